Background: an optimization exercise with open tools, aiming at small area. Do not read the settings as production practice. Only simulation tests tie the RTL to the original design; equivalence was not proved. Runs are listed by start time; runs that overlapped did not see each other's results, and the first one shown may already differ from the original design. Not every run is shown, and edits may drop behaviour that the tests do not exercise. The flow treats the clock pin as an ideal source, which a real chip does not have. Power is estimated from default activity; no workload was simulated.

<file path="flow/run.sh">
#!/bin/bash
# synth_recipe.tcl (not shown) runs the flow's synth.tcl, then flattens the netlist and writes it again
# the make line also repeats each setting of config.mk as NAME=value (left out here)
make -C /OpenROAD-flow-scripts/flow DESIGN_CONFIG=/design/flow/config.mk WORK_HOME=/design/flow/orfs CLKGATE_MAP_FILE= SYNTH_SCRIPT=/design/flow/synth_recipe.tcl finish
</file>
<file path="flow/config.mk">
export PLATFORM = sky130hd
export DESIGN_NAME = nes_vga_scaler
export DESIGN_NICKNAME = nes_vga_scaler
export VERILOG_FILES = /design/flow/design.v
export SDC_FILE = /design/flow/constraint.sdc
export NUM_CORES = 4
export LEC_CHECK = 0
export CAP_MARGIN = 20
export CORE_MARGIN = 2
export CORE_UTILIZATION = 40
export SLEW_MARGIN = 20
</file>
<file path="flow/constraint.sdc">
create_clock -name core_clock -period 10.0 [get_ports {PCK}]
set_input_delay 2.0000 -clock core_clock [delete_from_list [all_inputs] [get_ports {PCK}]]
set_output_delay 2.0000 -clock core_clock [all_outputs]
set_load 0.01 [all_outputs]
</file>
<file path="flow/design.v">
package nes_vga_pkg;
    localparam int DEF_H_ACTIVE = 640;
    localparam int DEF_H_FP     = 16;
    localparam int DEF_H_SYNC   = 96;
    localparam int DEF_H_BP     = 48;
    localparam int DEF_V_ACTIVE = 480;
    localparam int DEF_V_FP     = 10;
    localparam int DEF_V_SYNC   = 2;
    localparam int DEF_V_BP     = 33;
    localparam int DEF_SRC_W    = 256;
    localparam int DEF_SRC_H    = 240;
    typedef enum logic [1:0] {IDLE, FETCH, DRAIN} fill_t;
    function automatic logic [11:0] pal(input logic [5:0] idx);
        case (idx)
            6'd0: pal = 12'h777;
            6'd1: pal = 12'h00F;
            6'd2: pal = 12'h00B;
            6'd3: pal = 12'h42B;
            6'd4: pal = 12'h908;
            6'd5: pal = 12'hA02;
            6'd6: pal = 12'hA10;
            6'd7: pal = 12'h810;
            6'd8: pal = 12'h530;
            6'd9: pal = 12'h070;
            6'd10: pal = 12'h060;
            6'd11: pal = 12'h050;
            6'd12: pal = 12'h045;
            6'd13: pal = 12'h000;
            6'd14: pal = 12'h000;
            6'd15: pal = 12'h000;
            6'd16: pal = 12'hBBB;
            6'd17: pal = 12'h07F;
            6'd18: pal = 12'h05F;
            6'd19: pal = 12'h64F;
            6'd20: pal = 12'hD0C;
            6'd21: pal = 12'hE05;
            6'd22: pal = 12'hF30;
            6'd23: pal = 12'hE51;
            6'd24: pal = 12'hA70;
            6'd25: pal = 12'h0B0;
            6'd26: pal = 12'h0A0;
            6'd27: pal = 12'h0A4;
            6'd28: pal = 12'h088;
            6'd29: pal = 12'h000;
            6'd30: pal = 12'h000;
            6'd31: pal = 12'h000;
            6'd32: pal = 12'hFFF;
            6'd33: pal = 12'h3BF;
            6'd34: pal = 12'h68F;
            6'd35: pal = 12'h97F;
            6'd36: pal = 12'hF7F;
            6'd37: pal = 12'hF59;
            6'd38: pal = 12'hF75;
            6'd39: pal = 12'hFA4;
            6'd40: pal = 12'hFB0;
            6'd41: pal = 12'hBF1;
            6'd42: pal = 12'h5D5;
            6'd43: pal = 12'h5F9;
            6'd44: pal = 12'h0ED;
            6'd45: pal = 12'h777;
            6'd46: pal = 12'h000;
            6'd47: pal = 12'h000;
            6'd48: pal = 12'hFFF;
            6'd49: pal = 12'hAEF;
            6'd50: pal = 12'hBBF;
            6'd51: pal = 12'hDBF;
            6'd52: pal = 12'hFBF;
            6'd53: pal = 12'hFAC;
            6'd54: pal = 12'hFDB;
            6'd55: pal = 12'hFEA;
            6'd56: pal = 12'hFD7;
            6'd57: pal = 12'hDF7;
            6'd58: pal = 12'hBFB;
            6'd59: pal = 12'hBFD;
            6'd60: pal = 12'h0FF;
            6'd61: pal = 12'hFDF;
            6'd62: pal = 12'h000;
            6'd63: pal = 12'h000;
            default: pal = 12'h000;
        endcase
    endfunction
endpackage
module nes_vga_line_buffer #(
    parameter int DEPTH = 256,
    localparam int AW = $clog2(DEPTH)
) (
    input  logic          clk,
    input  logic          wr_en,
    input  logic          wr_bank,
    input  logic [AW-1:0] wr_addr,
    input  logic [5:0]    wr_data,
    input  logic          rd_bank,
    input  logic [AW-1:0] rd_addr,
    output logic [5:0]    rd_data
);
    logic [5:0] mem [2][DEPTH];
    always_ff @(posedge clk) begin
        if (wr_en) mem[wr_bank][wr_addr] <= wr_data;
        rd_data <= mem[rd_bank][rd_addr];
    end
endmodule
import nes_vga_pkg::*;
module nes_vga_scaler #(
    parameter int H_ACTIVE = DEF_H_ACTIVE,
    parameter int H_FP     = DEF_H_FP,
    parameter int H_SYNC   = DEF_H_SYNC,
    parameter int H_BP     = DEF_H_BP,
    parameter int V_ACTIVE = DEF_V_ACTIVE,
    parameter int V_FP     = DEF_V_FP,
    parameter int V_SYNC   = DEF_V_SYNC,
    parameter int V_BP     = DEF_V_BP,
    parameter int SRC_W    = DEF_SRC_W,
    parameter int SRC_H    = DEF_SRC_H,
    parameter int SCALE    = 2,
    parameter int H_OFFSET = 64,
    parameter logic [5:0] BORDER_COLOR = 6'h0F
) (
    input  logic        PCK,
    input  logic        RST,
    output logic [15:0] vram_addr,
    output logic        vram_rd,
    input  logic [5:0]  vram_data,
    output logic [3:0]  vga_r,
    output logic [3:0]  vga_g,
    output logic [3:0]  vga_b,
    output logic        vga_hs,
    output logic        vga_vs,
    output logic        frame_start
);
    localparam int H_TOTAL = H_ACTIVE + H_FP + H_SYNC + H_BP;
    localparam int V_TOTAL = V_ACTIVE + V_FP + V_SYNC + V_BP;
    localparam int HW = $clog2(H_TOTAL);
    localparam int VW = $clog2(V_TOTAL);
    localparam int CW = $clog2(SRC_W);
    localparam int SW = SCALE > 1 ? $clog2(SCALE) : 1;
    logic [HW-1:0] hcnt;
    logic [VW-1:0] vcnt, row, frow;
    logic [CW-1:0] col, fcol, wr_col;
    logic [SW-1:0] sx, sy;
    logic [1:0] valid;
    logic [5:0] rd_data, idx;
    logic [11:0] rgb;
    logic h_end, v_end, in_hwin, in_vwin, trigger, nbank, fbank, wr_en, wr_bank;
    logic s1_act, s1_win, s1_valid, s1_hs, s1_vs, s1_fs;
    nes_vga_pkg::fill_t state, state_nx;
    assign h_end   = hcnt == HW'(H_TOTAL - 1);
    assign v_end   = vcnt == VW'(V_TOTAL - 1);
    assign in_hwin = hcnt >= HW'(H_OFFSET) && hcnt < HW'(H_OFFSET + SRC_W * SCALE);
    assign in_vwin = vcnt < VW'(SRC_H * SCALE);
    assign trigger = hcnt == '0 && (v_end || (in_vwin && sy == '0 && int'(row) + 1 < SRC_H));
    assign nbank   = v_end ? 1'b0 : ~row[0];
    always_ff @(posedge PCK or posedge RST) begin
        if (RST) begin
            hcnt <= '0;
            vcnt <= '0;
            col  <= '0;
            sx   <= '0;
            row  <= '0;
            sy   <= '0;
        end else begin
            hcnt <= h_end ? '0 : hcnt + 1'b1;
            sx   <= (!in_hwin || sx == SW'(SCALE - 1)) ? '0 : sx + 1'b1;
            col  <= !in_hwin ? '0 : (sx == SW'(SCALE - 1) ? col + 1'b1 : col);
            if (h_end) begin
                vcnt <= v_end ? '0 : vcnt + 1'b1;
                sy   <= (v_end || sy == SW'(SCALE - 1)) ? '0 : sy + 1'b1;
                row  <= v_end ? '0 : (sy == SW'(SCALE - 1) ? row + 1'b1 : row);
            end
        end
    end
    always_ff @(posedge PCK or posedge RST) begin
        if (RST) state <= IDLE;
        else state <= state_nx;
    end
    always_comb begin
        state_nx = (state == IDLE && trigger) ? FETCH :
                   (state == FETCH && fcol == CW'(SRC_W - 1)) ? DRAIN :
                   (state == DRAIN) ? IDLE : state;
    end
    always_comb begin
        vram_rd   = state == FETCH;
        vram_addr = 16'(int'(frow) * SRC_W + int'(fcol));
    end
    always_ff @(posedge PCK or posedge RST) begin
        if (RST) begin
            fcol    <= '0;
            frow    <= '0;
            fbank   <= 1'b0;
            valid   <= '0;
            wr_en   <= 1'b0;
            wr_col  <= '0;
            wr_bank <= 1'b0;
        end else begin
            wr_en   <= vram_rd;
            wr_col  <= fcol;
            wr_bank <= fbank;
            if (state == IDLE && trigger) begin
                fcol         <= '0;
                frow         <= v_end ? '0 : row + 1'b1;
                fbank        <= nbank;
                valid[nbank] <= 1'b0;
            end else if (state == FETCH) begin
                fcol <= fcol == CW'(SRC_W - 1) ? '0 : fcol + 1'b1;
            end
            if (state == DRAIN) valid[fbank] <= 1'b1;
        end
    end
    nes_vga_line_buffer #(.DEPTH(SRC_W)) u_buf (
        .clk     (PCK),
        .wr_en   (wr_en),
        .wr_bank (wr_bank),
        .wr_addr (wr_col),
        .wr_data (vram_data),
        .rd_bank (row[0]),
        .rd_addr (col),
        .rd_data (rd_data)
    );
    always_ff @(posedge PCK or posedge RST) begin
        if (RST) begin
            s1_act   <= 1'b0;
            s1_win   <= 1'b0;
            s1_valid <= 1'b0;
            s1_hs    <= 1'b1;
            s1_vs    <= 1'b1;
            s1_fs    <= 1'b0;
        end else begin
            s1_act   <= hcnt < HW'(H_ACTIVE) && vcnt < VW'(V_ACTIVE);
            s1_win   <= in_hwin && in_vwin;
            s1_valid <= valid[row[0]];
            s1_hs    <= !(hcnt >= HW'(H_ACTIVE + H_FP) && hcnt < HW'(H_ACTIVE + H_FP + H_SYNC));
            s1_vs    <= !(vcnt >= VW'(V_ACTIVE + V_FP) && vcnt < VW'(V_ACTIVE + V_FP + V_SYNC));
            s1_fs    <= hcnt == '0 && vcnt == '0;
        end
    end
    always_comb begin
        idx = !s1_win ? BORDER_COLOR : (s1_valid ? rd_data : 6'h0F);
        rgb = s1_act ? nes_vga_pkg::pal(idx) : 12'h000;
    end
    always_ff @(posedge PCK or posedge RST) begin
        if (RST) begin
            {vga_r, vga_g, vga_b} <= 12'h000;
            vga_hs      <= 1'b1;
            vga_vs      <= 1'b1;
            frame_start <= 1'b0;
        end else begin
            {vga_r, vga_g, vga_b} <= rgb;
            vga_hs      <= s1_hs;
            vga_vs      <= s1_vs;
            frame_start <= s1_fs;
        end
    end
endmodule
</file>
==> impl_results.html, run 1 <==
<table>
<tr><th>Metric</th><th>Value</th></tr>
<tr><th colspan="2">Status</th></tr>
<tr><td>Outcome</td><td>complete, no violations</td></tr>
<tr><th colspan="2">Synth</th></tr>
<tr><td>Number of flip-flops and latches in the synthesized netlist</td><td>3169</td></tr>
<tr><td>Async SR Flop Fraction</td><td>2.87%</td></tr>
<tr><td>Top FF cell, synth</td><td>sky130_fd_sc_hd__edfxtp_1</td></tr>
<tr><td>Gate count of the mapped netlist</td><td>6247</td></tr>
<tr><td>Number of synthesized flops with an enable pin</td><td>3072</td></tr>
<tr><td>Biggest area contributors in the synthesized netlist</td><td>sky130_fd_sc_hd__edfxtp_1, sky130_fd_sc_hd__mux4_2, sky130_fd_sc_hd__nor2_1</td></tr>
<tr><td>Avg Cell Area, Syn</td><td>20.0 um^2</td></tr>
<tr><td>Warnings, synthesis</td><td>2</td></tr>
<tr><td>Portion of synthesized cell area occupied by the leading cell type</td><td>73.8%</td></tr>
<tr><td>Post-synthesis cell type with the largest combined area</td><td>sky130_fd_sc_hd__edfxtp_1</td></tr>
<tr><td>Total standard cell area after synthesis</td><td>125000 um^2</td></tr>
<tr><td>Synth Net Count</td><td>6272</td></tr>
<tr><td>Library cell with the highest instance count after synthesis</td><td>sky130_fd_sc_hd__edfxtp_1</td></tr>
<tr><td>Commonest cells in the netlist</td><td>sky130_fd_sc_hd__edfxtp_1, sky130_fd_sc_hd__mux4_2, sky130_fd_sc_hd__nor2_1, sky130_fd_sc_hd__mux2i_1, sky130_fd_sc_hd__clkbuf_1</td></tr>
<tr><td>Count of different cell masters after synthesis</td><td>82</td></tr>
<tr><td>Register area share after synthesis</td><td>75.7%</td></tr>
<tr><th colspan="2">Critical path</th></tr>
<tr><td>Critical path start-end classification</td><td>register to register</td></tr>
<tr><td>Critical Path Start Type</td><td>register</td></tr>
<tr><td>Maximum fanout encountered on the critical timing path</td><td>79</td></tr>
<tr><td>Crit path arrival time</td><td>6230 ps</td></tr>
<tr><td>Type of destination of the critical path</td><td>register</td></tr>
<tr><td>Critical path required time</td><td>10800 ps</td></tr>
<tr><th colspan="2">Floorplan</th></tr>
<tr><td>Starting density of the core</td><td>40.1%</td></tr>
<tr><td>Number of rows in the core area</td><td>205</td></tr>
<tr><td>Die W</td><td>563 um</td></tr>
<tr><td>Die area</td><td>317000 um^2</td></tr>
<tr><td>Boundary pin count</td><td>40</td></tr>
<tr><td>Placeable core region</td><td>311000 um^2</td></tr>
<tr><td>Vertical die dimension</td><td>563 um</td></tr>
<tr><th colspan="2">Global routing</th></tr>
<tr><td>Overall routing resource usage</td><td>22.0%</td></tr>
<tr><td>Gr ovfl total</td><td>0</td></tr>
<tr><td>Pin count of the biggest net entering global routing</td><td>196</td></tr>
<tr><td>Number of global-route vias before repair</td><td>63.8k</td></tr>
<tr><td>Antenna violations before repair</td><td>24</td></tr>
<tr><td>Wire length of the first global-routing pass</td><td>496000 um</td></tr>
<tr><th colspan="2">Detailed routing</th></tr>
<tr><td>Number of vias per cell</td><td>6.04</td></tr>
<tr><td>Iter 0 DRT Violations</td><td>9616</td></tr>
<tr><td>Routed WL</td><td>354000 um</td></tr>
<tr><td>Remaining design rule violation count</td><td>0</td></tr>
<tr><td>Via count</td><td>65.1k</td></tr>
<tr><td>ANT nets after route</td><td>0</td></tr>
<tr><td>Drt pass-1 iters</td><td>5</td></tr>
<tr><td>Wire length per cell</td><td>32.8 um</td></tr>
<tr><th colspan="2">Finish</th></tr>
<tr><td>Filler instances</td><td>26.2k</td></tr>
<tr><td>Final standard cell area without fillers</td><td>141000 um^2</td></tr>
<tr><td>Core occupancy in the finished layout</td><td>45.1%</td></tr>
<tr><td>Proportion of layout cells with a drive suffix above 1</td><td>21.8%</td></tr>
<tr><td>Net count, final</td><td>6389</td></tr>
<tr><td>Storage cell area</td><td>94700 um^2</td></tr>
<tr><td>Multi-input gate area in the final layout</td><td>28300 um^2</td></tr>
<tr><td>Area growth from synthesis to final layout</td><td>12.4%</td></tr>
<tr><th colspan="2">STA</th></tr>
<tr><td>Sum Neg Setup Slack</td><td>0 ps</td></tr>
<tr><td>Final count of pins violating max slew</td><td>0</td></tr>
<tr><td>Slack of the critical path</td><td>4580 ps</td></tr>
<tr><td>Final period demand of the worst path</td><td>5420 ps</td></tr>
<tr><td>Worst hold slack</td><td>354 ps</td></tr>
<tr><td>Worst Max-Slew Pin Slew</td><td>1280 ps</td></tr>
<tr><td>Setup repair after global routing missed its margin</td><td>no</td></tr>
<tr><td>Worst-case clock skew</td><td>64.3 ps</td></tr>
<tr><td>Final period utilization</td><td>54.2%</td></tr>
<tr><td>Max Freq</td><td>184 MHz</td></tr>
<tr><td>Final setup viols</td><td>0</td></tr>
<tr><td>Hold violation count in the final report</td><td>0</td></tr>
<tr><td>Slew HR</td><td>14.4%</td></tr>
<tr><th colspan="2">Pwr</th></tr>
<tr><td>Internal cell power</td><td>0.0215 W</td></tr>
<tr><td>Total power density per cell area</td><td>191 nW/um^2</td></tr>
<tr><td>Logic gate share of total power</td><td>0.9%</td></tr>
<tr><td>Part of the total power dissipated in the clock network</td><td>44.9%</td></tr>
<tr><td>Sequential share of power</td><td>54.2%</td></tr>
<tr><td>Switching power as a share of total power</td><td>20.1%</td></tr>
<tr><td>Switching Power</td><td>0.00538 W</td></tr>
<tr><td>Peak VDD IR</td><td>0.137 mV</td></tr>
<tr><td>Static power due to leakage</td><td>42.3 nW</td></tr>
<tr><th colspan="2">Clocking</th></tr>
<tr><td>Number of cells upsized or downsized after cts</td><td>0</td></tr>
<tr><td>CTS max path bufs</td><td>4</td></tr>
<tr><td>Clock tree from TritonCTS</td><td>done</td></tr>
<tr><td>Reg clk slew, reported paths</td><td>60 ps</td></tr>
<tr><td>Number of buffers inserted by post-CTS setup repair</td><td>0</td></tr>
<tr><td>H-Tree Depth</td><td>5</td></tr>
<tr><td>Number of buffers added by the clock tree synthesis step</td><td>329</td></tr>
<tr><td>Clk Tree Root Cell</td><td>sky130_fd_sc_hd__clkbuf_16</td></tr>
<tr><td>Sink count of the clock tree</td><td>3169</td></tr>
<tr><td>Number of buffers added to fix hold violations after cts</td><td>0</td></tr>
<tr><td>Source-to-sink clock delay at the later pin of the worst-skew pair</td><td>900 ps</td></tr>
<tr><th colspan="2">Place</th></tr>
<tr><td>Routability Congestion</td><td>0.863</td></tr>
<tr><td>Area after detailed placement</td><td>130000 um^2</td></tr>
<tr><td>Number of buffers inserted by port buffering</td><td>39</td></tr>
<tr><td>Placement Setup Slack</td><td>4680 ps</td></tr>
<tr><td>Sum of net half-perimeters after detailed placement</td><td>209000 um</td></tr>
<tr><th colspan="2">Min path</th></tr>
<tr><td>Class of the most critical hold timing path</td><td>register to register</td></tr>
<tr><th colspan="2">Flow run</th></tr>
<tr><td>Max-capacitance violation count</td><td>0</td></tr>
</table>
[metal layers]
metal,track usage [%],wire [um]
met5,0,54
met4,8.02,13900
met3,4.59,35900
met2,34.1,165000
met1,30.9,139000
[power groups by stage]
stage	sequential (W)	clock, W	combinational, W
finish	0.0146	0.0121	0.000228
global route	0.0146	0.0127	0.000248
CTS	0.0146	0.0122	0.000228
detailed placement	0.0148	0	0.000229
global placement	0.0148	0	0.000212
floorplan	0.0148	0	0.00000574
[stage by stage]
stage / total power [W] / std cells
after floorplan: 0.0148 / 6247
after global placement: 0.0151 / 10200
after detailed placement: 0.0151 / 10200
after CTS: 0.0270 / 10800
after global routing: 0.0275 / 10800
final: 0.0268 / 10800
[logic make-up after synthesis]
group           share of synthesized area [%]
compound gates                           3.31
mux                                      15.4
simple gates                             3.41
flops                                    75.7
xor+xnor                                0.182
buf+inv                                  1.83
fa+ha+maj                               0.170
[worst max-delay path: stages (launching register included)]
cell and delay [ps]:
sky130_fd_sc_hd__dfrtp_4 790, sky130_fd_sc_hd__buf_12 550, sky130_fd_sc_hd__buf_4 820, sky130_fd_sc_hd__and2_1 360, sky130_fd_sc_hd__buf_4 300, sky130_fd_sc_hd__a221oi_1 170
sky130_fd_sc_hd__o2111ai_1 370, sky130_fd_sc_hd__o311ai_0 450, sky130_fd_sc_hd__a2111oi_0 1070, sky130_fd_sc_hd__o32a_1 280
[flip-flops by register name (all words and copies together), names as in the netlist, 2 cells and up]
name	cells
col	8
fcol	8
frow	8
hcnt	10
row	10
state	2
u_buf.mem	3072
u_buf.rd_data	6
valid	2
vcnt	10
vga_b	4
vga_g	4
vga_r	4
wr_col	8
[final timing paths]
check / slack (ps) / from / endpoint / cells after the start
setup / recovery: 4580 / col[0] / u_buf.rd_data[1] / 9
hold / removal: 350 / s1_fs / frame_start / 0
setup reg to reg: 4580 / col[0] / u_buf.rd_data[1] / 9
hold reg to reg: 350 / s1_fs / frame_start / 0
max in group asynchronous: 7340 / RST / wr_col[1] / 3
min in group asynchronous: 1470 / RST / vga_r[0] / 2
[cell type report]
class,count,area share [%]
well taps,4140,3.68
multi-input cells,2645,20.2
clock inverters,198,1.39
inverters,34,0.0961
repair buffers,185,1.23
flip-flops and latches,3169,67.3
clock buffers,395,6.08
diodes,11,0.0196
[placed cells by master (no fill, tap or decap), types with 44 or more instances in the layout]
cell type,netlist,routed
sky130_fd_sc_hd__edfxtp_1,3072,3072
sky130_fd_sc_hd__o21ai_0,97,95
sky130_fd_sc_hd__dfrtp_1,87,80
sky130_fd_sc_hd__a22oi_1,65,65
sky130_fd_sc_hd__buf_4,50,128
sky130_fd_sc_hd__mux4_2,735,735
sky130_fd_sc_hd__clkinv_1,4,81
sky130_fd_sc_hd__clkbuf_1,196,61
sky130_fd_sc_hd__a21oi_1,124,124
sky130_fd_sc_hd__nor2_1,594,589
sky130_fd_sc_hd__clkinv_2,0,52
sky130_fd_sc_hd__mux2i_1,219,219
sky130_fd_sc_hd__a221oi_1,44,44
sky130_fd_sc_hd__nand3_1,66,62
sky130_fd_sc_hd__clkbuf_16,0,330
sky130_fd_sc_hd__nand2_1,194,182
==> run 2: changes to the inputs <==
==> flow/design.v (replaced) <==
package nes_vga_pkg;
    localparam int DEF_H_ACTIVE = 640;
    localparam int DEF_H_FP     = 16;
    localparam int DEF_H_SYNC   = 96;
    localparam int DEF_H_BP     = 48;
    localparam int DEF_V_ACTIVE = 480;
    localparam int DEF_V_FP     = 10;
    localparam int DEF_V_SYNC   = 2;
    localparam int DEF_V_BP     = 33;
    localparam int DEF_SRC_W    = 256;
    localparam int DEF_SRC_H    = 240;
    typedef enum logic [1:0] {IDLE, FETCH, DRAIN} fill_t;
    function automatic logic [11:0] pal(input logic [5:0] idx);
        case (idx)
            6'd0: pal = 12'h777;
            6'd1: pal = 12'h00F;
            6'd2: pal = 12'h00B;
            6'd3: pal = 12'h42B;
            6'd4: pal = 12'h908;
            6'd5: pal = 12'hA02;
            6'd6: pal = 12'hA10;
            6'd7: pal = 12'h810;
            6'd8: pal = 12'h530;
            6'd9: pal = 12'h070;
            6'd10: pal = 12'h060;
            6'd11: pal = 12'h050;
            6'd12: pal = 12'h045;
            6'd13: pal = 12'h000;
            6'd14: pal = 12'h000;
            6'd15: pal = 12'h000;
            6'd16: pal = 12'hBBB;
            6'd17: pal = 12'h07F;
            6'd18: pal = 12'h05F;
            6'd19: pal = 12'h64F;
            6'd20: pal = 12'hD0C;
            6'd21: pal = 12'hE05;
            6'd22: pal = 12'hF30;
            6'd23: pal = 12'hE51;
            6'd24: pal = 12'hA70;
            6'd25: pal = 12'h0B0;
            6'd26: pal = 12'h0A0;
            6'd27: pal = 12'h0A4;
            6'd28: pal = 12'h088;
            6'd29: pal = 12'h000;
            6'd30: pal = 12'h000;
            6'd31: pal = 12'h000;
            6'd32: pal = 12'hFFF;
            6'd33: pal = 12'h3BF;
            6'd34: pal = 12'h68F;
            6'd35: pal = 12'h97F;
            6'd36: pal = 12'hF7F;
            6'd37: pal = 12'hF59;
            6'd38: pal = 12'hF75;
            6'd39: pal = 12'hFA4;
            6'd40: pal = 12'hFB0;
            6'd41: pal = 12'hBF1;
            6'd42: pal = 12'h5D5;
            6'd43: pal = 12'h5F9;
            6'd44: pal = 12'h0ED;
            6'd45: pal = 12'h777;
            6'd46: pal = 12'h000;
            6'd47: pal = 12'h000;
            6'd48: pal = 12'hFFF;
            6'd49: pal = 12'hAEF;
            6'd50: pal = 12'hBBF;
            6'd51: pal = 12'hDBF;
            6'd52: pal = 12'hFBF;
            6'd53: pal = 12'hFAC;
            6'd54: pal = 12'hFDB;
            6'd55: pal = 12'hFEA;
            6'd56: pal = 12'hFD7;
            6'd57: pal = 12'hDF7;
            6'd58: pal = 12'hBFB;
            6'd59: pal = 12'hBFD;
            6'd60: pal = 12'h0FF;
            6'd61: pal = 12'hFDF;
            6'd62: pal = 12'h000;
            6'd63: pal = 12'h000;
            default: pal = 12'h000;
        endcase
    endfunction
endpackage
module nes_vga_line_buffer #(
    parameter int DEPTH = 256,
    parameter int GRP   = 16
) (
    input  logic                 clk,
    input  logic                 shift,
    input  logic                 wr_en,
    input  logic [5:0]           wr_data,
    output logic [GRP-1:0][5:0]  head       
);
    logic [DEPTH-1:0][5:0] m;
    always_ff @(posedge clk) begin
        for (int g = 0; g < DEPTH / GRP; g++) begin
            for (int j = 1; j < GRP; j++) m[g*GRP+j] <= m[g*GRP+j-1];
            if (!shift) m[g*GRP] <= m[g*GRP+GRP-1];
            else if (g != 0) m[g*GRP] <= m[g*GRP-1];
            else m[0] <= wr_en ? wr_data : m[DEPTH-1];
        end
    end
    assign head = m[GRP-1:0];
endmodule
import nes_vga_pkg::*;
module nes_vga_scaler #(
    parameter int H_ACTIVE = DEF_H_ACTIVE,
    parameter int H_FP     = DEF_H_FP,
    parameter int H_SYNC   = DEF_H_SYNC,
    parameter int H_BP     = DEF_H_BP,
    parameter int V_ACTIVE = DEF_V_ACTIVE,
    parameter int V_FP     = DEF_V_FP,
    parameter int V_SYNC   = DEF_V_SYNC,
    parameter int V_BP     = DEF_V_BP,
    parameter int SRC_W    = DEF_SRC_W,
    parameter int SRC_H    = DEF_SRC_H,
    parameter int SCALE    = 2,
    parameter int H_OFFSET = 64,
    parameter logic [5:0] BORDER_COLOR = 6'h0F
) (
    input  logic        PCK,
    input  logic        RST,
    output logic [15:0] vram_addr,
    output logic        vram_rd,
    input  logic [5:0]  vram_data,
    output logic [3:0]  vga_r,
    output logic [3:0]  vga_g,
    output logic [3:0]  vga_b,
    output logic        vga_hs,
    output logic        vga_vs,
    output logic        frame_start
);
    logic [9:0] hc, vc;
    logic       seen;   
    always_ff @(posedge PCK or posedge RST) begin
        if (RST) begin
            hc   <= 10'd799;
            vc   <= 10'd524;
            seen <= 1'b0;
        end else begin
            hc   <= hc == 10'd799 ? 10'd0 : hc + 10'd1;
            if (hc == 10'd799) vc <= vc == 10'd524 ? 10'd0 : vc + 10'd1;
            seen <= seen | vc[1];
        end
    end
    logic fetch_line, fbank, wr_win, wr0, wr1;
    assign fetch_line = (!vc[0] && vc <= 10'd476) || vc == 10'd524;
    assign fbank      = !vc[9] && !vc[1];
    assign vram_rd    = fetch_line && hc[9:8] == 2'b00;
    assign vram_addr  = {vc[9] ? 8'd0 : vc[8:1] + 8'd1, hc[7:0]};
    assign wr_win     = fetch_line && hc >= 10'd1 && hc <= 10'd256;
    assign wr0        = wr_win && !fbank;
    assign wr1        = wr_win && fbank;
    logic [4:0] hm;
    logic sh_slot, dsp0, dsp1;
    assign hm      = hc[4:0] - 5'd1;
    assign sh_slot = hc >= 10'd49 && hc <= 10'd544 && hm[4];
    assign dsp0    = vc < 10'd480 && !vc[1] && sh_slot;
    assign dsp1    = vc < 10'd480 &&  vc[1] && sh_slot;
    logic [15:0][5:0] head0, head1;
    nes_vga_line_buffer u_b0 (.clk(PCK), .shift(wr0 || dsp0), .wr_en(wr0), .wr_data(vram_data), .head(head0));
    nes_vga_line_buffer u_b1 (.clk(PCK), .shift(wr1 || dsp1), .wr_en(wr1), .wr_data(vram_data), .head(head1));
    logic [4:0] hn;
    logic [3:0] tap;
    logic [5:0] d;
    logic       act, win, valid;
    logic [11:0] rgb;
    assign hn    = hc[4:0] + 5'd1;
    assign tap   = hn[4:1] + 4'd14;
    assign d     = vc[1] ? head1[tap] : head0[tap];
    assign act   = hc < 10'd640 && vc < 10'd480;
    assign win   = hc >= 10'd64 && hc < 10'd576;
    assign valid = seen || vc[8:1] != 8'd0;
    assign rgb   = (act && win && valid) ? nes_vga_pkg::pal(d) : 12'h000;
    always_ff @(posedge PCK or posedge RST) begin
        if (RST) begin
            {vga_r, vga_g, vga_b} <= 12'h000;
            vga_hs      <= 1'b1;
            vga_vs      <= 1'b1;
            frame_start <= 1'b0;
        end else begin
            {vga_r, vga_g, vga_b} <= rgb;
            vga_hs      <= !(hc >= 10'd656 && hc < 10'd752);
            vga_vs      <= !(vc == 10'd490 || vc == 10'd491);
            frame_start <= hc == 10'd0 && vc == 10'd0;
        end
    end
endmodule
==> run 2 against run 1 <==
Net effect: worst setup slack lost 260 ps; global-route usage is 12 points lower; sequential share of layout area increased by 9.8 points; non-clock buffer count is 133 lower; flip-flop and latch count fell by 61; largest cell class unchanged.
==> impl_results.html, run 2 <==
<table>
<tr><th>Metric</th><th>Value</th></tr>
<tr><th colspan="2">Synth</th></tr>
<tr><td>Async SR Flop Fraction</td><td>1.16%</td></tr>
<tr><td>Gate count of the mapped netlist</td><td>3891</td></tr>
<tr><td>Library cell with the highest instance count after synthesis</td><td>sky130_fd_sc_hd__dfxtp_1</td></tr>
<tr><td>Avg Cell Area, Syn</td><td>17.8 um^2</td></tr>
<tr><td>Register area share after synthesis</td><td>90.2%</td></tr>
<tr><td>Commonest cells in the netlist</td><td>sky130_fd_sc_hd__dfxtp_1, sky130_fd_sc_hd__mux2_2, sky130_fd_sc_hd__mux2_4, sky130_fd_sc_hd__mux2i_1, sky130_fd_sc_hd__nand2_1</td></tr>
<tr><td>Post-synthesis cell type with the largest combined area</td><td>sky130_fd_sc_hd__dfxtp_1</td></tr>
<tr><td>Number of flip-flops and latches in the synthesized netlist</td><td>3108</td></tr>
<tr><td>Portion of synthesized cell area occupied by the leading cell type</td><td>88.8%</td></tr>
<tr><td>Warnings, synthesis</td><td>2</td></tr>
<tr><td>Biggest area contributors in the synthesized netlist</td><td>sky130_fd_sc_hd__dfxtp_1, sky130_fd_sc_hd__mux2_2, sky130_fd_sc_hd__mux2_4</td></tr>
<tr><td>Total standard cell area after synthesis</td><td>69200 um^2</td></tr>
<tr><td>Top FF cell, synth</td><td>sky130_fd_sc_hd__dfxtp_1</td></tr>
<tr><td>Count of different cell masters after synthesis</td><td>72</td></tr>
<tr><td>Number of synthesized flops with an enable pin</td><td>0</td></tr>
<tr><td>Synth Net Count</td><td>3919</td></tr>
<tr><th colspan="2">Critical path</th></tr>
<tr><td>Critical-path cell with the highest stage delay</td><td>sky130_fd_sc_hd__clkinv_1</td></tr>
<tr><td>Crit path arrival time</td><td>6470 ps</td></tr>
<tr><td>Reg-to-reg slack, setup</td><td>4320 ps</td></tr>
<tr><td>Ordered cell list for the critical path</td><td>ha_1 -&gt; xor2_4 -&gt; buf_4 -&gt; inv_4 -&gt; ha_1 -&gt; xnor3_1 -&gt; nand3_1 -&gt; nand4_1 -&gt; clkinv_1 -&gt; ha_1 -&gt; inv_1 -&gt; o221ai_2 -&gt; and2_0 -&gt; a211oi_1</td></tr>
<tr><td>Critical Path Start Type</td><td>register</td></tr>
<tr><td>Type of destination of the critical path</td><td>register</td></tr>
<tr><td>Critical path required time</td><td>10790 ps</td></tr>
<tr><td>CP startpoint</td><td>hc[0]</td></tr>
<tr><td>Worst path top cell family by delay</td><td>buffers and inverters</td></tr>
<tr><td>Most repeated library cell on the critical path</td><td>sky130_fd_sc_hd__ha_1</td></tr>
<tr><td>Critical path start-end classification</td><td>register to register</td></tr>
<tr><td>Startpoint of the worst register-to-register path</td><td>hc[0]</td></tr>
<tr><td>Number of buffer and inverter stages on the critical path</td><td>4</td></tr>
<tr><td>Maximum fanout encountered on the critical timing path</td><td>28</td></tr>
<tr><td>CP peak stage delay</td><td>970 ps</td></tr>
<tr><th colspan="2">Detailed routing</th></tr>
<tr><td>Remaining design rule violation count</td><td>0</td></tr>
<tr><td>Drt pass-1 iters</td><td>5</td></tr>
<tr><td>Wire length per cell</td><td>12.8 um</td></tr>
<tr><td>Number of vias per cell</td><td>3.93</td></tr>
<tr><td>Iter 0 DRT Violations</td><td>1194</td></tr>
<tr><td>Routed WL</td><td>84800 um</td></tr>
<tr><td>ANT nets after route</td><td>0</td></tr>
<tr><td>Via count</td><td>26.1k</td></tr>
<tr><th colspan="2">STA</th></tr>
<tr><td>Worst Max-Slew Pin Slew</td><td>985 ps</td></tr>
<tr><td>Setup repair after global routing missed its margin</td><td>no</td></tr>
<tr><td>Worst hold slack</td><td>288 ps</td></tr>
<tr><td>Worst-case clock skew</td><td>46.2 ps</td></tr>
<tr><td>Slew HR</td><td>34.1%</td></tr>
<tr><td>Final setup viols</td><td>0</td></tr>
<tr><td>Final period utilization</td><td>56.8%</td></tr>
<tr><td>Final count of pins violating max slew</td><td>0</td></tr>
<tr><td>Hold violation count in the final report</td><td>0</td></tr>
<tr><td>Sum Neg Setup Slack</td><td>0 ps</td></tr>
<tr><td>Slack of the critical path</td><td>4320 ps</td></tr>
<tr><td>Final period demand of the worst path</td><td>5680 ps</td></tr>
<tr><td>Max Freq</td><td>176 MHz</td></tr>
<tr><th colspan="2">Global routing</th></tr>
<tr><td>Overall routing resource usage</td><td>9.82%</td></tr>
<tr><td>Antenna violations before repair</td><td>4</td></tr>
<tr><td>Number of global-route vias before repair</td><td>26.6k</td></tr>
<tr><td>Pin count of the biggest net entering global routing</td><td>62</td></tr>
<tr><td>Wire length of the first global-routing pass</td><td>140000 um</td></tr>
<tr><td>Gr ovfl total</td><td>0</td></tr>
<tr><th colspan="2">Clocking</th></tr>
<tr><td>Number of cells upsized or downsized after cts</td><td>0</td></tr>
<tr><td>Clk Tree Root Cell</td><td>sky130_fd_sc_hd__clkbuf_16</td></tr>
<tr><td>CTS max path bufs</td><td>4</td></tr>
<tr><td>Number of buffers added by the clock tree synthesis step</td><td>280</td></tr>
<tr><td>Source-to-sink clock delay at the later pin of the worst-skew pair</td><td>880 ps</td></tr>
<tr><td>Number of buffers added to fix hold violations after cts</td><td>0</td></tr>
<tr><td>Sink count of the clock tree</td><td>3108</td></tr>
<tr><td>H-Tree Depth</td><td>5</td></tr>
<tr><td>Reg clk slew, reported paths</td><td>70 ps</td></tr>
<tr><td>Number of buffers inserted by post-CTS setup repair</td><td>0</td></tr>
<tr><td>Clock tree from TritonCTS</td><td>done</td></tr>
<tr><th colspan="2">Finish</th></tr>
<tr><td>Net count, final</td><td>4170</td></tr>
<tr><td>Proportion of layout cells with a drive suffix above 1</td><td>15.2%</td></tr>
<tr><td>Filler instances</td><td>14.4k</td></tr>
<tr><td>Most common cell after layout, fill and taps aside</td><td>sky130_fd_sc_hd__dfxtp_1</td></tr>
<tr><td>Most frequent cells in the layout</td><td>sky130_fd_sc_hd__dfxtp_1, sky130_fd_sc_hd__clkbuf_16, sky130_fd_sc_hd__mux2_2</td></tr>
<tr><td>Registers with the most flip-flops</td><td>u_b0.m (1536), u_b1.m (1536)</td></tr>
<tr><td>Area growth from synthesis to final layout</td><td>16.8%</td></tr>
<tr><td>Core occupancy in the finished layout</td><td>47.1%</td></tr>
<tr><th colspan="2">Min path</th></tr>
<tr><td>Class of the most critical hold timing path</td><td>register to register</td></tr>
<tr><td>Worst min-delay path startpoint</td><td>u_b0.m[1310]</td></tr>
<tr><th colspan="2">Place</th></tr>
<tr><td>Sum of net half-perimeters after detailed placement</td><td>43200 um</td></tr>
<tr><td>Placement Setup Slack</td><td>4310 ps</td></tr>
<tr><td>Routability Congestion</td><td>0.776</td></tr>
<tr><td>Number of buffers inserted by port buffering</td><td>39</td></tr>
<tr><th colspan="2">Floorplan</th></tr>
<tr><td>Starting density of the core</td><td>40.3%</td></tr>
<tr><td>Number of rows in the core area</td><td>152</td></tr>
<tr><td>Die area</td><td>176000 um^2</td></tr>
<tr><td>Die W</td><td>420 um</td></tr>
<tr><td>Vertical die dimension</td><td>420 um</td></tr>
<tr><td>Boundary pin count</td><td>40</td></tr>
<tr><td>Placeable core region</td><td>172000 um^2</td></tr>
<tr><th colspan="2">Status</th></tr>
<tr><td>Outcome</td><td>complete, no violations</td></tr>
<tr><th colspan="2">Flow run</th></tr>
<tr><td>Max-capacitance violation count</td><td>0</td></tr>
</table>
run 2: cell count changes in the layout (fill, tap and decap cells not counted), moves of 62 or more:
cell,previous run,this run
sky130_fd_sc_hd__buf_4,128,13
sky130_fd_sc_hd__clkinv_1,81,1
sky130_fd_sc_hd__edfxtp_1,3072,0
sky130_fd_sc_hd__nand2_1,182,56
sky130_fd_sc_hd__mux4_2,735,28
sky130_fd_sc_hd__mux2_2,43,123
sky130_fd_sc_hd__nor2_1,589,46
sky130_fd_sc_hd__dfxtp_1,6,3072
sky130_fd_sc_hd__mux2_4,0,62
sky130_fd_sc_hd__a21oi_1,124,17
sky130_fd_sc_hd__mux2i_1,219,59
run 2: per-stage QoR:
step                      area (um^2)  instances
after global placement          72000       6170
after CTS                       80900       6640
final                           80900       6642
after floorplan                 69200       3891
after detailed placement        72000       6170
after global routing            80900       6642
run 2: final timing paths:
kind | to | depth (start not counted)
max | vga_b[0] | 14
min in group asynchronous | frame_start | 3
max in group asynchronous | vc[1] | 3
max reg2reg | vga_b[0] | 14
min | u_b0.m[1316] | 0
min reg2reg | u_b0.m[1316] | 0
run 2: kinds of logic (layout without fill, tap and decap cells):
kind of cell | after synthesis | after routing | synth area share, %
adder cells (fa/ha/maj) | 21 | 21 | 0.376
AND/OR/NAND/NOR | 222 | 222 | 1.65
other | 0 | 2 | 0
buffers and inverters | 113 | 552 | 1.01
XOR/XNOR | 22 | 22 | 0.345
AO/OA/AOI/OAI | 131 | 131 | 1.30
multiplexers | 274 | 274 | 5.16
flip-flops | 3108 | 3108 | 90.2
run 2: final cells by class:
| cell class | count | area [um^2] | share of cell area [%] |
|---|---|---|---|
| flip-flops and latches | 3108 | 62400 | 77.2 |
| clock buffers | 405 | 8130 | 10.0 |
| multi-input cells | 670 | 6120 | 7.57 |
| well taps | 2310 | 2890 | 3.57 |
| clock inverters | 65 | 706 | 0.873 |
| repair buffers | 52 | 488 | 0.603 |
| inverters | 30 | 115 | 0.142 |
| diodes | 2 | 5.00 | 0.00619 |
run 2: layer usage:
layer,track usage (%),up-vias,share of wire (%)
li1,-,13100,-
met1,14.4,12300,53
met2,13.1,401,39
met3,2.77,259,4.2
met4,5.02,0,3.6
met5,0,-,0
run 2: worst reg2reg max path, stage by stage, from the launching register on:
cell,delay (ps)
sky130_fd_sc_hd__dfstp_2,590
sky130_fd_sc_hd__ha_1,290
sky130_fd_sc_hd__xor2_4,150
sky130_fd_sc_hd__buf_4,420
sky130_fd_sc_hd__inv_4,270
sky130_fd_sc_hd__ha_1,320
sky130_fd_sc_hd__xnor3_1,530
sky130_fd_sc_hd__nand3_1,130
sky130_fd_sc_hd__nand4_1,710
sky130_fd_sc_hd__clkinv_1,970
sky130_fd_sc_hd__ha_1,510
sky130_fd_sc_hd__inv_1,150
sky130_fd_sc_hd__o221ai_2,130
sky130_fd_sc_hd__and2_0,190
sky130_fd_sc_hd__a211oi_1,220
Power of run 2 is not shown: the default activity estimate is doubtful for this run.
==> run 3: changes to the inputs <==
--- a/flow/design.v
+++ b/flow/design.v
@@ -81,25 +81,28 @@
     endfunction
 endpackage
 module nes_vga_line_buffer #(
-    parameter int DEPTH = 256,
-    parameter int GRP   = 16
+    parameter int DEPTH    = 256,
+    parameter int GRP      = 16,
+    parameter int XFER_TAP = 93
 ) (
     input  logic                 clk,
-    input  logic                 shift,
     input  logic                 wr_en,
     input  logic [5:0]           wr_data,
+    input  logic                 shift,
+    input  logic                 xfer,
     output logic [GRP-1:0][5:0]  head       
 );
-    logic [DEPTH-1:0][5:0] m;
+    logic [DEPTH-1:0][5:0] f, d;
     always_ff @(posedge clk) begin
+        f <= {f[DEPTH-2:0], wr_en ? wr_data : f[DEPTH-1]};
         for (int g = 0; g < DEPTH / GRP; g++) begin
-            for (int j = 1; j < GRP; j++) m[g*GRP+j] <= m[g*GRP+j-1];
-            if (!shift) m[g*GRP] <= m[g*GRP+GRP-1];
-            else if (g != 0) m[g*GRP] <= m[g*GRP-1];
-            else m[0] <= wr_en ? wr_data : m[DEPTH-1];
+            for (int j = 1; j < GRP; j++) d[g*GRP+j] <= d[g*GRP+j-1];
+            if (!shift) d[g*GRP] <= d[g*GRP+GRP-1];
+            else if (g != 0) d[g*GRP] <= d[g*GRP-1];
+            else d[0] <= xfer ? f[XFER_TAP] : d[DEPTH-1];
         end
     end
-    assign head = m[GRP-1:0];
+    assign head = d[GRP-1:0];
 endmodule
 import nes_vga_pkg::*;
 module nes_vga_scaler #(
@@ -142,31 +145,27 @@
             seen <= seen | vc[1];
         end
     end
-    logic fetch_line, fbank, wr_win, wr0, wr1;
+    logic fetch_line, wr;
     assign fetch_line = (!vc[0] && vc <= 10'd476) || vc == 10'd524;
-    assign fbank      = !vc[9] && !vc[1];
     assign vram_rd    = fetch_line && hc[9:8] == 2'b00;
     assign vram_addr  = {vc[9] ? 8'd0 : vc[8:1] + 8'd1, hc[7:0]};
-    assign wr_win     = fetch_line && hc >= 10'd1 && hc <= 10'd256;
-    assign wr0        = wr_win && !fbank;
-    assign wr1        = wr_win && fbank;
-    logic [4:0] hm;
-    logic sh_slot, dsp0, dsp1;
-    assign hm      = hc[4:0] - 5'd1;
-    assign sh_slot = hc >= 10'd49 && hc <= 10'd544 && hm[4];
-    assign dsp0    = vc < 10'd480 && !vc[1] && sh_slot;
-    assign dsp1    = vc < 10'd480 &&  vc[1] && sh_slot;
-    logic [15:0][5:0] head0, head1;
-    nes_vga_line_buffer u_b0 (.clk(PCK), .shift(wr0 || dsp0), .wr_en(wr0), .wr_data(vram_data), .head(head0));
-    nes_vga_line_buffer u_b1 (.clk(PCK), .shift(wr1 || dsp1), .wr_en(wr1), .wr_data(vram_data), .head(head1));
+    assign wr         = fetch_line && hc >= 10'd1 && hc <= 10'd256;
+    logic xfer;
+    assign xfer = (vc[0] && vc <= 10'd477 && hc >= 10'd575)
+               || (!vc[0] && vc >= 10'd2 && vc <= 10'd478 && hc <= 10'd30)
+               || (vc == 10'd524 && hc >= 10'd607)
+               || (vc == 10'd0 && hc <= 10'd62);
     logic [4:0] hn;
-    logic [3:0] tap;
+    logic       dsp;
+    assign hn  = hc[4:0] + 5'd1;
+    assign dsp = vc < 10'd480 && hc >= 10'd48 && hc < 10'd575 && !hn[4];
+    logic [15:0][5:0] head;
+    nes_vga_line_buffer u_buf (.clk(PCK), .wr_en(wr), .wr_data(vram_data),
+                               .shift(xfer || dsp), .xfer(xfer), .head(head));
     logic [5:0] d;
     logic       act, win, valid;
     logic [11:0] rgb;
-    assign hn    = hc[4:0] + 5'd1;
-    assign tap   = hn[4:1] + 4'd14;
-    assign d     = vc[1] ? head1[tap] : head0[tap];
+    assign d     = head[hn[4:1]];
     assign act   = hc < 10'd640 && vc < 10'd480;
     assign win   = hc >= 10'd64 && hc < 10'd576;
     assign valid = seen || vc[8:1] != 8'd0;
--- a/flow/config.mk
+++ b/flow/config.mk
@@ -7,5 +7,8 @@
 export LEC_CHECK = 0
 export CAP_MARGIN = 20
 export CORE_MARGIN = 2
-export CORE_UTILIZATION = 40
+export CORE_UTILIZATION = 65
+export CTS_BUF_LIST = sky130_fd_sc_hd__clkbuf_8
+export CTS_CLUSTER_DIAMETER = 50
+export CTS_CLUSTER_SIZE = 20
 export SLEW_MARGIN = 20
==> run 3 against run 2 <==
Net effect: sequential share of layout area rose by 9.9 points; clock skew fell by 2.7 ps; maximum frequency rose by 1.2%; synthesized cell count fell by 6.3%; hold slack improved by 25 ps; die area fell by 40%; critical endpoint is now vram_rd; largest cell class unchanged.
==> impl_results.html, run 3 <==
<table>
<tr><th>Metric</th><th>Value</th></tr>
<tr><th colspan="2">Synth</th></tr>
<tr><td>Total standard cell area after synthesis</td><td>66700 um^2</td></tr>
<tr><td>Async SR Flop Fraction</td><td>1.16%</td></tr>
<tr><td>Register area share after synthesis</td><td>93.5%</td></tr>
<tr><td>Library cell with the highest instance count after synthesis</td><td>sky130_fd_sc_hd__dfxtp_1</td></tr>
<tr><td>Number of synthesized flops with an enable pin</td><td>0</td></tr>
<tr><td>Portion of synthesized cell area occupied by the leading cell type</td><td>92.1%</td></tr>
<tr><td>Top FF cell, synth</td><td>sky130_fd_sc_hd__dfxtp_1</td></tr>
<tr><td>Number of flip-flops and latches in the synthesized netlist</td><td>3108</td></tr>
<tr><td>Warnings, synthesis</td><td>2</td></tr>
<tr><td>Gate count of the mapped netlist</td><td>3644</td></tr>
<tr><td>Synth Net Count</td><td>3677</td></tr>
<tr><td>Biggest area contributors in the synthesized netlist</td><td>sky130_fd_sc_hd__dfxtp_1, sky130_fd_sc_hd__mux2_2, sky130_fd_sc_hd__dfrtp_1</td></tr>
<tr><td>Post-synthesis cell type with the largest combined area</td><td>sky130_fd_sc_hd__dfxtp_1</td></tr>
<tr><td>Avg Cell Area, Syn</td><td>18.3 um^2</td></tr>
<tr><td>Count of different cell masters after synthesis</td><td>70</td></tr>
<tr><td>Commonest cells in the netlist</td><td>sky130_fd_sc_hd__dfxtp_1, sky130_fd_sc_hd__mux2_2, sky130_fd_sc_hd__nor2_1, sky130_fd_sc_hd__o21ai_0</td></tr>
<tr><th colspan="2">Finish</th></tr>
<tr><td>Most common cell after layout, fill and taps aside</td><td>sky130_fd_sc_hd__dfxtp_1</td></tr>
<tr><td>Net count, final</td><td>3855</td></tr>
<tr><td>Proportion of layout cells with a drive suffix above 1</td><td>9.85%</td></tr>
<tr><td>Area growth from synthesis to final layout</td><td>7.39%</td></tr>
<tr><td>Registers with the most flip-flops</td><td>u_buf.d (1536), u_buf.f (1536)</td></tr>
<tr><td>Most frequent cells in the layout</td><td>sky130_fd_sc_hd__dfxtp_1, sky130_fd_sc_hd__clkbuf_8, sky130_fd_sc_hd__mux2_2</td></tr>
<tr><th colspan="2">Min path</th></tr>
<tr><td>Class of the most critical hold timing path</td><td>register to register</td></tr>
<tr><th colspan="2">Global routing</th></tr>
<tr><td>Antenna violations before repair</td><td>2</td></tr>
<tr><td>Number of global-route vias before repair</td><td>24.6k</td></tr>
<tr><td>Gr ovfl total</td><td>0</td></tr>
<tr><td>Pin count of the biggest net entering global routing</td><td>54</td></tr>
<tr><td>Overall routing resource usage</td><td>15.0%</td></tr>
<tr><td>Wire length of the first global-routing pass</td><td>129000 um</td></tr>
<tr><th colspan="2">Place</th></tr>
<tr><td>Routability Congestion</td><td>0.838</td></tr>
<tr><td>Number of buffers inserted by port buffering</td><td>39</td></tr>
<tr><td>Sum of net half-perimeters after detailed placement</td><td>41700 um</td></tr>
<tr><th colspan="2">Detailed routing</th></tr>
<tr><td>Iter 0 DRT Violations</td><td>1050</td></tr>
<tr><td>Via count</td><td>23.2k</td></tr>
<tr><td>ANT nets after route</td><td>0</td></tr>
<tr><td>Number of vias per cell</td><td>4.43</td></tr>
<tr><td>Routed WL</td><td>76800 um</td></tr>
<tr><td>Wire length per cell</td><td>14.7 um</td></tr>
<tr><td>Remaining design rule violation count</td><td>0</td></tr>
<tr><td>Drt pass-1 iters</td><td>5</td></tr>
<tr><th colspan="2">Status</th></tr>
<tr><td>Outcome</td><td>complete, no violations</td></tr>
<tr><th colspan="2">Flow run</th></tr>
<tr><td>Max-capacitance violation count</td><td>0</td></tr>
<tr><th colspan="2">Clocking</th></tr>
<tr><td>CTS max path bufs</td><td>3</td></tr>
<tr><td>Reg clk slew, reported paths</td><td>100 ps</td></tr>
<tr><td>H-Tree Depth</td><td>4</td></tr>
<tr><td>Source-to-sink clock delay at the later pin of the worst-skew pair</td><td>860 ps</td></tr>
<tr><td>Number of buffers inserted by post-CTS setup repair</td><td>0</td></tr>
<tr><td>Number of buffers added by the clock tree synthesis step</td><td>183</td></tr>
<tr><td>Clk Tree Root Cell</td><td>sky130_fd_sc_hd__clkbuf_8</td></tr>
<tr><td>Clock tree from TritonCTS</td><td>done</td></tr>
<tr><td>Sink count of the clock tree</td><td>3108</td></tr>
<tr><td>Number of buffers added to fix hold violations after cts</td><td>0</td></tr>
<tr><td>Number of cells upsized or downsized after cts</td><td>0</td></tr>
<tr><th colspan="2">Floorplan</th></tr>
<tr><td>Placeable core region</td><td>102000 um^2</td></tr>
<tr><td>Die W</td><td>324 um</td></tr>
<tr><td>Boundary pin count</td><td>40</td></tr>
<tr><td>Starting density of the core</td><td>65.6%</td></tr>
<tr><td>Vertical die dimension</td><td>324 um</td></tr>
<tr><td>Number of rows in the core area</td><td>117</td></tr>
<tr><td>Die area</td><td>105000 um^2</td></tr>
<tr><th colspan="2">STA</th></tr>
<tr><td>Worst Max-Slew Pin Slew</td><td>926 ps</td></tr>
<tr><td>Final period demand of the worst path</td><td>5610 ps</td></tr>
<tr><td>Final setup viols</td><td>0</td></tr>
<tr><td>Sum Neg Setup Slack</td><td>0 ps</td></tr>
<tr><td>Setup repair after global routing missed its margin</td><td>no</td></tr>
<tr><td>Final period utilization</td><td>56.1%</td></tr>
<tr><td>Max Freq</td><td>178 MHz</td></tr>
<tr><td>Hold violation count in the final report</td><td>0</td></tr>
<tr><td>Slew HR</td><td>38.3%</td></tr>
<tr><td>Final count of pins violating max slew</td><td>0</td></tr>
<tr><td>Worst-case clock skew</td><td>43.5 ps</td></tr>
<tr><th colspan="2">Critical path</th></tr>
<tr><td>Crit path arrival time</td><td>3610 ps</td></tr>
<tr><td>CP peak stage delay</td><td>680 ps</td></tr>
<tr><td>Critical Path Start Type</td><td>register</td></tr>
<tr><td>Critical-path cell with the highest stage delay</td><td>sky130_fd_sc_hd__clkdlybuf4s50_1</td></tr>
<tr><td>Ordered cell list for the critical path</td><td>inv_1 -&gt; ha_1 -&gt; nand4_1 -&gt; nor2_1 -&gt; a21oi_1 -&gt; nor3_1 -&gt; clkdlybuf4s50_1</td></tr>
<tr><td>Maximum fanout encountered on the critical timing path</td><td>10</td></tr>
<tr><td>Type of destination of the critical path</td><td>output port</td></tr>
<tr><td>Number of buffer and inverter stages on the critical path</td><td>2</td></tr>
<tr><td>Critical path required time</td><td>8000 ps</td></tr>
<tr><td>Worst path top cell family by delay</td><td>simple AND/OR/NAND/NOR gates</td></tr>
<tr><td>Critical path start-end classification</td><td>register to output port</td></tr>
</table>
[run 3: cell families (layout without fill, tap and decap cells)]
logic type                 count (synthesis)  in the layout  synth area share [%]
buffers and inverters                     76            300                 0.559
and+or+nand+nor                          166            166                  1.30
AOI/OAI and AO/OA                        108            108                  1.02
xor gates and xnor gates                  13             13                 0.221
muxes                                    148            148                  2.92
other                                      0              2                     0
adders and majority gates                 25             25                 0.469
DFF                                     3108           3108                  93.5
[run 3: metrics by stage]
step | instances | area [um^2] | setup slack [ps] | utilization, % | hold slack [ps]
after floorplan | 3644 | 66700 | 6060 | - | 310
after global placement | 5005 | 68600 | 5390 | 67.4 | 310
after detailed placement | 5005 | 68600 | 5290 | 67.4 | 312
after CTS | 5236 | 71700 | 4310 | 70.4 | 311
after global routing | 5237 | 71700 | 4180 | 70.4 | 298
final | 5238 | 71700 | 4390 | 70.4 | 314
[run 3: path summary, 6_finish.rpt]
path                         startpoint           end  slack (ps)  cells after the start
max                               vc[1]       vram_rd        4390                      7
max in group asynchronous           RST      vga_b[3]        8000                      3
min                        u_buf.f[252]  u_buf.f[258]         310                      0
max reg2reg                       hc[0]      vga_g[2]        5610                     14
min in group asynchronous           RST         vc[8]        1560                      3
min reg2reg                u_buf.f[252]  u_buf.f[258]         310                      0
[run 3: metal layers]
| metal | track usage [%] | up-vias | share of wire, % | wire length [um] |
|---|---|---|---|---|
| li1 | - | 11800 | - | - |
| met1 | 22.7 | 10900 | 53 | 40600 |
| met2 | 21.5 | 322 | 41 | 31600 |
| met3 | 3.29 | 158 | 3.7 | 2850 |
| met4 | 5.50 | 0 | 2.3 | 1730 |
| met5 | 0 | - | 0 | 0 |
[run 3: final cells by class]
class	count	area, um^2
Timing Repair Buffer	46	443
Clock buffer	192	2640
Clock inverter	39	413
Tap cell	1368	1710
Multi-Input combinational cell	460	3960
Sequential cell	3108	62400
Antenna cell	2	5.00
Inverter	23	86.3
Fill cell	6342	30100
Power of run 3 is not shown: the default activity estimate is doubtful for this run.
==> run 4: changes to the inputs <==
--- a/flow/design.v
+++ b/flow/design.v
@@ -132,55 +132,42 @@
     output logic        vga_vs,
     output logic        frame_start
 );
-    logic [9:0] hc, vc;
+    logic [9:0] hc, vx;
     logic       seen;   
     always_ff @(posedge PCK or posedge RST) begin
         if (RST) begin
             hc   <= 10'd799;
-            vc   <= 10'd524;
+            vx   <= 10'd1;
             seen <= 1'b0;
         end else begin
             hc   <= hc == 10'd799 ? 10'd0 : hc + 10'd1;
-            if (hc == 10'd799) vc <= vc == 10'd524 ? 10'd0 : vc + 10'd1;
-            seen <= seen | vc[1];
+            if (hc == 10'd799) vx <= vx == 10'd524 ? 10'd0 : vx + 10'd1;
+            seen <= seen | vx[2];
         end
     end
     logic fetch_line, wr;
-    assign fetch_line = (!vc[0] && vc <= 10'd476) || vc == 10'd524;
+    assign fetch_line = (!vx[0] && vx >= 10'd2 && vx <= 10'd478) || vx == 10'd1;
     assign vram_rd    = fetch_line && hc[9:8] == 2'b00;
-    assign vram_addr  = {vc[9] ? 8'd0 : vc[8:1] + 8'd1, hc[7:0]};
+    assign vram_addr  = {vx[8:1], hc[7:0]};
     assign wr         = fetch_line && hc >= 10'd1 && hc <= 10'd256;
     logic xfer;
-    assign xfer = (vc[0] && vc <= 10'd477 && hc >= 10'd575)
-               || (!vc[0] && vc >= 10'd2 && vc <= 10'd478 && hc <= 10'd30)
-               || (vc == 10'd524 && hc >= 10'd607)
-               || (vc == 10'd0 && hc <= 10'd62);
-    logic [4:0] hn;
-    logic       dsp;
-    assign hn  = hc[4:0] + 5'd1;
-    assign dsp = vc < 10'd480 && hc >= 10'd48 && hc < 10'd575 && !hn[4];
+    assign xfer = (vx[0] && vx >= 10'd3 && vx <= 10'd479 && hc >= 10'd575)
+               || (!vx[0] && vx >= 10'd4 && vx <= 10'd480 && hc <= 10'd30)
+               || (vx == 10'd1 && hc >= 10'd607)
+               || (vx == 10'd2 && hc <= 10'd62);
+    logic vis, dsp;
+    assign vis = vx >= 10'd2 && vx <= 10'd481;
+    assign dsp = vis && hc >= 10'd48 && hc < 10'd575
+              && ((!hc[4] && hc[3:0] != 4'hF) || hc[4:0] == 5'h1F);
     logic [15:0][5:0] head;
     nes_vga_line_buffer u_buf (.clk(PCK), .wr_en(wr), .wr_data(vram_data),
                                .shift(xfer || dsp), .xfer(xfer), .head(head));
-    logic [5:0] d;
-    logic       act, win, valid;
-    logic [11:0] rgb;
-    assign d     = head[hn[4:1]];
-    assign act   = hc < 10'd640 && vc < 10'd480;
-    assign win   = hc >= 10'd64 && hc < 10'd576;
-    assign valid = seen || vc[8:1] != 8'd0;
-    assign rgb   = (act && win && valid) ? nes_vga_pkg::pal(d) : 12'h000;
-    always_ff @(posedge PCK or posedge RST) begin
-        if (RST) begin
-            {vga_r, vga_g, vga_b} <= 12'h000;
-            vga_hs      <= 1'b1;
-            vga_vs      <= 1'b1;
-            frame_start <= 1'b0;
-        end else begin
-            {vga_r, vga_g, vga_b} <= rgb;
-            vga_hs      <= !(hc >= 10'd656 && hc < 10'd752);
-            vga_vs      <= !(vc == 10'd490 || vc == 10'd491);
-            frame_start <= hc == 10'd0 && vc == 10'd0;
-        end
-    end
+    logic [15:0][5:0] rot;
+    logic       show;
+    assign rot  = {head[0], head[15:1]};
+    assign show = vis && hc >= 10'd65 && hc <= 10'd576 && (seen || vx[9:2] != 8'd0);
+    assign {vga_r, vga_g, vga_b} = show ? nes_vga_pkg::pal(rot[hc[4:1]]) : 12'h000;
+    assign vga_hs      = !(hc >= 10'd657 && hc <= 10'd752);
+    assign vga_vs      = !((vx == 10'd492 && hc != 10'd0) || vx == 10'd493 || (vx == 10'd494 && hc == 10'd0));
+    assign frame_start = vx == 10'd2 && hc == 10'd1;
 endmodule
==> run 4 against run 3 <==
Net effect: final cell count fell by 1.1%; first-iteration DRC count rose by 6.6%; via count fell by 0.59%; critical path type unchanged; highest routed layer unchanged; worst setup slack got worse by 1700 ps; register-to-register slack improved by 400 ps; flip-flop and latch count fell by 15; still clean; die area fell by 0.98%; utilization rose by 0.24 points.
==> impl_results.html, run 4 <==
<table>
<tr><th>Metric</th><th>Value</th></tr>
<tr><th colspan="2">Finish</th></tr>
<tr><td>Registers with the most flip-flops</td><td>u_buf.d (1536), u_buf.f (1536)</td></tr>
<tr><td>Most common cell after layout, fill and taps aside</td><td>sky130_fd_sc_hd__dfxtp_1</td></tr>
<tr><td>Area growth from synthesis to final layout</td><td>7.44%</td></tr>
<tr><td>Proportion of layout cells with a drive suffix above 1</td><td>7.18%</td></tr>
<tr><td>Net count, final</td><td>3801</td></tr>
<tr><td>Most frequent cells in the layout</td><td>sky130_fd_sc_hd__dfxtp_1, sky130_fd_sc_hd__clkbuf_8, sky130_fd_sc_hd__mux2_1</td></tr>
<tr><td>Filler instances</td><td>6334</td></tr>
<tr><th colspan="2">Synth</th></tr>
<tr><td>Avg Cell Area, Syn</td><td>18.4 um^2</td></tr>
<tr><td>Warnings, synthesis</td><td>2</td></tr>
<tr><td>Number of synthesized flops with an enable pin</td><td>0</td></tr>
<tr><td>Synth Net Count</td><td>3631</td></tr>
<tr><td>Portion of synthesized cell area occupied by the leading cell type</td><td>93.1%</td></tr>
<tr><td>Async SR Flop Fraction</td><td>0.679%</td></tr>
<tr><td>Library cell with the highest instance count after synthesis</td><td>sky130_fd_sc_hd__dfxtp_1</td></tr>
<tr><td>Total standard cell area after synthesis</td><td>66100 um^2</td></tr>
<tr><td>Register area share after synthesis</td><td>93.9%</td></tr>
<tr><td>Count of different cell masters after synthesis</td><td>65</td></tr>
<tr><td>Commonest cells in the netlist</td><td>sky130_fd_sc_hd__dfxtp_1, sky130_fd_sc_hd__mux2_1, sky130_fd_sc_hd__nand2_1, sky130_fd_sc_hd__nor2_1</td></tr>
<tr><td>Gate count of the mapped netlist</td><td>3600</td></tr>
<tr><td>Biggest area contributors in the synthesized netlist</td><td>sky130_fd_sc_hd__dfxtp_1, sky130_fd_sc_hd__mux2_1, sky130_fd_sc_hd__mux4_2</td></tr>
<tr><td>Post-synthesis cell type with the largest combined area</td><td>sky130_fd_sc_hd__dfxtp_1</td></tr>
<tr><td>Top FF cell, synth</td><td>sky130_fd_sc_hd__dfxtp_1</td></tr>
<tr><td>Number of flip-flops and latches in the synthesized netlist</td><td>3093</td></tr>
<tr><th colspan="2">Global routing</th></tr>
<tr><td>Antenna violations before repair</td><td>4</td></tr>
<tr><td>Pin count of the biggest net entering global routing</td><td>91</td></tr>
<tr><td>Number of global-route vias before repair</td><td>23.8k</td></tr>
<tr><td>Gr ovfl total</td><td>0</td></tr>
<tr><td>Wire length of the first global-routing pass</td><td>124000 um</td></tr>
<tr><td>Overall routing resource usage</td><td>14.9%</td></tr>
<tr><th colspan="2">STA</th></tr>
<tr><td>Final setup viols</td><td>0</td></tr>
<tr><td>Max Freq</td><td>136 MHz</td></tr>
<tr><td>Hold violation count in the final report</td><td>0</td></tr>
<tr><td>Sum Neg Setup Slack</td><td>0 ps</td></tr>
<tr><td>Final period demand of the worst path</td><td>7350 ps</td></tr>
<tr><td>Setup repair after global routing missed its margin</td><td>no</td></tr>
<tr><td>Worst Max-Slew Pin Slew</td><td>1010 ps</td></tr>
<tr><td>Slew HR</td><td>32.6%</td></tr>
<tr><td>Final period utilization</td><td>73.5%</td></tr>
<tr><td>Worst-case clock skew</td><td>23.5 ps</td></tr>
<tr><td>Final count of pins violating max slew</td><td>0</td></tr>
<tr><th colspan="2">Detailed routing</th></tr>
<tr><td>Drt pass-1 iters</td><td>9</td></tr>
<tr><td>Via count</td><td>23.1k</td></tr>
<tr><td>ANT nets after route</td><td>0</td></tr>
<tr><td>Remaining design rule violation count</td><td>0</td></tr>
<tr><td>Number of vias per cell</td><td>4.46</td></tr>
<tr><td>Routed WL</td><td>75200 um</td></tr>
<tr><td>Wire length per cell</td><td>14.5 um</td></tr>
<tr><td>Iter 0 DRT Violations</td><td>1119</td></tr>
<tr><th colspan="2">Clocking</th></tr>
<tr><td>Clock tree from TritonCTS</td><td>done</td></tr>
<tr><td>CTS max path bufs</td><td>3</td></tr>
<tr><td>Number of buffers inserted by post-CTS setup repair</td><td>0</td></tr>
<tr><td>H-Tree Depth</td><td>4</td></tr>
<tr><td>Number of buffers added by the clock tree synthesis step</td><td>180</td></tr>
<tr><td>Number of cells upsized or downsized after cts</td><td>0</td></tr>
<tr><td>Reg clk slew, reported paths</td><td>110 ps</td></tr>
<tr><td>Source-to-sink clock delay at the later pin of the worst-skew pair</td><td>870 ps</td></tr>
<tr><td>Sink count of the clock tree</td><td>3093</td></tr>
<tr><td>Clk Tree Root Cell</td><td>sky130_fd_sc_hd__clkbuf_8</td></tr>
<tr><td>Number of buffers added to fix hold violations after cts</td><td>0</td></tr>
<tr><th colspan="2">Floorplan</th></tr>
<tr><td>Die area</td><td>104000 um^2</td></tr>
<tr><td>Vertical die dimension</td><td>323 um</td></tr>
<tr><td>Die W</td><td>323 um</td></tr>
<tr><td>Number of rows in the core area</td><td>116</td></tr>
<tr><td>Placeable core region</td><td>100000 um^2</td></tr>
<tr><td>Boundary pin count</td><td>40</td></tr>
<tr><td>Starting density of the core</td><td>65.8%</td></tr>
<tr><th colspan="2">Critical path</th></tr>
<tr><td>Critical Path Start Type</td><td>register</td></tr>
<tr><td>Crit path arrival time</td><td>5350 ps</td></tr>
<tr><td>Type of destination of the critical path</td><td>output port</td></tr>
<tr><td>Critical path required time</td><td>8000 ps</td></tr>
<tr><td>Maximum fanout encountered on the critical timing path</td><td>25</td></tr>
<tr><td>Critical path start-end classification</td><td>register to output port</td></tr>
<tr><td>Length in cells of the worst reg-to-reg path</td><td>8</td></tr>
<tr><th colspan="2">Place</th></tr>
<tr><td>Sum of net half-perimeters after detailed placement</td><td>39800 um</td></tr>
<tr><td>Routability Congestion</td><td>0.741</td></tr>
<tr><td>Number of buffers inserted by port buffering</td><td>39</td></tr>
<tr><th colspan="2">Min path</th></tr>
<tr><td>Min-Delay Path Depth</td><td>0</td></tr>
<tr><td>Class of the most critical hold timing path</td><td>register to register</td></tr>
<tr><th colspan="2">Status</th></tr>
<tr><td>Outcome</td><td>complete, no violations</td></tr>
<tr><th colspan="2">Flow run</th></tr>
<tr><td>Max-capacitance violation count</td><td>0</td></tr>
</table>
[run 4: changes by cell type after synthesis, moves of 6 or more]
| cell | change |
|---|---|
| sky130_fd_sc_hd__dfrtp_1 | -11 |
| sky130_fd_sc_hd__inv_1 | -7 |
| sky130_fd_sc_hd__and3_1 | -6 |
| sky130_fd_sc_hd__mux2_2 | -89 |
| sky130_fd_sc_hd__mux2i_1 | -11 |
| sky130_fd_sc_hd__a21oi_1 | -7 |
| sky130_fd_sc_hd__mux2_1 | +90 |
| sky130_fd_sc_hd__nand2_1 | +16 |
| sky130_fd_sc_hd__o21ai_0 | -8 |
[run 4: layer usage]
layer	share of wire [%]	wire (um)	vias up	track usage [%]
met5	0	0	-	0
met4	2.5	1890	0	5.89
met3	3.9	2950	156	3.24
met2	40	30100	362	20.6
met1	54	40300	10900	22.8
li1	-	-	11600	-
[run 4: metrics by stage]
stage / worst slack, ps / hold WS [ps] / std cells / instance area [um^2] / util, %
finish: 2650 / 319 / 5181 / 71000 / 70.7
global route: 2210 / 318 / 5179 / 71000 / 70.7
CTS: 2520 / 316 / 5173 / 71000 / 70.6
floorplan: 4370 / 310 / 3600 / 66100 / -
detailed placement: 3520 / 312 / 4945 / 67900 / 67.6
global placement: 3510 / 310 / 4945 / 67900 / 67.6
[run 4: final cells by class]
type / count / area (um^2) / share of cell area, %
antenna: 8 / 20.0 / 0.0282
timing repair buffer: 45 / 435 / 0.613
tap: 1357 / 1700 / 2.39
inverter: 14 / 52.6 / 0.0740
clock inverter: 37 / 397 / 0.559
sequential: 3093 / 62000 / 87.4
multi-input combinational: 436 / 3730 / 5.25
clock buffer: 191 / 2630 / 3.70
[run 4: worst paths after layout]
path                       slack, ps          from            end
min in group asynchronous       1640           RST          vx[6]
max in group asynchronous       7800           RST          hc[5]
max                             2650         hc[1]       vga_g[1]
min                              320  u_buf.d[905]   u_buf.d[911]
max reg2reg                     6010         hc[1]  u_buf.d[1057]
min reg2reg                      320  u_buf.d[905]   u_buf.d[911]
[run 4: logic make-up after synthesis]
group	Yosys count	synth area share, %
fa+ha+maj	23	0.436
compound gates	115	1.19
xor+xnor	11	0.146
flops	3093	93.9
buf+inv	71	0.526
simple gates	152	1.11
mux	135	2.71
[run 4: critical path, cell delays in order (launching register included)]
cell and delay (ps):
sky130_fd_sc_hd__dfstp_2 530, sky130_fd_sc_hd__buf_4 400, sky130_fd_sc_hd__mux4_2 580, sky130_fd_sc_hd__mux4_2 620, sky130_fd_sc_hd__inv_1 180, sky130_fd_sc_hd__ha_1 490, sky130_fd_sc_hd__inv_1 170, sky130_fd_sc_hd__nor2_1 260
sky130_fd_sc_hd__o311ai_0 160, sky130_fd_sc_hd__a311oi_1 450, sky130_fd_sc_hd__clkdlybuf4s50_1 620
Power of run 4 is not shown: the default activity estimate is doubtful for this run.
==> run 5: changes to the inputs <==
==> flow/flow/run.sh (new file) <==
#!/bin/bash
# Own layout flow: the standard flow (standard.sh, ORFS synth -> finish, standard
# synthesis unchanged) with three settings passed to ORFS through its environment:
#  - clock tree: clkbuf_8 buffers, leaf clusters of at most 20 sinks within 50 um,
#    and no dummy loads (CTS_ARGS replaces ORFS's default clock_tree_synthesis options)
#  - port buffers: the smallest buffer, buf_1, instead of the resizer's default pick
# Every tool's output goes to make.log here; ORFS keeps each step's log under orfs/logs/.
set -euo pipefail
export CTS_ARGS="-sink_clustering_enable -repair_clock_nets -dont_use_dummy_load -buf_list sky130_fd_sc_hd__clkbuf_8 -sink_clustering_size 20 -sink_clustering_max_diameter 50"
export BUFFER_PORTS_ARGS="-buffer_cell sky130_fd_sc_hd__buf_1"
bash standard.sh finish > make.log 2>&1
test -s out/final.def
==> flow/standard.sh (new file) <==
#!/bin/bash
# synth_recipe.tcl (not shown) runs the flow's synth.tcl, then flattens the netlist and writes it again
# the make line also repeats each setting of config.mk as NAME=value (left out here)
make -C /OpenROAD-flow-scripts/flow DESIGN_CONFIG=/design/flow/config.mk WORK_HOME=/design/flow/orfs CLKGATE_MAP_FILE= SYNTH_SCRIPT=/design/flow/synth_recipe.tcl "${@:-finish}"
--- a/flow/config.mk
+++ b/flow/config.mk
@@ -8,7 +8,4 @@
 export CAP_MARGIN = 20
 export CORE_MARGIN = 2
 export CORE_UTILIZATION = 65
-export CTS_BUF_LIST = sky130_fd_sc_hd__clkbuf_8
-export CTS_CLUSTER_DIAMETER = 50
-export CTS_CLUSTER_SIZE = 20
 export SLEW_MARGIN = 20
removed: flow/run.sh
==> run 5 against run 4 <==
Net effect: non-clock buffer count up 1; design area decreased by 1.1%; clock-buffer cell count fell by 10; largest cell class unchanged.
==> impl_results.html, run 5 <==
<table>
<tr><th>Metric</th><th>Value</th></tr>
<tr><th colspan="2">Status</th></tr>
<tr><td>Outcome</td><td>complete, no violations</td></tr>
<tr><th colspan="2">Critical path</th></tr>
<tr><td>Maximum fanout encountered on the critical timing path</td><td>25</td></tr>
<tr><td>Ordered cell list for the critical path</td><td>mux4_2 -&gt; a22oi_1 -&gt; and2_0 -&gt; buf_4 -&gt; clkinv_1 -&gt; ha_1 -&gt; a21oi_1 -&gt; nand2_1 -&gt; o22a_1 -&gt; o22ai_1 -&gt; buf_1</td></tr>
<tr><td>Crit path arrival time</td><td>4990 ps</td></tr>
<tr><td>Critical-path cell with the highest stage delay</td><td>sky130_fd_sc_hd__dfstp_2</td></tr>
<tr><td>CP peak stage delay</td><td>1050 ps</td></tr>
<tr><td>Critical Path Start Type</td><td>register</td></tr>
<tr><td>Type of destination of the critical path</td><td>output port</td></tr>
<tr><td>Critical path start-end classification</td><td>register to output port</td></tr>
<tr><td>Critical path required time</td><td>8000 ps</td></tr>
<tr><th colspan="2">Finish</th></tr>
<tr><td>Most frequent cells in the layout</td><td>sky130_fd_sc_hd__dfxtp_1, sky130_fd_sc_hd__clkbuf_8, sky130_fd_sc_hd__mux2_1</td></tr>
<tr><td>Storage cell area</td><td>62000 um^2</td></tr>
<tr><td>Registers with the most flip-flops</td><td>u_buf.d (1536), u_buf.f (1536)</td></tr>
<tr><td>Number of cells in the finished layout apart from fillers</td><td>5128</td></tr>
<tr><td>Filler instances</td><td>6489</td></tr>
<tr><td>Most common cell after layout, fill and taps aside</td><td>sky130_fd_sc_hd__dfxtp_1</td></tr>
<tr><td>Area growth from synthesis to final layout</td><td>6.22%</td></tr>
<tr><td>Multi-input gate area in the final layout</td><td>3700 um^2</td></tr>
<tr><td>Net count, final</td><td>3803</td></tr>
<tr><td>Proportion of layout cells with a drive suffix above 1</td><td>6.31%</td></tr>
<tr><td>Final standard cell area without fillers</td><td>70200 um^2</td></tr>
<tr><th colspan="2">Synth</th></tr>
<tr><td>Register area share after synthesis</td><td>93.9%</td></tr>
<tr><td>Post-synthesis cell type with the largest combined area</td><td>sky130_fd_sc_hd__dfxtp_1</td></tr>
<tr><td>Commonest cells in the netlist</td><td>sky130_fd_sc_hd__dfxtp_1, sky130_fd_sc_hd__mux2_1, sky130_fd_sc_hd__nand2_1, sky130_fd_sc_hd__nor2_1</td></tr>
<tr><td>Library cell with the highest instance count after synthesis</td><td>sky130_fd_sc_hd__dfxtp_1</td></tr>
<tr><td>Async SR Flop Fraction</td><td>0.679%</td></tr>
<tr><td>Avg Cell Area, Syn</td><td>18.4 um^2</td></tr>
<tr><td>Biggest area contributors in the synthesized netlist</td><td>sky130_fd_sc_hd__dfxtp_1, sky130_fd_sc_hd__mux2_1, sky130_fd_sc_hd__mux4_2</td></tr>
<tr><td>Count of different cell masters after synthesis</td><td>65</td></tr>
<tr><td>Portion of synthesized cell area occupied by the leading cell type</td><td>93.1%</td></tr>
<tr><td>Top FF cell, synth</td><td>sky130_fd_sc_hd__dfxtp_1</td></tr>
<tr><td>Number of synthesized flops with an enable pin</td><td>0</td></tr>
<tr><td>Warnings, synthesis</td><td>2</td></tr>
<tr><td>Gate count of the mapped netlist</td><td>3600</td></tr>
<tr><td>Total standard cell area after synthesis</td><td>66100 um^2</td></tr>
<tr><td>Synth Net Count</td><td>3631</td></tr>
<tr><td>Number of flip-flops and latches in the synthesized netlist</td><td>3093</td></tr>
<tr><th colspan="2">Global routing</th></tr>
<tr><td>Overall routing resource usage</td><td>14.6%</td></tr>
<tr><td>Number of global-route vias before repair</td><td>23.8k</td></tr>
<tr><td>Pin count of the biggest net entering global routing</td><td>49</td></tr>
<tr><td>Antenna violations before repair</td><td>2</td></tr>
<tr><td>Wire length of the first global-routing pass</td><td>123000 um</td></tr>
<tr><td>Gr ovfl total</td><td>0</td></tr>
<tr><th colspan="2">STA</th></tr>
<tr><td>Max Freq</td><td>143 MHz</td></tr>
<tr><td>Setup repair after global routing missed its margin</td><td>no</td></tr>
<tr><td>Worst Max-Slew Pin Slew</td><td>1100 ps</td></tr>
<tr><td>Final period utilization</td><td>69.9%</td></tr>
<tr><td>Hold violation count in the final report</td><td>0</td></tr>
<tr><td>Slew HR</td><td>26.8%</td></tr>
<tr><td>Final count of pins violating max slew</td><td>0</td></tr>
<tr><td>Final period demand of the worst path</td><td>6990 ps</td></tr>
<tr><td>Final setup viols</td><td>0</td></tr>
<tr><td>Sum Neg Setup Slack</td><td>0 ps</td></tr>
<tr><td>Worst-case clock skew</td><td>97.0 ps</td></tr>
<tr><th colspan="2">Detailed routing</th></tr>
<tr><td>Remaining design rule violation count</td><td>0</td></tr>
<tr><td>Via count</td><td>22.9k</td></tr>
<tr><td>ANT nets after route</td><td>0</td></tr>
<tr><td>Number of vias per cell</td><td>4.46</td></tr>
<tr><td>Drt pass-1 iters</td><td>5</td></tr>
<tr><td>Wire length per cell</td><td>14.4 um</td></tr>
<tr><td>Iter 0 DRT Violations</td><td>1128</td></tr>
<tr><td>Routed WL</td><td>74100 um</td></tr>
<tr><th colspan="2">Place</th></tr>
<tr><td>Number of buffers inserted by port buffering</td><td>39</td></tr>
<tr><td>Instance count after placement with tap cells included</td><td>4945</td></tr>
<tr><td>Sum of net half-perimeters after detailed placement</td><td>39300 um</td></tr>
<tr><td>Routability Congestion</td><td>0.776</td></tr>
<tr><td>Area after detailed placement</td><td>67700 um^2</td></tr>
<tr><th colspan="2">Min path</th></tr>
<tr><td>Class of the most critical hold timing path</td><td>register to register</td></tr>
<tr><th colspan="2">Floorplan</th></tr>
<tr><td>Die area</td><td>104000 um^2</td></tr>
<tr><td>Placeable core region</td><td>100000 um^2</td></tr>
<tr><td>Starting density of the core</td><td>65.8%</td></tr>
<tr><td>Number of rows in the core area</td><td>116</td></tr>
<tr><td>Die W</td><td>323 um</td></tr>
<tr><td>Boundary pin count</td><td>40</td></tr>
<tr><td>Vertical die dimension</td><td>323 um</td></tr>
<tr><th colspan="2">Clocking</th></tr>
<tr><td>Number of buffers added to fix hold violations after cts</td><td>0</td></tr>
<tr><td>Number of cells upsized or downsized after cts</td><td>0</td></tr>
<tr><td>Reg clk slew, reported paths</td><td>100 ps</td></tr>
<tr><td>Sink count of the clock tree</td><td>3093</td></tr>
<tr><td>Number of buffers inserted by post-CTS setup repair</td><td>0</td></tr>
<tr><td>Clock tree from TritonCTS</td><td>done</td></tr>
<tr><td>Number of buffers added by the clock tree synthesis step</td><td>181</td></tr>
<tr><td>Source-to-sink clock delay at the later pin of the worst-skew pair</td><td>840 ps</td></tr>
<tr><th colspan="2">Flow run</th></tr>
<tr><td>Max-capacitance violation count</td><td>0</td></tr>
</table>
[run 5: cell counts after synthesis]
Identical to the previous run, type by type.
[run 5: area by class of cell]
cell class              instances  area share [%]
diodes                          1         0.00357
clock buffers                 181            3.55
inverters                      14          0.0749
multi-input cells             436            5.27
flip-flops and latches       3093            88.4
well taps                    1357            2.42
repair buffers                 46           0.294
[run 5: cells by family after synthesis]
group / Yosys count / synth area share [%]
DFF: 3093 / 93.9
and+or+nand+nor: 152 / 1.11
muxes: 135 / 2.71
AOI/OAI and AO/OA: 115 / 1.19
buffers and inverters: 71 / 0.526
adders and majority gates: 23 / 0.436
xor gates and xnor gates: 11 / 0.146
[run 5: layer usage]
layer	up-vias	global-route usage, %	routed length (um)	part of all wire [%]
li1	11600	-	-	-
met1	10800	22.6	40200	54
met2	346	20.1	29200	39
met3	160	3.17	2610	3.5
met4	0	6.12	2060	2.8
met5	-	0	0	0
[run 5: stage by stage]
step	worst slack (ps)	util (%)	hold slack, ps
after floorplan	4370	-	310
after global placement	3790	67.4	309
after detailed placement	3800	67.4	312
after CTS	2890	69.9	255
after global routing	2560	69.9	249
final	3010	69.9	255
[run 5: worst paths after layout]
path,from,end,slack (ps),cells past startpoint
max reg2reg,hc[1],u_buf.d[1442],5200,9
max in group asynchronous,RST,vx[1],8130,2
max,hc[1],vga_g[0],3010,11
min in group asynchronous,RST,vx[7],1290,2
min reg2reg,u_buf.f[123],u_buf.f[129],250,0
min,u_buf.f[123],u_buf.f[129],250,0
[run 5: critical path, delay by kind of cell, from the launching register on]
kind                       cells  cell delay (ps)
buffers and inverters          3             1040
and+or+nand+nor                2              270
DFF                            1             1050
AOI/OAI and AO/OA              4              700
adders and majority gates      1              540
muxes                          1              600
Power of run 5 is not shown: the default activity estimate is doubtful for this run.
==> run 6: changes to the inputs <==
==> flow/flow/run.sh (replaced) <==
#!/bin/bash
# Own layout flow: the standard flow (standard.sh, ORFS synth -> finish, standard
# synthesis unchanged) with these settings passed to ORFS through its environment:
#  - after floorplan (POST_FLOORPLAN_TCL hook, flow/downsize.tcl): combinational cells that
#    synthesis sized up go back to the smallest cell of their family; ORFS's later
#    repair_design / repair_timing size up again wherever slew, load or timing need it
#  - clock tree: clkbuf_8 buffers, leaf clusters of at most 20 sinks within 50 um,
#    and no dummy loads (CTS_ARGS replaces ORFS's default clock_tree_synthesis options)
#  - port buffers: the smallest buffer, buf_1, instead of the resizer's default pick
# Every tool's output goes to make.log here; ORFS keeps each step's log under orfs/logs/.
set -euo pipefail
here="$(pwd)"
export POST_FLOORPLAN_TCL="$here/flow/downsize.tcl"
export CTS_ARGS="-sink_clustering_enable -repair_clock_nets -dont_use_dummy_load -buf_list sky130_fd_sc_hd__clkbuf_8 -sink_clustering_size 20 -sink_clustering_max_diameter 50"
export BUFFER_PORTS_ARGS="-buffer_cell sky130_fd_sc_hd__buf_1"
bash standard.sh finish > make.log 2>&1
test -s out/final.def
==> flow/flow/downsize.tcl (new file) <==
# Runs at the end of ORFS's floorplan step (POST_FLOORPLAN_TCL): puts each combinational
# cell that synthesis sized up back to the smallest cell of its family (same function and
# pins, e.g. mux2_4 -> mux2_1). Registers are left as they are. The placement steps'
# repair_design and the later repair_timing size up again wherever slew, load or timing
# need it.
set smallest [dict create]
foreach lc [get_lib_cells */*] {
  set n [get_name $lc]
  if {![regexp {^(sky130_fd_sc_hd__[a-z0-9]+)_([0-9]+)$} $n -> fam drive]} continue
  if {[dict exists $smallest $fam]} {
    set cur [dict get $smallest $fam]
    if {[get_property $lc area] < [get_property $cur area]} { dict set smallest $fam $lc }
  } else {
    dict set smallest $fam $lc
  }
}
set dont [list]
if {[info exists ::env(DONT_USE_CELLS)]} { set dont $::env(DONT_USE_CELLS) }
set n_changed 0
set saved 0.0
foreach inst [get_cells *] {
  set lc [get_lib_cells -of_objects $inst]
  set name [get_name $lc]
  if {![regexp {^(sky130_fd_sc_hd__[a-z0-9]+)_([0-9]+)$} $name -> fam drive]} continue
  if {[regexp {__(df|dl|sdf|edf|sed|clk|conb|tap|fill|decap|diode)} $name]} continue
  if {![dict exists $smallest $fam]} continue
  set best [dict get $smallest $fam]
  set bname [get_name $best]
  if {$bname eq $name} continue
  if {[lsearch -exact $dont $bname] >= 0} continue
  if {[get_property $best area] >= [get_property $lc area]} continue
  set saved [expr {$saved + [get_property $lc area] - [get_property $best area]}]
  replace_cell $inst $bname
  incr n_changed
}
puts "downsize: replaced $n_changed cells, [format %.1f $saved] um2 less"
--- a/flow/config.mk
+++ b/flow/config.mk
@@ -8,4 +8,5 @@
 export CAP_MARGIN = 20
 export CORE_MARGIN = 2
 export CORE_UTILIZATION = 65
+export GPL_ROUTABILITY_DRIVEN = 0
 export SLEW_MARGIN = 20
==> run 6 against run 5 <==
Net effect: synthesized cell count unchanged; clock skew shrank 34 ps; worst setup slack lost 440 ps; die area did not move; design area is essentially flat; final cell count about the same; flip-flop and latch count unchanged; critical path depth shrank 1; synthesized area unchanged; critical path type unchanged; highest routed layer unchanged.
==> impl_results.html, run 6 <==
<table>
<tr><th>Metric</th><th>Value</th></tr>
<tr><th colspan="2">Synth</th></tr>
<tr><td>Library cell with the highest instance count after synthesis</td><td>sky130_fd_sc_hd__dfxtp_1</td></tr>
<tr><td>Warnings, synthesis</td><td>2</td></tr>
<tr><td>Synth Net Count</td><td>3631</td></tr>
<tr><td>Register area share after synthesis</td><td>93.9%</td></tr>
<tr><td>Async SR Flop Fraction</td><td>0.679%</td></tr>
<tr><td>Avg Cell Area, Syn</td><td>18.4 um^2</td></tr>
<tr><td>Gate count of the mapped netlist</td><td>3600</td></tr>
<tr><td>Count of different cell masters after synthesis</td><td>65</td></tr>
<tr><td>Total standard cell area after synthesis</td><td>66100 um^2</td></tr>
<tr><td>Commonest cells in the netlist</td><td>sky130_fd_sc_hd__dfxtp_1, sky130_fd_sc_hd__mux2_1, sky130_fd_sc_hd__nand2_1, sky130_fd_sc_hd__nor2_1</td></tr>
<tr><td>Biggest area contributors in the synthesized netlist</td><td>sky130_fd_sc_hd__dfxtp_1, sky130_fd_sc_hd__mux2_1, sky130_fd_sc_hd__mux4_2</td></tr>
<tr><td>Number of flip-flops and latches in the synthesized netlist</td><td>3093</td></tr>
<tr><td>Portion of synthesized cell area occupied by the leading cell type</td><td>93.1%</td></tr>
<tr><td>Post-synthesis cell type with the largest combined area</td><td>sky130_fd_sc_hd__dfxtp_1</td></tr>
<tr><td>Top FF cell, synth</td><td>sky130_fd_sc_hd__dfxtp_1</td></tr>
<tr><td>Number of synthesized flops with an enable pin</td><td>0</td></tr>
<tr><th colspan="2">Flow run</th></tr>
<tr><td>Max-capacitance violation count</td><td>0</td></tr>
<tr><th colspan="2">STA</th></tr>
<tr><td>Setup repair after global routing missed its margin</td><td>no</td></tr>
<tr><td>Final period utilization</td><td>74.3%</td></tr>
<tr><td>Slew HR</td><td>32.1%</td></tr>
<tr><td>Hold violation count in the final report</td><td>0</td></tr>
<tr><td>Sum Neg Setup Slack</td><td>0 ps</td></tr>
<tr><td>Final setup viols</td><td>0</td></tr>
<tr><td>Worst Max-Slew Pin Slew</td><td>1020 ps</td></tr>
<tr><td>Final count of pins violating max slew</td><td>0</td></tr>
<tr><td>Final period demand of the worst path</td><td>7430 ps</td></tr>
<tr><td>Worst-case clock skew</td><td>63.3 ps</td></tr>
<tr><td>Max Freq</td><td>135 MHz</td></tr>
<tr><th colspan="2">Floorplan</th></tr>
<tr><td>Die W</td><td>323 um</td></tr>
<tr><td>Die area</td><td>104000 um^2</td></tr>
<tr><td>Vertical die dimension</td><td>323 um</td></tr>
<tr><td>Starting density of the core</td><td>65.8%</td></tr>
<tr><td>Boundary pin count</td><td>40</td></tr>
<tr><td>Placeable core region</td><td>100000 um^2</td></tr>
<tr><td>Number of rows in the core area</td><td>116</td></tr>
<tr><th colspan="2">Detailed routing</th></tr>
<tr><td>Via count</td><td>23.2k</td></tr>
<tr><td>Iter 0 DRT Violations</td><td>1406</td></tr>
<tr><td>Remaining design rule violation count</td><td>0</td></tr>
<tr><td>Number of vias per cell</td><td>4.53</td></tr>
<tr><td>Drt pass-1 iters</td><td>9</td></tr>
<tr><td>Wire length per cell</td><td>14.4 um</td></tr>
<tr><td>Routed WL</td><td>73800 um</td></tr>
<tr><td>ANT nets after route</td><td>0</td></tr>
<tr><th colspan="2">Finish</th></tr>
<tr><td>Registers with the most flip-flops</td><td>u_buf.d (1536), u_buf.f (1536)</td></tr>
<tr><td>Most common cell after layout, fill and taps aside</td><td>sky130_fd_sc_hd__dfxtp_1</td></tr>
<tr><td>Most frequent cells in the layout</td><td>sky130_fd_sc_hd__dfxtp_1, sky130_fd_sc_hd__clkbuf_8, sky130_fd_sc_hd__mux2_1</td></tr>
<tr><td>Filler instances</td><td>6454</td></tr>
<tr><td>Proportion of layout cells with a drive suffix above 1</td><td>6.14%</td></tr>
<tr><td>Final standard cell area without fillers</td><td>70100 um^2</td></tr>
<tr><td>Area growth from synthesis to final layout</td><td>6.13%</td></tr>
<tr><td>Net count, final</td><td>3797</td></tr>
<tr><th colspan="2">Critical path</th></tr>
<tr><td>R2r endpoint</td><td>u_buf.d[1346]</td></tr>
<tr><td>Most repeated library cell on the critical path</td><td>sky130_fd_sc_hd__nor2_1</td></tr>
<tr><td>Worst path top cell family by delay</td><td>flip-flops</td></tr>
<tr><td>Ordered cell list for the critical path</td><td>mux4_2 -&gt; a22oi_1 -&gt; and2_1 -&gt; clkinv_1 -&gt; ha_1 -&gt; nor2_1 -&gt; nor2_1 -&gt; a211o_1 -&gt; o21ai_0 -&gt; buf_1</td></tr>
<tr><td>Maximum fanout encountered on the critical timing path</td><td>25</td></tr>
<tr><td>Crit path arrival time</td><td>5430 ps</td></tr>
<tr><td>CP peak stage delay</td><td>1040 ps</td></tr>
<tr><td>Length in cells of the worst reg-to-reg path</td><td>8</td></tr>
<tr><td>Critical Path Start Type</td><td>register</td></tr>
<tr><td>Critical-path cell with the highest stage delay</td><td>sky130_fd_sc_hd__dfstp_2</td></tr>
<tr><td>Number of buffer and inverter stages on the critical path</td><td>2</td></tr>
<tr><td>Critical path required time</td><td>8000 ps</td></tr>
<tr><td>Reg-to-reg slack, setup</td><td>5370 ps</td></tr>
<tr><td>Critical path start-end classification</td><td>register to output port</td></tr>
<tr><td>WP depth</td><td>10</td></tr>
<tr><td>Type of destination of the critical path</td><td>output port</td></tr>
<tr><td>Startpoint of the worst register-to-register path</td><td>hc[1]</td></tr>
<tr><th colspan="2">Clocking</th></tr>
<tr><td>Number of buffers added by the clock tree synthesis step</td><td>179</td></tr>
<tr><td>Source-to-sink clock delay at the later pin of the worst-skew pair</td><td>840 ps</td></tr>
<tr><td>Sink count of the clock tree</td><td>3093</td></tr>
<tr><td>Number of buffers inserted by post-CTS setup repair</td><td>0</td></tr>
<tr><td>Clock tree from TritonCTS</td><td>done</td></tr>
<tr><td>Number of buffers added to fix hold violations after cts</td><td>0</td></tr>
<tr><td>Number of cells upsized or downsized after cts</td><td>0</td></tr>
<tr><td>Reg clk slew, reported paths</td><td>100 ps</td></tr>
<tr><th colspan="2">Place</th></tr>
<tr><td>Number of buffers inserted by port buffering</td><td>39</td></tr>
<tr><td>Sum of net half-perimeters after detailed placement</td><td>39300 um</td></tr>
<tr><td>Area after detailed placement</td><td>67600 um^2</td></tr>
<tr><th colspan="2">Global routing</th></tr>
<tr><td>Number of global-route vias before repair</td><td>23.9k</td></tr>
<tr><td>Pin count of the biggest net entering global routing</td><td>50</td></tr>
<tr><td>Wire length of the first global-routing pass</td><td>124000 um</td></tr>
<tr><td>Overall routing resource usage</td><td>14.7%</td></tr>
<tr><td>Antenna violations before repair</td><td>6</td></tr>
<tr><td>Gr ovfl total</td><td>0</td></tr>
<tr><th colspan="2">Min path</th></tr>
<tr><td>Worst min-delay path startpoint</td><td>u_buf.d[1181]</td></tr>
<tr><td>Hold Crit Endpoint</td><td>u_buf.d[1187]</td></tr>
<tr><td>Min-Delay Path Depth</td><td>0</td></tr>
<tr><td>Class of the most critical hold timing path</td><td>register to register</td></tr>
<tr><th colspan="2">Status</th></tr>
<tr><td>Outcome</td><td>complete, no violations</td></tr>
</table>
==> run 6: cell counts after synthesis <==
Identical to the previous run, type by type.
==> run 6: cell type report <==
type / instances / area, um^2 / share of cell area (%)
inverter: 14 / 52.6 / 0.0749
antenna: 3 / 7.51 / 0.0107
sequential: 3093 / 62000 / 88.5
timing repair buffer: 42 / 173 / 0.246
tap: 1357 / 1700 / 2.42
multi-input combinational: 436 / 3700 / 5.28
clock buffer: 179 / 2460 / 3.51
==> run 6: worst max path at each step <==
stage	startpoint	end	slack, ps
finish	hc[1]	vga_b[2]	2570
global route	hc[1]	vga_b[2]	2130
CTS	hc[1]	vga_g[0]	2190
detailed placement	hc[1]	vga_g[0]	3120
global placement	hc[1]	vga_g[0]	3390
floorplan	hc[1]	vga_r[2]	4370
==> run 6: routing by layer <==
| layer | GRT usage, % | part of all wire, % |
|---|---|---|
| met1 | 22.5 | 53 |
| met2 | 20.3 | 39 |
| met3 | 3.52 | 4.6 |
| met4 | 5.97 | 3.5 |
| met5 | 0 | 0 |
==> run 6: worst reg2reg max path, cell delays in order, from the launching register on <==
cell and delay (ps):
sky130_fd_sc_hd__dfstp_2 1040, sky130_fd_sc_hd__ha_1 340, sky130_fd_sc_hd__nand3_1 110, sky130_fd_sc_hd__xnor2_1 190, sky130_fd_sc_hd__a21oi_1 180, sky130_fd_sc_hd__nand4_1 570
sky130_fd_sc_hd__nand2_4 940, sky130_fd_sc_hd__buf_4 750, sky130_fd_sc_hd__mux2_1 400
==> run 6: kinds of logic (layout without fill, tap and decap cells) <==
kind of cell | after synthesis | count (layout) | share of synthesized area (%)
AO/OA/AOI/OAI | 115 | 115 | 1.19
buffers and inverters | 71 | 235 | 0.526
other | 0 | 3 | 0
multiplexers | 135 | 135 | 2.71
AND/OR/NAND/NOR | 152 | 152 | 1.11
flip-flops | 3093 | 3093 | 93.9
XOR/XNOR | 11 | 11 | 0.146
adder cells (fa/ha/maj) | 23 | 23 | 0.436
==> run 6: per-stage QoR <==
step	hold slack (ps)	worst slack (ps)	utilization (%)	instances
2_1_floorplan	310	4370	-	3600
3_3_place_gp	309	3390	67.3	4941
3_5_place_dp	312	3120	67.4	4941
4_1_cts	284	2190	69.8	5120
5_1_grt	287	2130	69.8	5123
6_report	286	2570	69.8	5124
Power of run 6 is not shown: the default activity estimate is doubtful for this run.

## static timing again, ports no longer ideal
The flow's constraints put no driver on any port. The routed layouts listed below were extracted and timed again, unchanged, in two steps.
Step 1: set_driving_cell puts a clkbuf_16 on PCK and a buf_2 on each other input, an assumption about the parent block.
Step 2 moves the port delays by t, midway between the first and last clock arrival at a register: inputs arrive t later, outputs are due t later. That takes back most of the time a late clock gives input paths.
Three values: ideal ports, drivers, drivers and shift; two values: the first two.
run	shift t [ns]	slack for setup (ns)	worst hold slack (ns)	worst setup path at the end	pins driven straight from the clock port
run 1	0.977	4.577 / 4.577 / 4.577	0.354 / 0.354 / 0.354	register to register	1
run 2	0.926	4.320 / 4.320 / 4.320	0.288 / 0.288 / 0.288	register to register	1
run 3	0.897	4.385 / 4.325 / 5.222	0.314 / 0.314 / 0.314	register to output	1
run 4	0.928	2.646 / 2.581 / 3.509	0.319 / 0.319 / 0.319	register to output	1
run 5	0.858	3.006 / 2.944 / 3.802	0.255 / 0.255 / 0.255	register to output	1
run 6	0.870	2.566 / 2.503 / 3.373	0.286 / 0.286 / 0.286	register to output	1
After both steps setup and hold are still met in every run listed.
